Background: an optimization exercise with open tools, aiming at small area and a short achievable clock period. Do not read the settings as production practice.
In this exercise RTL edits were held to simulation tests only and were not proved equivalent to the original.
Runs are listed by start time; runs that overlapped did not see each other's results, and the first one shown may already differ from the original design.
Some runs may be left out. An edit can pass the tests and still lose a function that they never use.
Power figures rest on the tool's default switching activity, not on a simulated workload.

**design/flow/run.sh**
```bash
#!/bin/bash
# synth_recipe.tcl (not shown) runs the flow's synth.tcl, then flattens the netlist and writes it again
# the make line also repeats each setting of config.mk as NAME=value (left out here)
make -C /OpenROAD-flow-scripts/flow DESIGN_CONFIG=/design/flow/config.mk WORK_HOME=/design/flow/orfs CLKGATE_MAP_FILE= SYNTH_SCRIPT=/design/flow/synth_recipe.tcl finish
```
**design/flow/config.mk**
```make
export PLATFORM = sky130hd
export DESIGN_NAME = spi_slave_bridge
export DESIGN_NICKNAME = spi_slave_bridge
export VERILOG_FILES = /design/flow/design.v
export SDC_FILE = /design/flow/constraint.sdc
export NUM_CORES = 4
export LEC_CHECK = 0
export CAP_MARGIN = 20
export CORE_MARGIN = 2
export CORE_UTILIZATION = 40
export SLEW_MARGIN = 20
```
**design/flow/constraint.sdc**
```tcl
create_clock -name core_clock -period 5.5 [get_ports {clk}]
set_input_delay 1.1000 -clock core_clock [delete_from_list [all_inputs] [get_ports {clk}]]
set_output_delay 1.1000 -clock core_clock [all_outputs]
set_load 0.01 [all_outputs]
```
**design/flow/design.v**
```verilog
module spi_slave_bridge #(
  parameter int W = 32,
  parameter int TAG_W = 4,
  parameter int TX_DEPTH = 64,
  parameter int RX_DEPTH = 16,
  parameter int URGENT_LVL = 48
) (
  input  logic         clk,
  input  logic         rst,
  input  logic         spi_clk,
  input  logic         spi_mosi,
  input  logic         spi_cs,
  output logic         spi_miso,
  output logic         gpio_rd_valid,
  output logic         gpio_rd_urgent,
  input  logic         gpio_rd_cntreq,
  input  logic         wr_en,
  input  logic [W-1:0] wr_din,
  output logic         wr_full,
  input  logic         rd_en,
  output logic         rd_rdy,
  output logic [W-1:0] rd_dout,
  output logic [7:0]   rx_ovf_cnt,
  output logic [7:0]   short_cnt
);
  localparam int CNT_W = $clog2(TX_DEPTH + 1);
  localparam int SH_W = W - TAG_W - 4 - CNT_W;
  localparam int TX_AW = $clog2(TX_DEPTH);
  localparam int RX_AW = $clog2(RX_DEPTH);
  localparam int RX_CW = $clog2(RX_DEPTH + 1);
  localparam int BC_W = $clog2(W + 1);
  typedef enum logic [1:0] {S_IDLE, S_FIFO, S_STAT} src_t;
  logic [2:0] sck_s, cs_s, cr_s;
  logic [1:0] mosi_s;
  logic armed, active, stat_pending, status_ok;
  logic [BC_W-1:0] bit_cnt;
  logic [W-1:0] tx_sh, rx_sh, stat_word, load_word;
  src_t src, sel;
  logic [SH_W-1:0] shadow;
  logic [CNT_W-1:0] cnt_snap, snap_n, tx_cnt, avail;
  logic [W-1:0] tx_mem [TX_DEPTH];
  logic [W-1:0] rx_mem [RX_DEPTH];
  logic [TX_AW-1:0] tx_wp, tx_rp;
  logic [RX_AW-1:0] rx_wp, rx_rp;
  logic [RX_CW-1:0] rx_cnt;
  logic sck_rise, sck_fall, cs_fall, cs_rise, cr_edge, done, pop_tx, push_tx;
  logic push_rx, push_rx_ok, pop_rx, stat_n;
  always_comb begin
    sck_rise = sck_s[1] & ~sck_s[2];
    sck_fall = ~sck_s[1] & sck_s[2];
    cs_fall = armed & ~cs_s[1] & cs_s[2];
    cs_rise = cs_s[1] & ~cs_s[2];
    cr_edge = cr_s[1] ^ cr_s[2];
    done = active & (bit_cnt == BC_W'(W));
    pop_tx = done & (src == S_FIFO);
    push_tx = wr_en & (|wr_din[W-1 -: TAG_W]) & (tx_cnt != CNT_W'(TX_DEPTH));
    push_rx = done & (|rx_sh[W-1 -: TAG_W]);
    push_rx_ok = push_rx & (rx_cnt != RX_CW'(RX_DEPTH));
    rd_rdy = rx_cnt != '0;
    pop_rx = rd_en & rd_rdy;
    rd_dout = rd_rdy ? rx_mem[rx_rp] : '0;
    stat_n = cr_edge | (stat_pending & ~(done & (src == S_STAT)));
    snap_n = cr_edge ? tx_cnt : cnt_snap;
    avail = tx_cnt - CNT_W'(pop_tx);
    sel = stat_n ? S_STAT : (avail != '0) ? S_FIFO : S_IDLE;
    stat_word = {{TAG_W{1'b0}}, 1'b1, sel == S_STAT, avail == '0, status_ok,
                 (sel == S_STAT) ? snap_n : avail, shadow};
    load_word = (sel == S_FIFO) ? tx_mem[tx_rp + TX_AW'(pop_tx)] : stat_word;
  end
  always_ff @(posedge clk) cr_s <= {cr_s[1:0], gpio_rd_cntreq};
  always_ff @(posedge clk) begin
    if (push_tx) tx_mem[tx_wp] <= wr_din;
    if (push_rx_ok) rx_mem[rx_wp] <= rx_sh;
  end
  always_ff @(posedge clk) begin
    if (rst) begin
      sck_s <= '0;
      cs_s <= '0;
      mosi_s <= '0;
      armed <= 1'b0;
      active <= 1'b0;
      bit_cnt <= '0;
      tx_sh <= '0;
      rx_sh <= '0;
      src <= S_IDLE;
      stat_pending <= 1'b0;
      status_ok <= 1'b0;
      shadow <= '0;
      cnt_snap <= '0;
      tx_cnt <= '0;
      tx_wp <= '0;
      tx_rp <= '0;
      rx_cnt <= '0;
      rx_wp <= '0;
      rx_rp <= '0;
      rx_ovf_cnt <= '0;
      short_cnt <= '0;
      spi_miso <= 1'b0;
      gpio_rd_valid <= 1'b0;
      gpio_rd_urgent <= 1'b0;
      wr_full <= 1'b0;
    end else begin
      sck_s <= {sck_s[1:0], spi_clk};
      cs_s <= {cs_s[1:0], spi_cs};
      mosi_s <= {mosi_s[0], spi_mosi};
      armed <= armed | cs_rise;
      stat_pending <= stat_n;
      cnt_snap <= snap_n;
      spi_miso <= active & tx_sh[W-1];
      if (done) begin
        bit_cnt <= '0;
        tx_sh <= load_word;
        src <= sel;
      end else if (active & sck_rise) begin
        bit_cnt <= bit_cnt + 1'b1;
        rx_sh <= {rx_sh[W-2:0], mosi_s[1]};
      end else if (active & sck_fall & (bit_cnt != '0)) begin
        tx_sh <= {tx_sh[W-2:0], 1'b0};
      end
      if (cs_fall) begin
        active <= 1'b1;
        bit_cnt <= '0;
        tx_sh <= load_word;
        src <= sel;
      end
      if (active & cs_rise) begin
        active <= 1'b0;
        bit_cnt <= '0;
        if (!done && bit_cnt != '0 && short_cnt != 8'hFF) short_cnt <= short_cnt + 8'd1;
      end
      if (wr_en & ~|wr_din[W-1 -: TAG_W]) begin
        shadow <= wr_din[SH_W-1:0];
        status_ok <= 1'b1;
      end
      tx_cnt <= tx_cnt + CNT_W'(push_tx) - CNT_W'(pop_tx);
      tx_wp <= tx_wp + TX_AW'(push_tx);
      tx_rp <= tx_rp + TX_AW'(pop_tx);
      gpio_rd_valid <= tx_cnt != '0;
      gpio_rd_urgent <= tx_cnt >= CNT_W'(URGENT_LVL);
      wr_full <= tx_cnt == CNT_W'(TX_DEPTH);
      rx_cnt <= rx_cnt + RX_CW'(push_rx_ok) - RX_CW'(pop_rx);
      rx_wp <= rx_wp + RX_AW'(push_rx_ok);
      rx_rp <= rx_rp + RX_AW'(pop_rx);
      if (push_rx & ~push_rx_ok & (rx_ovf_cnt != 8'hFF)) rx_ovf_cnt <= rx_ovf_cnt + 8'd1;
    end
  end
endmodule
```
==> results.env, run 1 <==
END_KIND='flip-flop'
ROWS=188
DRT_DRC_VIOLATIONS_LEFT=0
POSTSYNTH.TOPFLOPCELL='sky130_fd_sc_hd__edfxtp_1'
TRITONCTS.NUM_BUFFERS=289
WL_PER_CELL_UM=29.8
REL_SLEW_SLACK_PCT=24.2
NETLIST_AREA_UM2=105000
POSTSYNTHAREAPERCELL_UM2=20.7
LEAKAGEPOWER_nW=36.9
MOST-COMMON-LAYOUT-CELLS='sky130_fd_sc_hd__edfxtp_1, sky130_fd_sc_hd__mux4_2, sky130_fd_sc_hd__nand2_1, sky130_fd_sc_hd__clkbuf_16, sky130_fd_sc_hd__buf_4'
YS_ASYNC_SR_FRACTION_PCT=0
DR_TOTAL_VIAS=52780
CRIT_TYPE='reg2reg'
SETUP.WORST_PATH.END='tx_sh[21]'
GRT_FIRST_PASS_WIRELENGTH_MM=391
TIMING.SETUP.TNS_PS=0
IOPINCOUNT=93
CRITICAL_PATH_REQUIRED_PS=6290
POWER-PER-CELL-AREA_nW_PER_UM2=365
CTS_SETUP_BUFFERS=0
SYNTH-SEQ-CELLS=2723
DETAILED_PLACEMENT_WIRELENGTH_ESTIMATE_MM=159
HP-CLASS='reg2reg'
WL_MM=274
FINALCRITPERIODSHARE_PCT=91.0
CLOCK_PATH_BUFFERS=4
SYNTH-EDFF-COUNT=2560
TOTAL_POWER_mW=44.3
GRT.OVERFLOW.TOTAL=0
FIRST_GLOBAL_VIAS=52623
PLACE.PORT_BUFFERS=92
OUTCOME='no timing/DRC/antenna violations'
RR_ENDPOINT='tx_sh[21]'
H-TREE-DEPTH=5
POSTSYNTHCELLCOUNT=5074
DETAIL_ROUTE.FIRST_PASS.ITERATIONS=6
CTS_NUM_SINKS=2723
WORST-ENDPOINT-ARRIVAL_PS=5800
DRIVE_GT1_SHARE_PCT=26.3
CTSROOTBUFFERMASTER='sky130_fd_sc_hd__clkbuf_16'
CTS-HOLD-FIX-BUFFERS=0
FP.DIEH_UM=517
FINALNETCOUNT=5530
CLK-INSERTION-DELAY-LATE_PS=870
FINCLKSKEW_PS=68.1
GRT_MAX_DEGREE=109
SYNTH_SEQ_AREA_SHARE_PCT=76.2
TIMING.FINAL.CRIT_PERIOD_PS=5010
WORST_SETUP_HOLD_PATH_CLK_SLEW_PS=60
SYNTH_CELL_TYPE_COUNT=72
HOLD_VIOLATIONS_FINAL=0
CTS_TREE='done'
INITIAL_CORE_UTIL_PCT=40.1
GP_CONGESTION=0.897
FP.COREAREA_UM2=262000
CRITPATHMAXFANOUT=31
DIE_WIDTH_UM=517
DETAIL_ROUTE.ITER0.VIOLATIONS=5995
GLOBALROUTETOTALUTIL_PCT=20.4
DRV_SLEW=0
CTS_RESIZED=0
SYNTH.YOSYS.WARNINGS=1
TIMING.RR.START='bit_cnt[0]'
WORSTSETUPSTARTPOINT='bit_cnt[0]'
FLOORPLAN.DIE_AREA_UM2=267000
SYN_TO_FINAL_GROWTH_PCT=15.5
POSTSYNTHNETCOUNT=5149
DETAIL_ROUTE.VIAS_PER_CELL=5.74
TIMING.FINAL.SETUP_VIOLATIONS=0
MAXCLOCKFREQUENCY_MHz=200
RR_WORST_DEPTH=16
ANT_NETS=0
START_KIND='flip-flop'
POWER.IR.VDD_WORST_mV=0.371
TIMING.REG2REG.SETUP_SLACK_PS=490
RSZ_0062_RAISED_AFTER_GLOBAL_ROUTING='no'
LAYOUT_COMMONEST_CELL='sky130_fd_sc_hd__edfxtp_1'
INITIAL_ANTENNA_VIOLATION_COUNT=14
WORST-SLEW-PIN-TRANSITION_PS=1110
DRV_CAP=0
[layer usage]
layer | track usage [%] | vias to the layer above | wire length [um]
met5 | 0 | - | 12
li1 | - | 21835 | -
met3 | 3.25 | 430 | 18700
met4 | 6.29 | 2 | 9590
met2 | 33.3 | 2173 | 134000
met1 | 28.2 | 28340 | 112000
[cell usage after synthesis (3+ instances only)]
| cell type | instances | area share, % |
|---|---|---|
| sky130_fd_sc_hd__a2111oi_0 | 25 | 0.21 |
| sky130_fd_sc_hd__a211o_1 | 5 | 0.042 |
| sky130_fd_sc_hd__a211oi_1 | 57 | 0.41 |
| sky130_fd_sc_hd__a21oi_1 | 115 | 0.55 |
| sky130_fd_sc_hd__a221o_1 | 8 | 0.076 |
| sky130_fd_sc_hd__a221oi_1 | 53 | 0.44 |
| sky130_fd_sc_hd__a2bb2oi_1 | 14 | 0.12 |
| sky130_fd_sc_hd__a311oi_1 | 32 | 0.27 |
| sky130_fd_sc_hd__a31oi_1 | 27 | 0.16 |
| sky130_fd_sc_hd__a32oi_1 | 31 | 0.26 |
| sky130_fd_sc_hd__and2_0 | 5 | 0.030 |
| sky130_fd_sc_hd__and2_1 | 109 | 0.65 |
| sky130_fd_sc_hd__and3_1 | 6 | 0.036 |
| sky130_fd_sc_hd__buf_1 | 38 | 0.14 |
| sky130_fd_sc_hd__buf_2 | 72 | 0.34 |
| sky130_fd_sc_hd__buf_4 | 8 | 0.057 |
| sky130_fd_sc_hd__clkbuf_1 | 176 | 0.63 |
| sky130_fd_sc_hd__dfxtp_1 | 163 | 3.1 |
| sky130_fd_sc_hd__edfxtp_1 | 2560 | 73 |
| sky130_fd_sc_hd__ha_1 | 33 | 0.39 |
| sky130_fd_sc_hd__inv_1 | 28 | 0.10 |
| sky130_fd_sc_hd__mux2_2 | 4 | 0.043 |
| sky130_fd_sc_hd__mux2i_1 | 71 | 0.68 |
| sky130_fd_sc_hd__mux4_2 | 678 | 15 |
| sky130_fd_sc_hd__nand2_1 | 305 | 1.1 |
| sky130_fd_sc_hd__nand2b_1 | 5 | 0.030 |
| sky130_fd_sc_hd__nand3_1 | 32 | 0.15 |
| sky130_fd_sc_hd__nand3b_1 | 9 | 0.064 |
| sky130_fd_sc_hd__nand4_1 | 24 | 0.14 |
| sky130_fd_sc_hd__nor2_1 | 165 | 0.59 |
| sky130_fd_sc_hd__nor2b_1 | 59 | 0.35 |
| sky130_fd_sc_hd__nor3_1 | 7 | 0.033 |
| sky130_fd_sc_hd__nor4_1 | 9 | 0.054 |
| sky130_fd_sc_hd__o211ai_1 | 15 | 0.11 |
| sky130_fd_sc_hd__o21a_1 | 9 | 0.064 |
| sky130_fd_sc_hd__o21ai_0 | 16 | 0.076 |
| sky130_fd_sc_hd__o21bai_1 | 5 | 0.036 |
| sky130_fd_sc_hd__o32ai_1 | 4 | 0.033 |
| sky130_fd_sc_hd__o41ai_1 | 3 | 0.025 |
| sky130_fd_sc_hd__or3_1 | 4 | 0.024 |
| sky130_fd_sc_hd__xnor2_1 | 24 | 0.20 |
| sky130_fd_sc_hd__xor2_1 | 22 | 0.18 |
[registers in the layout (all words and copies together), names as in the netlist, 7 cells and up]
| name | count |
|---|---|
| cnt_snap | 7 |
| rx_mem | 512 |
| rx_ovf_cnt | 8 |
| rx_sh | 32 |
| shadow | 17 |
| short_cnt | 8 |
| tx_cnt | 7 |
| tx_mem | 2048 |
| tx_sh | 32 |
[worst min-delay path by stage]
| stage | startpoint | to | cells past startpoint |
|---|---|---|---|
| 4_1_cts | cr_s[0] | cr_s[1] | 0 |
| 2_1_floorplan | cr_s[0] | cr_s[1] | 0 |
| 5_1_grt | cr_s[0] | cr_s[1] | 0 |
| 6_report | cr_s[0] | cr_s[1] | 0 |
| 3_5_place_dp | cr_s[0] | cr_s[1] | 0 |
| 3_3_place_gp | cr_s[0] | cr_s[1] | 0 |
[worst max-delay path, cell delays in order (launching register included)]
cell	delay [ps]
sky130_fd_sc_hd__dfxtp_1	330
sky130_fd_sc_hd__inv_1	90
sky130_fd_sc_hd__ha_1	170
sky130_fd_sc_hd__nor4b_2	310
sky130_fd_sc_hd__nand3_1	240
sky130_fd_sc_hd__nor3b_1	370
sky130_fd_sc_hd__buf_4	240
sky130_fd_sc_hd__ha_4	370
sky130_fd_sc_hd__buf_12	330
sky130_fd_sc_hd__buf_4	440
sky130_fd_sc_hd__mux4_2	310
sky130_fd_sc_hd__and2_1	180
sky130_fd_sc_hd__a221oi_1	90
sky130_fd_sc_hd__a2111oi_0	1000
sky130_fd_sc_hd__buf_4	250
sky130_fd_sc_hd__mux2i_1	60
sky130_fd_sc_hd__a21oi_1	150
[logic make-up (layout without fill, tap and decap cells)]
family	after synthesis	in the layout	synth area share (%)
buffers and inverters	324	934	1.28
AND/OR/NAND/NOR	753	753	3.36
XOR/XNOR	46	46	0.383
AO/OA/AOI/OAI	440	440	3.05
other	0	4	0
adder cells (fa/ha/maj)	35	35	0.431
multiplexers	753	753	15.2
flip-flops	2723	2723	76.2
[stage by stage]
step           hold WS, ps  setup WS (ps)  utilization (%)  cells  cell area [um^2]
6_report               336            493             46.3   9203            121000
5_1_grt                354            380             46.3   9200            121000
4_1_cts                342            500             46.3   9199            121000
3_5_place_dp           318            594             43.0   8679            112000
3_3_place_gp           320            505             42.9   8676            112000
2_1_floorplan          310            248                -   5074            105000
[where the power goes]
part	internal (mW)	switching, mW
combinational	1.39	1.61
sequential	22.7	0.161
clock	10.5	7.90
total	34.7	9.67
[final cells by class]
type                            instances  area (um^2)
Antenna cell                            4         10.0
Clock buffer                          380         7750
Clock inverter                        140         1090
Fill cell                           21680       140000
Inverter                               28          105
Multi-Input combinational cell       2027        24400
Sequential cell                      2723        80100
Tap cell                             3515         4400
Timing Repair Buffer                  386         3460
==> run 2: changes to the inputs <==
--- a/design/flow/design.v
+++ b/design/flow/design.v
@@ -28,6 +28,8 @@
   localparam int TX_AW = $clog2(TX_DEPTH);
-  localparam int RX_AW = $clog2(RX_DEPTH);
   localparam int RX_CW = $clog2(RX_DEPTH + 1);
   localparam int BC_W = $clog2(W + 1);
-  typedef enum logic [1:0] {S_IDLE, S_FIFO, S_STAT} src_t;
+  localparam int SC_W = $clog2(W);
+  localparam int RXM = RX_DEPTH - 1;           
+  localparam int RQ_W = $clog2(RXM);
+  localparam int HI_N = TX_DEPTH / 8;
   logic [2:0] sck_s, cs_s, cr_s;
@@ -35,14 +37,21 @@
   logic armed, active, stat_pending, status_ok;
-  logic [BC_W-1:0] bit_cnt;
-  logic [W-1:0] tx_sh, rx_sh, stat_word, load_word;
-  src_t src, sel;
+  logic [BC_W-1:0] bit_cnt;                    
+  logic [SC_W-1:0] tx_shn;
+  logic src_fifo, src_stat;
   logic [SH_W-1:0] shadow;
   logic [CNT_W-1:0] cnt_snap, snap_n, tx_cnt, avail;
-  logic [W-1:0] tx_mem [TX_DEPTH];
-  logic [W-1:0] rx_mem [RX_DEPTH];
-  logic [TX_AW-1:0] tx_wp, tx_rp;
-  logic [RX_AW-1:0] rx_wp, rx_rp;
+  logic [TX_DEPTH-1:0][W-1:0] tx_mem;
+  logic [TX_AW-1:0] tx_wp, tx_rp, pf_n;
+  logic [HI_N-1:0] pf_hi;                      
+  logic [7:0] pf_lo;
+  logic [TX_DEPTH-1:0] pf_sel;
+  logic [W-1:0] tx_w, tx_pf, tx_rd, rx_sh, stat_word;
+  logic [RXM-1:0][W-1:0] rx_mem;
+  logic [RXM-1:0] rq_sel;
+  logic [RQ_W-1:0] rx_wq, rx_rq;
   logic [RX_CW-1:0] rx_cnt;
-  logic sck_rise, sck_fall, cs_fall, cs_rise, cr_edge, done, pop_tx, push_tx;
-  logic push_rx, push_rx_ok, pop_rx, stat_n;
+  logic [W-1:0] rx_rd, rx_head_n;
+  logic sck_rise, sck_fall, cs_fall, cs_rise, cr_edge, done, load, pop_tx, push_tx;
+  logic push_rx, push_rx_ok, pop_rx, stat_n, avail_nz, sel_fifo, sel_stat, src_fifo_n;
+  logic tx_is0, tx_is1, rx_is1, pf_byp, rx_wr_mem, rx_head_en, rx_adv;
   always_comb begin
@@ -53,17 +62,33 @@
     cr_edge = cr_s[1] ^ cr_s[2];
-    done = active & (bit_cnt == BC_W'(W));
-    pop_tx = done & (src == S_FIFO);
-    push_tx = wr_en & (|wr_din[W-1 -: TAG_W]) & (tx_cnt != CNT_W'(TX_DEPTH));
+    done = bit_cnt[BC_W-1];
+    load = done | cs_fall;
+    tx_is0 = tx_cnt == '0;
+    tx_is1 = tx_cnt == CNT_W'(1);
+    pop_tx = done & src_fifo;
+    push_tx = wr_en & (|wr_din[W-1 -: TAG_W]) & ~tx_cnt[CNT_W-1];
     push_rx = done & (|rx_sh[W-1 -: TAG_W]);
-    push_rx_ok = push_rx & (rx_cnt != RX_CW'(RX_DEPTH));
-    rd_rdy = rx_cnt != '0;
+    push_rx_ok = push_rx & ~rx_cnt[RX_CW-1];
     pop_rx = rd_en & rd_rdy;
-    rd_dout = rd_rdy ? rx_mem[rx_rp] : '0;
-    stat_n = cr_edge | (stat_pending & ~(done & (src == S_STAT)));
+    stat_n = cr_edge | (stat_pending & ~(done & src_stat));
     snap_n = cr_edge ? tx_cnt : cnt_snap;
     avail = tx_cnt - CNT_W'(pop_tx);
-    sel = stat_n ? S_STAT : (avail != '0) ? S_FIFO : S_IDLE;
-    stat_word = {{TAG_W{1'b0}}, 1'b1, sel == S_STAT, avail == '0, status_ok,
-                 (sel == S_STAT) ? snap_n : avail, shadow};
-    load_word = (sel == S_FIFO) ? tx_mem[tx_rp + TX_AW'(pop_tx)] : stat_word;
+    avail_nz = ~tx_is0 & ~(pop_tx & tx_is1);
+    sel_stat = stat_n;
+    sel_fifo = ~stat_n & avail_nz;
+    stat_word = {{TAG_W{1'b0}}, 1'b1, sel_stat, ~avail_nz, status_ok,
+                 sel_stat ? snap_n : avail, shadow};
+    src_fifo_n = load ? sel_fifo : src_fifo;
+    pf_n = tx_rp + TX_AW'(pop_tx) + TX_AW'(src_fifo_n);
+    for (int i = 0; i < TX_DEPTH; i++) pf_sel[i] = pf_hi[i / 8] & pf_lo[i % 8];
+    tx_rd = '0;
+    for (int i = 0; i < TX_DEPTH; i++) tx_rd = tx_rd | (tx_mem[i] & {W{pf_sel[i]}});
+    pf_byp = push_tx & (src_fifo ? tx_is1 : tx_is0);
+    rx_is1 = rx_cnt == RX_CW'(1);
+    for (int i = 0; i < RXM; i++) rq_sel[i] = rx_rq == RQ_W'(i);
+    rx_rd = '0;
+    for (int i = 0; i < RXM; i++) rx_rd = rx_rd | (rx_mem[i] & {W{rq_sel[i]}});
+    rx_adv = pop_rx & ~rx_is1;
+    rx_wr_mem = push_rx_ok & rd_rdy & ~(pop_rx & rx_is1);
+    rx_head_en = pop_rx | (push_rx_ok & ~rd_rdy);
+    rx_head_n = (~rd_rdy | rx_is1) ? (rx_sh & {W{push_rx_ok}}) : rx_rd;
   end
@@ -71,4 +96,7 @@
   always_ff @(posedge clk) begin
-    if (push_tx) tx_mem[tx_wp] <= wr_din;
-    if (push_rx_ok) rx_mem[rx_wp] <= rx_sh;
+    for (int i = 0; i < TX_DEPTH; i++)
+      if (push_tx && tx_wp == TX_AW'(i)) tx_mem[i] <= wr_din;
+    for (int i = 0; i < RXM; i++)
+      if (rx_wr_mem && rx_wq == RQ_W'(i)) rx_mem[i] <= rx_sh;
+    tx_pf <= pf_byp ? wr_din : tx_rd;
   end
@@ -82,5 +110,6 @@
       bit_cnt <= '0;
-      tx_sh <= '0;
+      tx_shn <= '0;
       rx_sh <= '0;
-      src <= S_IDLE;
+      src_fifo <= 1'b0;
+      src_stat <= 1'b0;
       stat_pending <= 1'b0;
@@ -92,5 +121,9 @@
       tx_rp <= '0;
+      pf_hi <= HI_N'(1);
+      pf_lo <= 8'd1;
       rx_cnt <= '0;
-      rx_wp <= '0;
-      rx_rp <= '0;
+      rd_rdy <= 1'b0;
+      rd_dout <= '0;
+      rx_wq <= '0;
+      rx_rq <= '0;
       rx_ovf_cnt <= '0;
@@ -108,7 +141,8 @@
       cnt_snap <= snap_n;
-      spi_miso <= active & tx_sh[W-1];
-      if (done) begin
+      spi_miso <= active & tx_w[SC_W'(W - 1) - tx_shn];
+      if (load) begin
         bit_cnt <= '0;
-        tx_sh <= load_word;
-        src <= sel;
+        tx_shn <= '0;
+        src_fifo <= sel_fifo;
+        src_stat <= sel_stat;
       end else if (active & sck_rise) begin
@@ -117,10 +151,5 @@
       end else if (active & sck_fall & (bit_cnt != '0)) begin
-        tx_sh <= {tx_sh[W-2:0], 1'b0};
+        tx_shn <= tx_shn + 1'b1;
       end
-      if (cs_fall) begin
-        active <= 1'b1;
-        bit_cnt <= '0;
-        tx_sh <= load_word;
-        src <= sel;
-      end
+      if (cs_fall) active <= 1'b1;
       if (active & cs_rise) begin
@@ -137,3 +166,5 @@
       tx_rp <= tx_rp + TX_AW'(pop_tx);
-      gpio_rd_valid <= tx_cnt != '0;
+      pf_hi <= HI_N'(1) << pf_n[TX_AW-1:3];
+      pf_lo <= 8'd1 << pf_n[2:0];
+      gpio_rd_valid <= ~tx_is0;
       gpio_rd_urgent <= tx_cnt >= CNT_W'(URGENT_LVL);
@@ -141,4 +172,6 @@
       rx_cnt <= rx_cnt + RX_CW'(push_rx_ok) - RX_CW'(pop_rx);
-      rx_wp <= rx_wp + RX_AW'(push_rx_ok);
-      rx_rp <= rx_rp + RX_AW'(pop_rx);
+      rd_rdy <= push_rx_ok | (rd_rdy & ~(pop_rx & rx_is1));
+      if (rx_head_en) rd_dout <= rx_head_n;
+      if (rx_wr_mem) rx_wq <= (rx_wq == RQ_W'(RXM - 1)) ? '0 : rx_wq + 1'b1;
+      if (rx_adv) rx_rq <= (rx_rq == RQ_W'(RXM - 1)) ? '0 : rx_rq + 1'b1;
       if (push_rx & ~push_rx_ok & (rx_ovf_cnt != 8'hFF)) rx_ovf_cnt <= rx_ovf_cnt + 8'd1;
@@ -146,2 +179,4 @@
   end
+  always_ff @(posedge clk)
+    if (load & ~(sel_fifo & src_fifo & ~pop_tx)) tx_w <= sel_fifo ? tx_pf : stat_word;
 endmodule
==> results.env, run 2 <==
OUTCOME='no timing/DRC/antenna violations'
RSZ_0062_RAISED_AFTER_GLOBAL_ROUTING='no'
SYNTH_SEQ_AREA_SHARE_PCT=79.0  # +2.8 points
CRITICAL_PATH_REQUIRED_PS=6220  # -70 ps
MOST-COMMON-LAYOUT-CELLS='sky130_fd_sc_hd__edfxtp_1, sky130_fd_sc_hd__a22oi_1, sky130_fd_sc_hd__a21oi_1, sky130_fd_sc_hd__clkbuf_16, sky130_fd_sc_hd__buf_4'
MET3_WIRELENGTH_MM=67.2  # +260%
FINAL_AREA_UM2=119000  # -2.3%
REL_SLEW_SLACK_PCT=15.7  # -8.6 points
CTS_SETUP_BUFFERS=0  # unchanged
DETAIL_ROUTE.VIAS_PER_CELL=6.79  # +18%
TOTAL_POWER_mW=43.7  # -1.4%
YS_TOP_CELLS_BY_COUNT='sky130_fd_sc_hd__edfxtp_1, sky130_fd_sc_hd__a22oi_1, sky130_fd_sc_hd__a21oi_1, sky130_fd_sc_hd__nor2_1, sky130_fd_sc_hd__nand2_1'
DRV_CAP=0  # unchanged
POSTSYNTH.TOPFLOPCELL='sky130_fd_sc_hd__edfxtp_1'
POST_SYNTHESIS_MUX_AREA_SHARE_PCT=0.788  # -14 points
TOP_AREA_CELLS_IN_THE_SYNTHESIZED_NETLIST='sky130_fd_sc_hd__edfxtp_1, sky130_fd_sc_hd__a22oi_1, sky130_fd_sc_hd__dfxtp_1'
WL_PER_CELL_UM=39.8  # +34%
WL_MM=398  # +45%
GP_CONGESTION=0.934  # +4.1%
SYNTH_SIMPLE_GATE_AREA_SHARE_PCT=4.46  # +1.1 points
POWER.IR.VDD_WORST_mV=0.339  # -8.6%
POWER_SWITCHING_SHARE_PCT=21.3  # -0.56 points
SYNTH-COMPOUND-AREA-SHARE_PCT=13.0  # +9.9 points
DETAIL_ROUTE.ITER0.VIOLATIONS=14935  # +150%
DR_WL_MET2_MM=170  # +27%
YS_ASYNC_SR_FRACTION_PCT=0  # unchanged
START_KIND='flip-flop'
POWER-PER-CELL-AREA_nW_PER_UM2=369  # +0.95%
CLKPWRFRAC_PCT=43.1  # +1.5 points
LARGEST_FAMILY_OF_LOGIC_CELLS_BY_SYNTHESIZED_AREA='compound AO/OA/AOI/OAI gates'
DRIVE_GT1_SHARE_PCT=13.9  # -12 points
TIMING.FINAL.CRIT_PERIOD_PS=4210  # -796 ps
FP.DIEH_UM=511  # -1.1%
MAX_FLOP_REGISTER='tx_mem'
POWER_FRAC_COMB_PCT=3.1  # -3.7 points
LARGEST_REG_FLOPS=2048  # unchanged
TIMING.FINAL.SETUP_VIOLATIONS=0  # unchanged
POST_SYNTH_FA_HA_MAJ_AREA_FRACTION_PCT=0.451  # +0.020 points
PLACE.PORT_BUFFERS=92  # unchanged
LAYOUT.FILLER_CELLS=21610  # -0.32%
CTS-HOLD-FIX-BUFFERS=0  # unchanged
DRT_DRC_VIOLATIONS_LEFT=0  # unchanged
END_KIND='flip-flop'
H-TREE-DEPTH=5  # unchanged
WORST-ENDPOINT-ARRIVAL_PS=4930  # -870 ps
CRITPATHMOSTFREQUENTCELL='sky130_fd_sc_hd__buf_4'
ROWS=186  # -1.1%
WL_MET1_MM=137  # +22%
SYN_TO_FINAL_GROWTH_PCT=15.3  # about the same
PLACE_AREA_UM2=110000  # -2.5%
FINCLKSKEW_PS=107  # +38.8 ps
SYNTH_AREA_LEADER_CELL='sky130_fd_sc_hd__edfxtp_1'
FLOORPLAN.DIE_AREA_UM2=261000  # -2.2%
NETLIST_AREA_UM2=103000  # -2.2%
CP_SLOWEST_CELL='sky130_fd_sc_hd__nor2_1'
DETAIL_ROUTE.FIRST_PASS.ITERATIONS=9  # +3
TOP_LAYER='met5'
CTSROOTBUFFERMASTER='sky130_fd_sc_hd__clkbuf_16'
IOPINCOUNT=93  # unchanged
TIMING.CRITICAL_PATH.SLOWEST_CELL_DELAY_PS=990  # about the same
DETAILED_PLACEMENT_WIRELENGTH_ESTIMATE_MM=234  # +47%
HOLD_VIOLATIONS_FINAL=0  # unchanged
GRT.OVERFLOW.TOTAL=0  # unchanged
DRV_SLEW=0  # unchanged
LAYOUT_COMMONEST_CELL='sky130_fd_sc_hd__edfxtp_1'
POSTSYNTHNETCOUNT=6199  # +20%
FINALNETCOUNT=6469  # +17%
CTS_TREE='done'
CTS_RESIZED=0  # unchanged
SEQ_POWER_SHARE_PCT=53.7  # +2.0 points
FP.COREAREA_UM2=256000  # -2.1%
HP-CLASS='reg2reg'
COMBINED_FLIP_FLOP_AND_LATCH_CELL_AREA_UM2=81300  # +1.4%
GLOBALROUTETOTALUTIL_PCT=29.6  # +9.2 points
MAXCLOCKFREQUENCY_MHz=237  # +19%
DR_TOTAL_VIAS=67900  # +29%
CLK-INSERTION-DELAY-LATE_PS=980  # +110 ps
GRT_FIRST_PASS_WIRELENGTH_MM=537  # +37%
POST-SYNTH-TOP-COUNT-CELL='sky130_fd_sc_hd__edfxtp_1'
WORST-SLEW-PIN-TRANSITION_PS=1260  # +152 ps
P_INT_mW=34.4  # -0.69%
POST_SYNTH_XOR_AREA_FRACTION_PCT=0.384  # about the same
LEAKAGEPOWER_nW=36.0  # -2.3%
POSTSYNTHAREAPERCELL_UM2=16.8  # -19%
SYNTH.YOSYS.WARNINGS=1  # unchanged
SYNTH-SEQ-CELLS=2777  # +2.0%
TOP_AREA_CELL_TYPE_SHARE_OF_THE_NETLIST_AREA_PCT=74.8  # +1.7 points
INITIAL_CORE_UTIL_PCT=40.1  # -0.041 points
WORST_SETUP_HOLD_PATH_CLK_SLEW_PS=60  # about the same
POSTSYNTHCELLCOUNT=6124  # +21%
CRIT_TYPE='reg2reg'
SYNTH_CELL_TYPE_COUNT=88  # +22%
TIMING.SETUP.TNS_PS=0  # unchanged
CLOCK_PATH_BUFFERS=4  # unchanged
TRITONCTS.NUM_BUFFERS=286  # -1.0%
DIE_WIDTH_UM=511  # -1.1%
MULTI_INPUT_AREA_UM2=20300  # -17%
POWER_SWITCHING_mW=9.29  # -3.9%
FIRST_GLOBAL_VIAS=63055  # +20%
SYNTH-EDFF-COUNT=2560  # unchanged
CRIT_CHAIN='clkinv_1 > buf_4 > nor2_1 > a32oi_1 > nand2_1 > nor4_1 > buf_4 > a41oi_1'
INITIAL_ANTENNA_VIOLATION_COUNT=33  # +19
GRT_MAX_DEGREE=67  # -39%
FIN_HOLD_WS_PS=380  # +44.3 ps
CRITPATHMAXFANOUT=30  # -3.2%
CTS_NUM_SINKS=2777  # +2.0%
ANT_NETS=0  # unchanged
REG_TOP3='tx_mem: 2048 flops, rx_mem: 480 flops'
FINALCRITPERIODSHARE_PCT=76.6  # -14 points
## run 2: cell types whose count changed in the layout (fill, tap and decap cells not counted), sizes merged, moves of 49 or more
cell and change:
mux2i -52, dfxtp +54, a22o +112, a21oi +184, o22ai +125, nor2 +120
nand2 -59, a211oi -49, nand3 +68, mux4 -668, a22oi +686, and2 -75
a222oi +152
## run 2: through the flow
stage | setup WS [ps] | cells | utilization, %
3_3_place_gp | 810 | 9490 | 42.8
3_5_place_dp | 759 | 9490 | 42.8
5_1_grt | 1250 | 9982 | 46.2
4_1_cts | 1490 | 9982 | 46.2
2_1_floorplan | 986 | 6124 | -
6_report | 1290 | 9999 | 46.3
## run 2: cells by family after synthesis
kind of cell,after synthesis
xor gates and xnor gates,45
AOI/OAI and AO/OA,1786
muxes,64
buffers and inverters,475
and+or+nand+nor,941
DFF,2777
adders and majority gates,36
## run 2: power by group through the flow
stage	Sequential, mW	Combinational (mW)	Clock [mW]
floorplan	23.7	0.585	0
global placement	23.9	1.32	0
detailed placement	23.9	1.33	0
CTS	23.5	1.34	18.9
global route	23.5	1.44	19.7
finish	23.5	1.37	18.9
## run 2: metal layers
layer | vias up | global-route usage, %
met4 | 24 | 14.6
met5 | - | 0
met1 | 34012 | 38.7
met2 | 6815 | 42.9
met3 | 1264 | 11.8
li1 | 25785 | -
## run 2: final timing paths
kind / from / end / slack, ps / cells past startpoint
worst max-delay path: pf_hi[7] / tx_pf[4] / 1290 / 8
worst min-delay path: cr_s[1] / cr_s[2] / 380 / 0
worst max register to register: pf_hi[7] / tx_pf[4] / 1290 / 8
worst min register to register: cr_s[1] / cr_s[2] / 380 / 0
## run 2: critical path, delay by kind of cell (launching register included)
family	cells	cell delay [ps]
buf+inv	3	730
flops	1	890
compound gates	2	1090
simple gates	3	1190
## run 2: final cells by class
| class | instances | share of cell area, % |
|---|---|---|
| Inverter | 53 | 0.168 |
| Sequential cell | 2777 | 68.6 |
| Multi-Input combinational cell | 2872 | 17.1 |
| Tap cell | 3384 | 3.57 |
| Antenna cell | 17 | 0.0359 |
| Clock inverter | 118 | 0.882 |
| Clock buffer | 374 | 6.56 |
| Timing Repair Buffer | 404 | 3.11 |
==> run 3: changes to the inputs <==
--- a/design/flow/design.v
+++ b/design/flow/design.v
@@ -27,3 +27,2 @@
   localparam int SH_W = W - TAG_W - 4 - CNT_W;
-  localparam int TX_AW = $clog2(TX_DEPTH);
   localparam int RX_CW = $clog2(RX_DEPTH + 1);
@@ -32,3 +31,2 @@
   localparam int RXM = RX_DEPTH - 1;           
-  localparam int RQ_W = $clog2(RXM);
   localparam int HI_N = TX_DEPTH / 8;
@@ -43,3 +41,4 @@
   logic [TX_DEPTH-1:0][W-1:0] tx_mem;
-  logic [TX_AW-1:0] tx_wp, tx_rp, pf_n;
+  logic [HI_N-1:0] wp_hi;                      
+  logic [7:0] wp_lo;
   logic [HI_N-1:0] pf_hi;                      
@@ -49,4 +48,3 @@
   logic [RXM-1:0][W-1:0] rx_mem;
-  logic [RXM-1:0] rq_sel;
-  logic [RQ_W-1:0] rx_wq, rx_rq;
+  logic [RXM-1:0] rx_wq, rx_rq;                
   logic [RX_CW-1:0] rx_cnt;
@@ -54,4 +52,5 @@
   logic sck_rise, sck_fall, cs_fall, cs_rise, cr_edge, done, load, pop_tx, push_tx;
-  logic push_rx, push_rx_ok, pop_rx, stat_n, avail_nz, sel_fifo, sel_stat, src_fifo_n;
-  logic tx_is0, tx_is1, rx_is1, pf_byp, rx_wr_mem, rx_head_en, rx_adv;
+  logic push_rx, push_rx_ok, pop_rx, stat_n, avail_nz, sel_fifo, sel_stat, pf_inc, pf_dec;
+  logic tx_is0, tx_is1, tx_is2, rx_full, rx_is1, rx_is2, rx_is15, pf_byp, rx_wr_mem;
+  logic rx_head_en, rx_adv;
   always_comb begin
@@ -64,4 +63,3 @@
     load = done | cs_fall;
-    tx_is0 = tx_cnt == '0;
-    tx_is1 = tx_cnt == CNT_W'(1);
+    tx_is2 = tx_cnt == CNT_W'(2);
     pop_tx = done & src_fifo;
@@ -69,3 +67,3 @@
     push_rx = done & (|rx_sh[W-1 -: TAG_W]);
-    push_rx_ok = push_rx & ~rx_cnt[RX_CW-1];
+    push_rx_ok = push_rx & ~rx_full;
     pop_rx = rd_en & rd_rdy;
@@ -79,4 +77,4 @@
                  sel_stat ? snap_n : avail, shadow};
-    src_fifo_n = load ? sel_fifo : src_fifo;
-    pf_n = tx_rp + TX_AW'(pop_tx) + TX_AW'(src_fifo_n);
+    pf_inc = sel_fifo & (pop_tx | (load & ~src_fifo));
+    pf_dec = cs_fall & src_fifo & ~sel_fifo;
     for (int i = 0; i < TX_DEPTH; i++) pf_sel[i] = pf_hi[i / 8] & pf_lo[i % 8];
@@ -85,6 +83,6 @@
     pf_byp = push_tx & (src_fifo ? tx_is1 : tx_is0);
-    rx_is1 = rx_cnt == RX_CW'(1);
-    for (int i = 0; i < RXM; i++) rq_sel[i] = rx_rq == RQ_W'(i);
+    rx_is2 = rx_cnt == RX_CW'(2);
+    rx_is15 = rx_cnt == RX_CW'(RX_DEPTH - 1);
     rx_rd = '0;
-    for (int i = 0; i < RXM; i++) rx_rd = rx_rd | (rx_mem[i] & {W{rq_sel[i]}});
+    for (int i = 0; i < RXM; i++) rx_rd = rx_rd | (rx_mem[i] & {W{rx_rq[i]}});
     rx_adv = pop_rx & ~rx_is1;
@@ -97,5 +95,5 @@
     for (int i = 0; i < TX_DEPTH; i++)
-      if (push_tx && tx_wp == TX_AW'(i)) tx_mem[i] <= wr_din;
+      if (push_tx & wp_hi[i / 8] & wp_lo[i % 8]) tx_mem[i] <= wr_din;
     for (int i = 0; i < RXM; i++)
-      if (rx_wr_mem && rx_wq == RQ_W'(i)) rx_mem[i] <= rx_sh;
+      if (rx_wr_mem & rx_wq[i]) rx_mem[i] <= rx_sh;
     tx_pf <= pf_byp ? wr_din : tx_rd;
@@ -110,4 +108,4 @@
       bit_cnt <= '0;
-      tx_shn <= '0;
-      rx_sh <= '0;
+      tx_is0 <= 1'b1;
+      tx_is1 <= 1'b0;
       src_fifo <= 1'b0;
@@ -117,6 +115,5 @@
       shadow <= '0;
-      cnt_snap <= '0;
       tx_cnt <= '0;
-      tx_wp <= '0;
-      tx_rp <= '0;
+      wp_hi <= HI_N'(1);
+      wp_lo <= 8'd1;
       pf_hi <= HI_N'(1);
@@ -126,4 +123,6 @@
       rd_dout <= '0;
-      rx_wq <= '0;
-      rx_rq <= '0;
+      rx_full <= 1'b0;
+      rx_is1 <= 1'b0;
+      rx_wq <= RXM'(1);
+      rx_rq <= RXM'(1);
       rx_ovf_cnt <= '0;
@@ -140,3 +139,2 @@
       stat_pending <= stat_n;
-      cnt_snap <= snap_n;
       spi_miso <= active & tx_w[SC_W'(W - 1) - tx_shn];
@@ -144,3 +142,2 @@
         bit_cnt <= '0;
-        tx_shn <= '0;
         src_fifo <= sel_fifo;
@@ -149,5 +146,2 @@
         bit_cnt <= bit_cnt + 1'b1;
-        rx_sh <= {rx_sh[W-2:0], mosi_s[1]};
-      end else if (active & sck_fall & (bit_cnt != '0)) begin
-        tx_shn <= tx_shn + 1'b1;
       end
@@ -164,6 +158,15 @@
       tx_cnt <= tx_cnt + CNT_W'(push_tx) - CNT_W'(pop_tx);
-      tx_wp <= tx_wp + TX_AW'(push_tx);
-      tx_rp <= tx_rp + TX_AW'(pop_tx);
-      pf_hi <= HI_N'(1) << pf_n[TX_AW-1:3];
-      pf_lo <= 8'd1 << pf_n[2:0];
+      if (push_tx) begin
+        wp_lo <= {wp_lo[6:0], wp_lo[7]};
+        if (wp_lo[7]) wp_hi <= {wp_hi[HI_N-2:0], wp_hi[HI_N-1]};
+      end
+      tx_is0 <= (tx_is0 & ~push_tx) | (tx_is1 & pop_tx & ~push_tx);
+      tx_is1 <= (tx_is0 & push_tx) | (tx_is1 & ~(push_tx ^ pop_tx)) | (tx_is2 & pop_tx & ~push_tx);
+      if (pf_inc) begin
+        pf_lo <= {pf_lo[6:0], pf_lo[7]};
+        if (pf_lo[7]) pf_hi <= {pf_hi[HI_N-2:0], pf_hi[HI_N-1]};
+      end else if (pf_dec) begin
+        pf_lo <= {pf_lo[0], pf_lo[7:1]};
+        if (pf_lo[0]) pf_hi <= {pf_hi[0], pf_hi[HI_N-1:1]};
+      end
       gpio_rd_valid <= ~tx_is0;
@@ -174,6 +177,15 @@
       if (rx_head_en) rd_dout <= rx_head_n;
-      if (rx_wr_mem) rx_wq <= (rx_wq == RQ_W'(RXM - 1)) ? '0 : rx_wq + 1'b1;
-      if (rx_adv) rx_rq <= (rx_rq == RQ_W'(RXM - 1)) ? '0 : rx_rq + 1'b1;
+      rx_full <= (rx_full & ~pop_rx) | (rx_is15 & push_rx_ok & ~pop_rx);
+      rx_is1 <= (rx_is1 & ~(push_rx_ok ^ pop_rx)) | (~rd_rdy & push_rx_ok) |
+                (rx_is2 & pop_rx & ~push_rx_ok);
+      if (rx_wr_mem) rx_wq <= {rx_wq[RXM-2:0], rx_wq[RXM-1]};
+      if (rx_adv) rx_rq <= {rx_rq[RXM-2:0], rx_rq[RXM-1]};
       if (push_rx & ~push_rx_ok & (rx_ovf_cnt != 8'hFF)) rx_ovf_cnt <= rx_ovf_cnt + 8'd1;
     end
+  end
+  always_ff @(posedge clk) begin
+    cnt_snap <= snap_n;
+    if (load) tx_shn <= '0;
+    else if (active & sck_rise) rx_sh <= {rx_sh[W-2:0], mosi_s[1]};
+    else if (active & sck_fall & (bit_cnt != '0)) tx_shn <= tx_shn + 1'b1;
   end
--- a/design/flow/config.mk
+++ b/design/flow/config.mk
@@ -7,5 +7,7 @@
 export LEC_CHECK = 0
+export ABC_CLOCK_PERIOD_IN_PS = 2500
 export CAP_MARGIN = 20
 export CORE_MARGIN = 2
-export CORE_UTILIZATION = 40
+export CORE_UTILIZATION = 45
+export SETUP_SLACK_MARGIN = 3.0
 export SLEW_MARGIN = 20
==> results.env, run 3 <==
OUTCOME='no timing/DRC/antenna violations'
GLOBAL_ROUTE.USAGE.MET1_PCT=43.3  # +4.6 points
YS_TOP_CELLS_BY_COUNT='sky130_fd_sc_hd__edfxtp_1, sky130_fd_sc_hd__a22oi_1, sky130_fd_sc_hd__a21oi_1, sky130_fd_sc_hd__clkbuf_1, sky130_fd_sc_hd__dfxtp_1'
FLOORPLAN.DIE_AREA_UM2=234000  # -10%
H-TREE-DEPTH=5  # unchanged
ANT_NETS=0  # unchanged
TOP_AREA_CELL_TYPE_SHARE_OF_THE_NETLIST_AREA_PCT=75.3  # +0.47 points
IOPINCOUNT=93  # unchanged
FINALNETCOUNT=6850  # +5.9%
TRITONCTS.NUM_BUFFERS=304  # +6.3%
POST-SYNTH-TOP-COUNT-CELL='sky130_fd_sc_hd__edfxtp_1'
CTS_NUM_SINKS=2807  # +1.1%
START_KIND='input port'
WORST_SETUP_HOLD_PATH_CLK_SLEW_PS=60  # about the same
LEAKAGEPOWER_nW=39.6  # +9.9%
PLACE.PORT_BUFFERS=92  # unchanged
COMBINED_FLIP_FLOP_AND_LATCH_CELL_AREA_UM2=82300  # +1.3%
CLK-INSERTION-DELAY-LATE_PS=980  # about the same
MOST-COMMON-LAYOUT-CELLS='sky130_fd_sc_hd__edfxtp_1, sky130_fd_sc_hd__a22oi_1, sky130_fd_sc_hd__a21oi_1, sky130_fd_sc_hd__clkbuf_16, sky130_fd_sc_hd__buf_4'
LAYOUT_COMMONEST_CELL='sky130_fd_sc_hd__edfxtp_1'
INITIAL_CORE_UTIL_PCT=45.4  # +5.3 points
SYNTH_SEQ_AREA_SHARE_PCT=79.4  # +0.40 points
YS_ASYNC_SR_FRACTION_PCT=0  # unchanged
REL_SLEW_SLACK_PCT=10.5  # -5.1 points
SYNTH-EDFF-COUNT=2592  # +1.3%
DIE_WIDTH_UM=483  # -5.4%
DETAIL_ROUTE.FIRST_PASS.ITERATIONS=9  # unchanged
CRITICAL_PATH_REQUIRED_PS=6320  # +100 ps
DR_TOTAL_VIAS=72200  # +6.3%
GROUTE.LAYER.MET3.USAGE_PCT=16.5  # +4.7 points
HOLD_VIOLATIONS_FINAL=0  # unchanged
FINALCRITPERIODSHARE_PCT=49.4  # -27 points
POSTSYNTHCELLCOUNT=6161  # +0.60%
INITIAL_ANTENNA_VIOLATION_COUNT=38  # +15%
GRT.MET2_USAGE_PCT=50.4  # +7.5 points
GLOBALROUTETOTALUTIL_PCT=35.5  # +5.9 points
GRT_FIRST_PASS_WIRELENGTH_MM=570  # +6.2%
SYN_TO_FINAL_GROWTH_PCT=22.1
HP-CLASS='in2reg'
POSTSYNTHNETCOUNT=6230  # +0.50%
LAYOUT.FILLER_CELLS=17393  # -20%
CTSROOTBUFFERMASTER='sky130_fd_sc_hd__clkbuf_16'
TIMING.FINAL.SETUP_VIOLATIONS=0  # unchanged
NETLIST_AREA_UM2=103000  # +0.62%
WORST-SLEW-PIN-TRANSITION_PS=1340  # +79.6 ps
CLOCK_PATH_BUFFERS=4  # unchanged
RR_ENDPOINT='tx_pf[14]'
POSTSYNTH.TOPFLOPCELL='sky130_fd_sc_hd__edfxtp_1'
LARGEST_REG_FLOPS=2048  # unchanged
SYNTH-SEQ-CELLS=2807  # +1.1%
MAX_FLOP_REGISTER='tx_mem'
CTS_TREE='done'
TIMING.SETUP.TNS_PS=0  # unchanged
FP.COREAREA_UM2=228000  # -11%
WORST-ENDPOINT-ARRIVAL_PS=3540  # -1390 ps
GP_CONGESTION=0.899  # -3.8%
RSZ_0062_RAISED_AFTER_GLOBAL_ROUTING='yes'
HOLDPATHSTAGES=1  # +1
MULTI_INPUT_AREA_UM2=21000  # +3.8%
DETAIL_ROUTE.ITER0.VIOLATIONS=15163  # +1.5%
RR_WORST_DEPTH=7  # -1
TOP_AREA_CELLS_IN_THE_SYNTHESIZED_NETLIST='sky130_fd_sc_hd__edfxtp_1, sky130_fd_sc_hd__a22oi_1, sky130_fd_sc_hd__dfxtp_1'
WL_MM=432  # +8.6%
GRT_MAX_DEGREE=82  # +22%
TOP_USAGE_LAYER_GRT='met2'
WL_PER_CELL_UM=43.1  # +8.1%
WHS_ENDPOINT='tx_mem[1930]'
POWER.IR.VDD_WORST_mV=0.314  # -7.4%
TIMING.FINAL.CRIT_PERIOD_PS=2720  # -1490 ps
FIRST_GLOBAL_VIAS=66185  # +5.0%
HOLD_PATH_STARTPOINT='wr_din[10]'
FP.DIEH_UM=483  # -5.4%
TOTAL_POWER_mW=44.8  # +2.5%
GRT.OVERFLOW.TOTAL=0  # unchanged
DRV_CAP=0  # unchanged
MAXCLOCKFREQUENCY_MHz=368  # +55%
CRITPATHMAXFANOUT=2  # -93%
TIMING.REG2REG.SETUP_SLACK_PS=2820  # +1530 ps
SYNTH_CELL_TYPE_COUNT=80  # -9.1%
POSTSYNTHAREAPERCELL_UM2=16.8  # about the same
FINCLKSKEW_PS=92.3  # -14.6 ps
SYNTH_AREA_LEADER_CELL='sky130_fd_sc_hd__edfxtp_1'
DETAIL_ROUTE.VIAS_PER_CELL=7.19  # +5.9%
POWER-PER-CELL-AREA_nW_PER_UM2=355  # -3.7%
DETAILED_PLACEMENT_WIRELENGTH_ESTIMATE_MM=203  # -13%
DRIVE_GT1_SHARE_PCT=21.9  # +8.1 points
CRIT_TYPE='in2reg'
END_KIND='flip-flop'
REG_TOP3='tx_mem: 2048 flops, rx_mem: 480 flops'
DRV_SLEW=0  # unchanged
ROWS=175  # -5.9%
SYNTH.YOSYS.WARNINGS=1  # unchanged
DRT_DRC_VIOLATIONS_LEFT=0  # unchanged
TIMING.RR.START='pf_lo[0]'
[run 3: changes by cell type after synthesis, sizes merged, moves of 32 or more]
| cell | previous run | this run |
|---|---|---|
| nor2 | 285 | 158 |
| a22oi | 686 | 797 |
| nand3 | 100 | 192 |
| a21oi | 299 | 375 |
| and3 | 27 | 94 |
| clkbuf | 170 | 219 |
| a222oi | 152 | 107 |
| a32oi | 77 | 39 |
| nand2 | 246 | 212 |
| edfxtp | 2560 | 2592 |
[run 3: metrics by stage]
| stage | utilization (%) | hold WS (ps) | cells | instance area (um^2) | setup slack, ps |
|---|---|---|---|---|---|
| floorplan | - | 310 | 6161 | 104000 | 2180 |
| global placement | 47.6 | 389 | 9011 | 108000 | 1170 |
| detailed placement | 47.6 | 389 | 9012 | 108000 | 1160 |
| CTS | 54.9 | 322 | 9956 | 125000 | 2790 |
| global route | 55.3 | 340 | 10017 | 126000 | 2780 |
| finish | 55.4 | 352 | 10041 | 126000 | 2780 |
[run 3: layer usage]
metal  routed length, um  part of all wire [%]  up-vias
li1                    -                     -    26757
met1              140000                    32    36008
met2              180000                    42     7420
met3               74500                    17     1985
met4               37800                   8.7       30
met5                 444                  0.10        -
[run 3: layout make-up]
cell class / count / share of cell area [%]
timing repair inverter: 5 / 0.0297
tap: 3009 / 2.98
clock inverter: 137 / 0.953
inverter: 69 / 0.362
timing repair buffer: 698 / 7.28
sequential: 2807 / 65.2
clock buffer: 389 / 6.44
antenna: 31 / 0.0615
multi-input combinational: 2896 / 16.7
[run 3: report_power, final]
group	internal, mW	leakage, nW	switching, mW
combinational	0.426	9.92	0.968
sequential	23.4	25.1	0.282
clock	11.4	4.58	8.40
total	35.2	39.6	9.65
[run 3: worst max-delay path by stage]
stage / from / to / slack (ps) / cells after the start
finish: wr_din[29] / tx_cnt[6] / 2780 / 17
global route: wr_din[29] / tx_cnt[6] / 2780 / 17
detailed placement: wr_din[28] / tx_mem[515] / 1160 / 7
global placement: wr_din[28] / tx_mem[2016] / 1170 / 7
floorplan: wr_din[29] / tx_cnt[6] / 2180 / 14
CTS: wr_din[29] / tx_cnt[6] / 2790 / 17
[run 3: kinds of logic (layout without fill, tap and decap cells)]
kind of cell | Yosys count | after routing | synth area share, %
AND/OR/NAND/NOR | 902 | 959 | 4.37
flip-flops | 2807 | 2807 | 79.4
multiplexers | 40 | 40 | 0.537
adder cells (fa/ha/maj) | 29 | 29 | 0.365
XOR/XNOR | 30 | 30 | 0.261
buffers and inverters | 517 | 1298 | 2.10
other | 0 | 31 | 0
AO/OA/AOI/OAI | 1836 | 1838 | 12.9
[run 3: timing repair]
item	in CTS	in global routing
pin swaps	44	36
hold buffers	0	0
gates cloned	72	8
setup buffers	346	45
gates resized for setup	614	87
setup endpoints to repair	2726	497
[run 3: critical path: stages]
cell	delay, ps
sky130_fd_sc_hd__buf_6	100
sky130_fd_sc_hd__nor4_4	270
sky130_fd_sc_hd__buf_6	250
sky130_fd_sc_hd__nor3b_4	60
sky130_fd_sc_hd__buf_6	120
sky130_fd_sc_hd__buf_6	120
sky130_fd_sc_hd__clkinv_8	40
sky130_fd_sc_hd__ha_4	190
sky130_fd_sc_hd__inv_4	60
sky130_fd_sc_hd__ha_4	120
sky130_fd_sc_hd__inv_2	40
sky130_fd_sc_hd__fa_2	360
sky130_fd_sc_hd__o21bai_4	130
sky130_fd_sc_hd__a21oi_2	80
sky130_fd_sc_hd__o21bai_1	130
sky130_fd_sc_hd__a21oi_1	100
sky130_fd_sc_hd__mux2_2	260
==> run 4: changes to the inputs <==
--- a/design/flow/design.v
+++ b/design/flow/design.v
@@ -157,3 +157,4 @@
       end
-      tx_cnt <= tx_cnt + CNT_W'(push_tx) - CNT_W'(pop_tx);
+      if (push_tx & ~pop_tx) tx_cnt <= tx_cnt + 1'b1;
+      else if (pop_tx & ~push_tx) tx_cnt <= tx_cnt - 1'b1;
       if (push_tx) begin
@@ -174,3 +175,4 @@
       wr_full <= tx_cnt == CNT_W'(TX_DEPTH);
-      rx_cnt <= rx_cnt + RX_CW'(push_rx_ok) - RX_CW'(pop_rx);
+      if (push_rx_ok & ~pop_rx) rx_cnt <= rx_cnt + 1'b1;
+      else if (pop_rx & ~push_rx_ok) rx_cnt <= rx_cnt - 1'b1;
       rd_rdy <= push_rx_ok | (rd_rdy & ~(pop_rx & rx_is1));
--- a/design/flow/config.mk
+++ b/design/flow/config.mk
@@ -11,2 +11,4 @@
 export CORE_UTILIZATION = 45
+export CTS_CLUSTER_DIAMETER = 100
+export CTS_CLUSTER_SIZE = 24
 export SETUP_SLACK_MARGIN = 3.0
==> results.env, run 4 <==
OUTCOME='no timing/DRC/antenna violations'
FP.COREAREA_UM2=228000  # about the same
DETAIL_ROUTE.ITER0.VIOLATIONS=14531  # -4.2%
HOLD_VIOLATIONS_FINAL=0  # unchanged
CRIT_FAMILY='buffers and inverters'
SYN_TO_FINAL_GROWTH_PCT=12.4
HP-CLASS='reg2reg'
GRT.OVERFLOW.TOTAL=0  # unchanged
CRITICAL_PATH_DEPTH=6  # -11
FINCLKSKEW_PS=46.1  # -46.2 ps
YS_ASYNC_SR_FRACTION_PCT=0  # unchanged
WORSTSETUPSTARTPOINT='pf_lo[4]'
ROWS=175  # unchanged
SEQ_POWER_SHARE_PCT=64.4  # +12 points
H-TREE-DEPTH=4  # -1
WL_PER_CELL_UM=43.3  # +0.57%
CRIT_CHAIN='inv_4 > buf_4 > o22ai_1 > nor4_1 > a21boi_0 > a31oi_1'
P_INT_mW=28.6  # -19%
INITIAL_ANTENNA_VIOLATION_COUNT=17  # -55%
CTS-HOLD-FIX-BUFFERS=0  # unchanged
WORST-ENDPOINT-ARRIVAL_PS=3390  # -150 ps
TIMING.FINAL.CRIT_PERIOD_PS=2630  # -85.0 ps
TIMING.SETUP.TNS_PS=0  # unchanged
HOLDPATHSTAGES=0  # -1
TOP_AREA_CELLS_IN_THE_SYNTHESIZED_NETLIST='sky130_fd_sc_hd__edfxtp_1, sky130_fd_sc_hd__a22oi_1, sky130_fd_sc_hd__dfxtp_1'
NETLIST_AREA_UM2=103000  # -0.19%
CRITPATHMAXFANOUT=18  # +16
SYNTH.YOSYS.WARNINGS=1  # unchanged
GLOBALROUTETOTALUTIL_PCT=34.0  # -1.5 points
DR_TOTAL_VIAS=68538  # -5.1%
POWER_FRAC_COMB_PCT=3.6  # +0.5 points
FINALCRITPERIODSHARE_PCT=47.9  # -1.5 points
LAYOUT_COMMONEST_CELL='sky130_fd_sc_hd__edfxtp_1'
WORST-SLEW-PIN-TRANSITION_PS=1120  # -218 ps
HOLD_PATH_STARTPOINT='cr_s[0]'
SYNTH_SEQ_AREA_SHARE_PCT=79.6  # +0.15 points
WORST_SLACK_PS=2870  # +85.0 ps
CTS_TREE='done'
TRITONCTS.NUM_BUFFERS=136  # -55%
TIMING.RR.START='pf_lo[4]'
ANT_NETS=0  # unchanged
FLOORPLAN.DIE_AREA_UM2=233000  # -0.18%
YS_TOP_CELLS_BY_COUNT='sky130_fd_sc_hd__edfxtp_1, sky130_fd_sc_hd__a22oi_1, sky130_fd_sc_hd__a21oi_1, sky130_fd_sc_hd__clkbuf_1, sky130_fd_sc_hd__nand2_1'
RR_WORST_DEPTH=6  # -1
REL_SLEW_SLACK_PCT=25.2  # +15 points
CLOCK_PATH_BUFFERS=3  # -1
PLACE.PORT_BUFFERS=92  # unchanged
DETAIL_ROUTE.VIAS_PER_CELL=7.22  # +0.41%
POSTSYNTHNETCOUNT=6196  # -0.55%
IOPINCOUNT=93  # unchanged
CLK-INSERTION-DELAY-LATE_PS=870  # -110 ps
POSTSYNTH.TOPFLOPCELL='sky130_fd_sc_hd__edfxtp_1'
DETAIL_ROUTE.FIRST_PASS.ITERATIONS=9  # unchanged
POWER_SWITCHING_SHARE_PCT=22.0  # +0.43 points
CP_SLOWEST_CELL='sky130_fd_sc_hd__buf_4'
INITIAL_CORE_UTIL_PCT=45.3  # about the same
LAYOUT.FILLER_CELLS=18443  # +6.0%
DIE_WIDTH_UM=483  # about the same
DRV_CAP=0  # unchanged
POST-SYNTH-TOP-COUNT-CELL='sky130_fd_sc_hd__edfxtp_1'
CLKPWRFRAC_PCT=32.0  # -12 points
POWER-PER-CELL-AREA_nW_PER_UM2=316  # -11%
LARGEST_REG_FLOPS=2048  # unchanged
GP_CONGESTION=0.882  # -1.8%
GRT_FIRST_PASS_WIRELENGTH_MM=539  # -5.4%
SYNTH_AREA_LEADER_CELL='sky130_fd_sc_hd__edfxtp_1'
DRV_SLEW=0  # unchanged
FP.DIEH_UM=483  # about the same
MAXCLOCKFREQUENCY_MHz=380  # +3.2%
CRIT_BUF_INV=2  # -5
SYNTH-SEQ-CELLS=2807  # unchanged
START_KIND='flip-flop'
POSTSYNTHCELLCOUNT=6137  # -0.39%
DRIVE_GT1_SHARE_PCT=15.7  # -6.2 points
CTSROOTBUFFERMASTER='sky130_fd_sc_hd__clkbuf_16'
SYNTH_CELL_TYPE_COUNT=80  # unchanged
FIRST_GLOBAL_VIAS=61937  # -6.4%
DRT_DRC_VIOLATIONS_LEFT=0  # unchanged
WORST_SETUP_HOLD_PATH_CLK_SLEW_PS=100  # +40 ps
MAX_FLOP_REGISTER='tx_mem'
SYNTH-EDFF-COUNT=2592  # unchanged
REG_TOP3='tx_mem: 2048 flops, rx_mem: 480 flops'
POWER.IR.VDD_WORST_mV=0.357  # +14%
POWER_SWITCHING_mW=8.06  # -16%
END_KIND='flip-flop'
TIMING.CRITICAL_PATH.SLOWEST_CELL_DELAY_PS=470  # +110 ps
POSTSYNTHAREAPERCELL_UM2=16.8  # +0.21%
FINALNETCOUNT=6422  # -6.2%
LEAKAGEPOWER_nW=35.0  # -12%
MOST-COMMON-LAYOUT-CELLS='sky130_fd_sc_hd__edfxtp_1, sky130_fd_sc_hd__a22oi_1, sky130_fd_sc_hd__a21oi_1, sky130_fd_sc_hd__buf_4, sky130_fd_sc_hd__nand2_1'
PLACE_WS_PS=1370  # +218 ps
GRT_MAX_DEGREE=80  # -2.4%
WL_MM=411  # -4.9%
TOP_AREA_CELL_TYPE_SHARE_OF_THE_NETLIST_AREA_PCT=75.4  # +0.14 points
CRITICAL_PATH_REQUIRED_PS=6250  # -70 ps
DETAILED_PLACEMENT_WIRELENGTH_ESTIMATE_MM=203  # about the same
CRIT_TYPE='reg2reg'
TIMING.FINAL.SETUP_VIOLATIONS=0  # unchanged
CTS_NUM_SINKS=2807  # unchanged
RSZ_0062_RAISED_AFTER_GLOBAL_ROUTING='yes'
==> run 4: cell count changes after synthesis, moves of 11 or more <==
| cell | change |
|---|---|
| sky130_fd_sc_hd__nand2_1 | +28 |
| sky130_fd_sc_hd__inv_1 | -16 |
| sky130_fd_sc_hd__a22o_1 | -15 |
| sky130_fd_sc_hd__a32oi_1 | +19 |
| sky130_fd_sc_hd__o22ai_1 | +23 |
| sky130_fd_sc_hd__a21oi_1 | -19 |
| sky130_fd_sc_hd__a22oi_1 | +17 |
| sky130_fd_sc_hd__or4_1 | +11 |
| sky130_fd_sc_hd__buf_2 | -24 |
| sky130_fd_sc_hd__nor2_1 | -13 |
| sky130_fd_sc_hd__clkbuf_1 | +29 |
| sky130_fd_sc_hd__nand3_1 | -66 |
| sky130_fd_sc_hd__nor4_1 | +12 |
==> run 4: metal layers <==
layer / global-route usage, % / share of wire [%] / routed length (um)
met1: 44.1 / 34 / 138000
met2: 49.9 / 43 / 177000
met3: 11.0 / 16 / 63800
met4: 20.7 / 7.8 / 32000
met5: 0 / 0.010 / 41
==> run 4: worst reg2reg max path: stages (launching register included) <==
cell                       delay, ps
sky130_fd_sc_hd__dfxtp_4         410
sky130_fd_sc_hd__inv_4           440
sky130_fd_sc_hd__buf_4           490
sky130_fd_sc_hd__o22ai_1         240
sky130_fd_sc_hd__nor4_1          460
sky130_fd_sc_hd__a21boi_0        370
sky130_fd_sc_hd__a31oi_1         120
==> run 4: per-stage QoR <==
stage | power (mW) | cells | utilization [%] | hold WS (ps) | cell area (um^2)
floorplan | 24.5 | 6137 | - | 310 | 104000
global placement | 25.2 | 8993 | 47.6 | 328 | 108000
detailed placement | 25.2 | 8993 | 47.6 | 323 | 108000
CTS | 36.5 | 9405 | 50.4 | 354 | 115000
global route | 37.4 | 9473 | 50.9 | 356 | 116000
finish | 36.7 | 9493 | 51.0 | 345 | 116000
==> run 4: path summary, 6_finish.rpt <==
check	endpoint	slack (ps)
max	tx_pf[9]	2870
max reg2reg	tx_pf[9]	2870
min	cr_s[1]	350
min reg2reg	cr_s[1]	350
==> run 4: kinds of logic after synthesis <==
group	share of synthesized area, %
AOI/OAI and AO/OA	13.0
xor gates and xnor gates	0.272
adders and majority gates	0.245
buffers and inverters	1.95
DFF	79.6
muxes	0.599
and+or+nand+nor	4.31
==> run 4: repair_timing <==
| action | 4_1_cts | 5_1_grt |
|---|---|---|
| cloned | 41 | 9 |
| setup endpoints to repair | 2666 | 457 |
| pin swaps | 34 | 49 |
| gates resized for setup | 489 | 98 |
| setup buffers | 139 | 52 |
==> run 4: power by group through the flow <==
stage | logic [mW] | clock network, mW | registers [mW]
4_1_cts | 1.20 | 11.7 | 23.6
6_report | 1.31 | 11.7 | 23.6
2_1_floorplan | 0.590 | 0 | 24.0
3_5_place_dp | 1.13 | 0 | 24.1
5_1_grt | 1.36 | 12.4 | 23.6
3_3_place_gp | 1.11 | 0 | 24.1
==> run 4: layout make-up <==
cell class                 instances  area [um^2]  share of cell area, %
antenna                           27         67.6                 0.0582
clock inverter                    17          254                  0.219
tap                             3009         3760                   3.24
clock buffer                     215         3760                   3.24
sequential                      2807        82300                   70.9
multi-input combinational       2855        20200                   17.4
timing repair inverter            11         87.6                 0.0755
timing repair buffer             495         5140                   4.43
inverter                          57          393                  0.339
==> run 5: changes to the inputs <==
--- a/design/flow/design.v
+++ b/design/flow/design.v
@@ -53,2 +53,3 @@
   logic push_rx, push_rx_ok, pop_rx, stat_n, avail_nz, sel_fifo, sel_stat, pf_inc, pf_dec;
+  logic rx_tag_nz;                             
   logic tx_is0, tx_is1, tx_is2, rx_full, rx_is1, rx_is2, rx_is15, pf_byp, rx_wr_mem;
@@ -66,3 +67,3 @@
     push_tx = wr_en & (|wr_din[W-1 -: TAG_W]) & ~tx_cnt[CNT_W-1];
-    push_rx = done & (|rx_sh[W-1 -: TAG_W]);
+    push_rx = done & rx_tag_nz;
     push_rx_ok = push_rx & ~rx_full;
@@ -190,3 +191,6 @@
     if (load) tx_shn <= '0;
-    else if (active & sck_rise) rx_sh <= {rx_sh[W-2:0], mosi_s[1]};
+    else if (active & sck_rise) begin
+      rx_sh <= {rx_sh[W-2:0], mosi_s[1]};
+      rx_tag_nz <= |rx_sh[W-2 -: TAG_W];
+    end
     else if (active & sck_fall & (bit_cnt != '0)) tx_shn <= tx_shn + 1'b1;
==> results.env, run 5 <==
CRIT_TYPE='reg2reg'
MAX_FLOP_REGISTER='tx_mem'
YS_TOP_CELLS_BY_COUNT='sky130_fd_sc_hd__edfxtp_1, sky130_fd_sc_hd__a22oi_1, sky130_fd_sc_hd__a21oi_1, sky130_fd_sc_hd__clkbuf_1, sky130_fd_sc_hd__nand2_1'
LEAKAGEPOWER_nW=35.0  # -0.13%
CTS_NUM_SINKS=2808  # +0.036%
TIMING.REG2REG.SETUP_SLACK_PS=2850  # about the same
TRITONCTS.NUM_BUFFERS=136  # unchanged
TOTAL_POWER_mW=36.7  # about the same
CLOCK_PATH_BUFFERS=3  # unchanged
WORST-ENDPOINT-ARRIVAL_PS=3400  # about the same
TIMING.RR.START='pf_hi[5]'
POWER.IR.VDD_WORST_mV=0.241  # -33%
SYN_TO_FINAL_GROWTH_PCT=13.0
SYNTH.YOSYS.WARNINGS=1  # unchanged
CRITPATHMAXFANOUT=63  # +45
FP.COREAREA_UM2=227000  # about the same
POSTSYNTHAREAPERCELL_UM2=16.9  # +0.54%
HOLDPATHSTAGES=0  # unchanged
WHS_ENDPOINT='cr_s[1]'
ROWS=175  # unchanged
END_KIND='flip-flop'
RSZ_0062_RAISED_AFTER_GLOBAL_ROUTING='yes'
DETAIL_ROUTE.ITER0.VIOLATIONS=14710  # +1.2%
POST-SYNTH-TOP-COUNT-CELL='sky130_fd_sc_hd__edfxtp_1'
FP.DIEH_UM=482  # -0.12%
CTSROOTBUFFERMASTER='sky130_fd_sc_hd__clkbuf_16'
DIE_WIDTH_UM=482  # -0.12%
YS_ASYNC_SR_FRACTION_PCT=0  # unchanged
TOP_AREA_CELL_TYPE_SHARE_OF_THE_NETLIST_AREA_PCT=75.6  # +0.22 points
INITIAL_CORE_UTIL_PCT=45.3  # -0.069 points
DETAIL_ROUTE.FIRST_PASS.ITERATIONS=10  # +1
TOP_AREA_CELLS_IN_THE_SYNTHESIZED_NETLIST='sky130_fd_sc_hd__edfxtp_1, sky130_fd_sc_hd__a22oi_1, sky130_fd_sc_hd__dfxtp_1'
TIMING.SETUP.TNS_PS=0  # unchanged
GLOBALROUTETOTALUTIL_PCT=33.4  # -0.62 points
INITIAL_ANTENNA_VIOLATION_COUNT=36  # +19
LAYOUT_COMMONEST_CELL='sky130_fd_sc_hd__edfxtp_1'
WORST_SETUP_HOLD_PATH_CLK_SLEW_PS=100  # about the same
MOST-COMMON-LAYOUT-CELLS='sky130_fd_sc_hd__edfxtp_1, sky130_fd_sc_hd__a22oi_1, sky130_fd_sc_hd__a21oi_1, sky130_fd_sc_hd__buf_4, sky130_fd_sc_hd__nand2_1'
POST_LAYOUT_NONFILLER_INSTANCES=9448  # -0.47%
DRV_CAP=0  # unchanged
DRIVE_GT1_SHARE_PCT=15.9  # +0.16 points
POST-PLACE-CELLS=8954  # -0.43%
LARGEST_REG_FLOPS=2048  # unchanged
SYNTH-EDFF-COUNT=2593  # +0.039%
SYNTH_AREA_LEADER_CELL='sky130_fd_sc_hd__edfxtp_1'
HOLD_VIOLATIONS_FINAL=0  # unchanged
GP_CONGESTION=0.904  # +2.5%
FINALNETCOUNT=6388  # -0.53%
WL_PER_CELL_UM=42.7  # -1.5%
IOPINCOUNT=93  # unchanged
DETAIL_ROUTE.VIAS_PER_CELL=7.20  # -0.34%
HOLD_PATH_STARTPOINT='cr_s[0]'
CTS_TREE='done'
RR_WORST_DEPTH=8  # +2
POSTSYNTH.TOPFLOPCELL='sky130_fd_sc_hd__edfxtp_1'
REG_TOP3='tx_mem: 2048 flops, rx_mem: 480 flops'
HP-CLASS='reg2reg'
OUTCOME='no timing/DRC/antenna violations'
FINALCRITPERIODSHARE_PCT=48.1  # +0.24 points
POSTSYNTHNETCOUNT=6148  # -0.77%
DRV_SLEW=0  # unchanged
TIMING.FINAL.SETUP_VIOLATIONS=0  # unchanged
FINAL_AREA_UM2=116000  # +0.28%
START_KIND='flip-flop'
SYNTH-SEQ-CELLS=2808  # +0.036%
FIRST_GLOBAL_VIAS=61689  # -0.40%
DRT_DRC_VIOLATIONS_LEFT=0  # unchanged
FLOORPLAN.DIE_AREA_UM2=233000  # -0.25%
FINCLKSKEW_PS=60.3  # +14.1 ps
ANT_NETS=0  # unchanged
WORST-SLEW-PIN-TRANSITION_PS=1230  # +103 ps
CLK-INSERTION-DELAY-LATE_PS=870  # about the same
RR_ENDPOINT='tx_pf[29]'
GRT_MAX_DEGREE=104  # +30%
CRITICAL_PATH_REQUIRED_PS=6250  # about the same
DR_TOTAL_VIAS=67981  # -0.81%
SYNTH_CELL_TYPE_COUNT=79  # -1.3%
REL_SLEW_SLACK_PCT=18.3  # -6.9 points
SYNTH_SEQ_AREA_SHARE_PCT=79.8  # +0.23 points
POSTSYNTHCELLCOUNT=6089  # -0.78%
GRT.OVERFLOW.TOTAL=0  # unchanged
MAXCLOCKFREQUENCY_MHz=378  # -0.49%
NETLIST_AREA_UM2=103000  # -0.25%
PLACE_AREA_UM2=108000  # about the same
DETAILED_PLACEMENT_WIRELENGTH_ESTIMATE_MM=207  # +1.7%
H-TREE-DEPTH=4  # unchanged
GRT_FIRST_PASS_WIRELENGTH_MM=531  # -1.5%
PLACE.PORT_BUFFERS=92  # unchanged
TIMING.FINAL.CRIT_PERIOD_PS=2650  # +13.1 ps
POWER-PER-CELL-AREA_nW_PER_UM2=315  # -0.30%
WL_MM=403  # -2.0%
[run 5: changes by cell type after synthesis, moves of 37 or more]
cell	delta
sky130_fd_sc_hd__a22o_1	-37
sky130_fd_sc_hd__a21oi_1	-90
sky130_fd_sc_hd__nor2_1	+51
sky130_fd_sc_hd__a222oi_1	+50
sky130_fd_sc_hd__buf_2	+38
sky130_fd_sc_hd__a221oi_1	-45
[run 5: routing by layer]
metal	vias to the layer above	GRT usage [%]	wire [um]
li1	25566	-	-
met1	34362	45.2	140000
met2	6868	47.1	170000
met3	1143	13.3	70100
met4	42	15.6	22000
met5	-	1.08	656
[run 5: repair_timing]
action	CTS	global route
setup buffers	159	50
cloned	29	8
gates resized for setup	466	92
hold buffers	0	0
pin swaps	38	52
setup endpoints to repair	2713	478
[run 5: worst max-delay path, stage by stage, from the launching register on]
cell and delay, ps:
sky130_fd_sc_hd__dfxtp_4 440, sky130_fd_sc_hd__buf_4 170, sky130_fd_sc_hd__buf_12 170, sky130_fd_sc_hd__a22oi_2 330
sky130_fd_sc_hd__a21oi_1 180, sky130_fd_sc_hd__nor4_2 340, sky130_fd_sc_hd__buf_4 230, sky130_fd_sc_hd__nand3_1 140
sky130_fd_sc_hd__o32a_1 330
[run 5: worst max path at each step]
stage,startpoint,end,depth (start not counted)
2_1_floorplan,wr_din[31],tx_cnt[6],13
3_3_place_gp,wr_en,tx_mem[1564],6
3_5_place_dp,wr_en,tx_mem[1548],6
4_1_cts,pf_hi[4],tx_pf[7],6
5_1_grt,pf_hi[2],tx_pf[7],6
6_report,pf_hi[5],tx_pf[29],8
[run 5: area by class of cell]
| cell class | count | area [um^2] |
|---|---|---|
| timing repair inverter | 8 | 62.6 |
| clock buffer | 213 | 3780 |
| sequential | 2808 | 82300 |
| timing repair buffer | 517 | 5900 |
| clock inverter | 13 | 184 |
| tap | 3009 | 3760 |
| inverter | 53 | 365 |
| fill | 18217 | 111000 |
| multi-input combinational | 2805 | 19900 |
| antenna | 22 | 55.1 |
[run 5: power breakdown]
group	leakage [nW]	switching (mW)	internal [mW]	total (mW)
clock	1.90	6.76	4.88	11.6
combinational	7.98	0.922	0.414	1.34
sequential	25.1	0.330	23.4	23.7
[run 5: logic make-up (layout without fill, tap and decap cells)]
logic type	Yosys count	in the layout	synth area share (%)
adders and majority gates	19	19	0.245
other	0	22	0
AOI/OAI and AO/OA	1776	1777	12.7
muxes	43	43	0.569
DFF	2808	2808	79.8
buffers and inverters	498	804	1.98
and+or+nand+nor	911	932	4.42
xor gates and xnor gates	34	34	0.289
[run 5: metrics by stage]
step                hold WS [ps]  utilization [%]  worst slack, ps
finish                       354             51.2             2850
global route                 357             51.1             2890
detailed placement           313             47.6             1120
CTS                          352             50.7             2760
global placement             325             47.6             1180
floorplan                    310                -             2130
==> run 6: changes to the inputs <==
--- a/design/flow/config.mk
+++ b/design/flow/config.mk
@@ -13,3 +13,3 @@
 export CTS_CLUSTER_SIZE = 24
-export SETUP_SLACK_MARGIN = 3.0
+export SETUP_SLACK_MARGIN = 3.1
 export SLEW_MARGIN = 20
==> results.env, run 6 <==
TOP_AREA_CELLS_IN_THE_SYNTHESIZED_NETLIST='sky130_fd_sc_hd__edfxtp_1, sky130_fd_sc_hd__a22oi_1, sky130_fd_sc_hd__dfxtp_1'
FINCLKSKEW_PS=66.5  # +6.26 ps
CLK-INSERTION-DELAY-LATE_PS=890  # +20 ps
REL_SLEW_SLACK_PCT=18.9  # +0.62 points
RSZ_0062_RAISED_AFTER_GLOBAL_ROUTING='yes'
SYNTH_SEQ_AREA_SHARE_PCT=79.8  # unchanged
GRT_FIRST_PASS_WIRELENGTH_MM=555  # +4.4%
OUTCOME='no timing/DRC/antenna violations'
TIMING.REG2REG.SETUP_SLACK_PS=2850  # about the same
POWER-PER-CELL-AREA_nW_PER_UM2=305  # -3.4%
HOLD_VIOLATIONS_FINAL=0  # unchanged
MAXCLOCKFREQUENCY_MHz=377  # -0.25%
POWER.IR.VDD_WORST_mV=0.242  # +0.25%
DR_TOTAL_VIAS=71638  # +5.4%
CRIT_TYPE='reg2reg'
FINALCRITPERIODSHARE_PCT=48.2  # +0.12 points
NETLIST_AREA_UM2=103000  # unchanged
TOP_LAYER='met5'
INITIAL_ANTENNA_VIOLATION_COUNT=43  # +19%
CLOCK_PATH_BUFFERS=3  # unchanged
WORST-SLEW-PIN-TRANSITION_PS=1220  # -9.29 ps
TOP_AREA_CELL_TYPE_SHARE_OF_THE_NETLIST_AREA_PCT=75.6  # unchanged
POSTSYNTHCELLCOUNT=6089  # unchanged
SYNTH.YOSYS.WARNINGS=1  # unchanged
DETAIL_ROUTE.FIRST_PASS.ITERATIONS=14  # +4
TIMING.SETUP.TNS_PS=0  # unchanged
MAX_FLOP_REGISTER='tx_mem'
SYNTH_AREA_LEADER_CELL='sky130_fd_sc_hd__edfxtp_1'
DIE_WIDTH_UM=482  # unchanged
WORST-ENDPOINT-ARRIVAL_PS=3400  # about the same
SYNTH_CELL_TYPE_COUNT=79  # unchanged
TIMING.FINAL.SETUP_VIOLATIONS=0  # unchanged
DETAIL_ROUTE.ITER0.VIOLATIONS=17853  # +21%
END_KIND='flip-flop'
REG_TOP3='tx_mem: 2048 flops, rx_mem: 480 flops'
FP.DIEH_UM=482  # unchanged
SYNTH-EDFF-COUNT=2593  # unchanged
INITIAL_CORE_UTIL_PCT=45.3  # unchanged
ROWS=175  # unchanged
WL_MET1_MM=145  # +3.2%
FIRST_GLOBAL_VIAS=63103  # +2.3%
GRT_MAX_DEGREE=71  # -32%
PLACE.PORT_BUFFERS=92  # unchanged
CTSROOTBUFFERMASTER='sky130_fd_sc_hd__clkbuf_16'
DRIVE_GT1_SHARE_PCT=20.0  # +4.1 points
TIMING.FINAL.CRIT_PERIOD_PS=2650  # +6.67 ps
DRV_SLEW=0  # unchanged
POSTSYNTH.TOPFLOPCELL='sky130_fd_sc_hd__edfxtp_1'
FP.COREAREA_UM2=227000  # unchanged
WORST_SETUP_HOLD_PATH_CLK_SLEW_PS=100  # about the same
DR_WL_MET2_MM=174  # +2.7%
TRITONCTS.NUM_BUFFERS=136  # unchanged
DETAILED_PLACEMENT_WIRELENGTH_ESTIMATE_MM=197  # -4.7%
FINALNETCOUNT=6637  # +3.9%
ANT_NETS=0  # unchanged
DETAIL_ROUTE.VIAS_PER_CELL=7.38  # +2.6%
CTS_TREE='done'
LAYOUT_COMMONEST_CELL='sky130_fd_sc_hd__edfxtp_1'
START_KIND='flip-flop'
DRV_CAP=0  # unchanged
DRT_DRC_VIOLATIONS_LEFT=0  # unchanged
POST-SYNTH-TOP-COUNT-CELL='sky130_fd_sc_hd__edfxtp_1'
CTS-HOLD-FIX-BUFFERS=0  # unchanged
WL_PER_CELL_UM=44.6  # +4.6%
LARGEST_REG_FLOPS=2048  # unchanged
H-TREE-DEPTH=4  # unchanged
YS_ASYNC_SR_FRACTION_PCT=0  # unchanged
FLOORPLAN.DIE_AREA_UM2=233000  # unchanged
WL_MM=433  # +7.5%
POSTSYNTHAREAPERCELL_UM2=16.9  # unchanged
POSTSYNTHNETCOUNT=6148  # unchanged
MOST-COMMON-LAYOUT-CELLS='sky130_fd_sc_hd__edfxtp_1, sky130_fd_sc_hd__a22oi_1, sky130_fd_sc_hd__buf_4, sky130_fd_sc_hd__a21oi_1, sky130_fd_sc_hd__nand2_1'
GLOBALROUTETOTALUTIL_PCT=35.1  # +1.7 points
CRITPATHMAXFANOUT=9  # -86%
LEAKAGEPOWER_nW=37.0  # +5.8%
HP-CLASS='reg2reg'
FIN_HOLD_WS_PS=345  # -9.51 ps
YS_TOP_CELLS_BY_COUNT='sky130_fd_sc_hd__edfxtp_1, sky130_fd_sc_hd__a22oi_1, sky130_fd_sc_hd__a21oi_1, sky130_fd_sc_hd__clkbuf_1, sky130_fd_sc_hd__nand2_1'
SYN_TO_FINAL_GROWTH_PCT=17.6
SYNTH-SEQ-CELLS=2808  # unchanged
GRT.OVERFLOW.TOTAL=0  # unchanged
GP_CONGESTION=0.891  # -1.4%
IOPINCOUNT=93  # unchanged
CRITICAL_PATH_REQUIRED_PS=6240  # about the same
MET3_WIRELENGTH_MM=81.2  # +16%
CTS_NUM_SINKS=2808  # unchanged
## run 6: kinds of logic after synthesis
| group | after synthesis | synth area share, % |
|---|---|---|
| DFF | 2808 | 79.8 |
| AOI/OAI and AO/OA | 1776 | 12.7 |
| and+or+nand+nor | 911 | 4.42 |
| buffers and inverters | 498 | 1.98 |
| muxes | 43 | 0.569 |
| xor gates and xnor gates | 34 | 0.289 |
| adders and majority gates | 19 | 0.245 |
## run 6: timing repair
item | 4_1_cts | 5_1_grt
pin swaps | 68 | 111
setup endpoints to repair | 2769 | 832
gates cloned | 63 | 29
resized for setup | 667 | 183
setup buffers | 321 | 113
hold endpoints to repair | 0 | 0
## run 6: worst paths after layout
path         startpoint   endpoint  cells past startpoint
max            pf_hi[1]  tx_pf[16]                      8
min             cr_s[0]    cr_s[1]                      0
max reg2reg    pf_hi[1]  tx_pf[16]                      8
min reg2reg     cr_s[0]    cr_s[1]                      0
## run 6: area by class of cell
class / instances / area [um^2]
fillers: 17653 / 106000
repair buffers: 735 / 9760
well taps: 3009 / 3760
clock buffers: 214 / 3720
inverters: 53 / 408
diodes: 23 / 57.6
clock inverters: 20 / 273
repair inverters: 12 / 91.3
multi-input cells: 2832 / 20600
flip-flops and latches: 2808 / 82400
## run 6: power breakdown
part	total, mW	internal, mW	leakage [nW]	switching, mW
registers	23.7	23.4	25.1	0.343
clock network	11.7	4.79	1.91	6.91
logic	1.44	0.468	10.0	0.973
## run 6: layer usage
| metal | up-vias | GRT usage, % |
|---|---|---|
| met2 | 7761 | 48.6 |
| li1 | 26156 | - |
| met3 | 1729 | 15.5 |
| met5 | - | 0.470 |
| met4 | 40 | 18.3 |
| met1 | 35952 | 46.6 |
## run 6: worst max-delay path, stage by stage, from the launching register on
cell and delay (ps):
sky130_fd_sc_hd__dfxtp_4 400, sky130_fd_sc_hd__buf_8 140, sky130_fd_sc_hd__buf_16 150, sky130_fd_sc_hd__buf_12 150, sky130_fd_sc_hd__a222oi_1 810, sky130_fd_sc_hd__o22a_1 280, sky130_fd_sc_hd__o21ai_1 80, sky130_fd_sc_hd__nor4_2 330
sky130_fd_sc_hd__a31oi_1 160
## run 6: metrics by stage
step / utilization (%) / worst slack, ps / std cells / instance area, um^2 / total power [mW]
finish: 53.2 / 2850 / 9706 / 121000 / 36.9
detailed placement: 47.4 / 1100 / 8923 / 108000 / 25.3
floorplan: - / 2130 / 6089 / 103000 / 24.5
global placement: 47.4 / 1130 / 8921 / 108000 / 25.3
CTS: 52.1 / 2460 / 9541 / 119000 / 36.6
global route: 53.2 / 2860 / 9684 / 121000 / 37.5

## afterwards: timing with drivers on the ports
The flow's constraints put no driver on any port. The routed layouts listed below were extracted and timed again, unchanged, in two steps.
Step 1 (the two cells are an assumption about what drives the block):
set clk [get_ports {clk}]
set_driving_cell -lib_cell sky130_fd_sc_hd__clkbuf_16 $clk
set_driving_cell -lib_cell sky130_fd_sc_hd__buf_2 [delete_from_list [all_inputs] $clk]
Step 2 also shifts input and output timing later by t, the mid clock arrival at the registers, as if the neighbouring blocks saw the same clock.
a / b / c = no drivers / after step 1 / after step 2; a / b = the first two.
run | shift t [ns] | slack for setup (ns) | worst setup path after step 2 | worst data-port slew with drivers (ns)
run 1 | 0.937 | 0.493 / 0.493 / 0.493 | register to register | 0.14
run 2 | 1.016 | 1.289 / 1.289 / 0.599 | input to register | 0.14
run 3 | 1.028 | 2.782 / 2.822 / 1.816 | input to register | 0.14
run 4 | 0.941 | 2.867 / 2.768 / 1.827 | input to register | 0.31
run 5 | 0.924 | 2.854 / 2.854 / 1.935 | input to register | 0.13
run 6 | 0.950 | 2.847 / 2.830 / 2.063 | input to register | 0.10
After both steps every run listed still meets setup and hold. For run 4, which loses most, drivers alone change the setup slack by -0.099 ns; drivers and shift together by -1.040 ns.
